What follows belongs to an exercise in optimizing a design on an open flow for small area; a production flow would make more cautious choices. RTL that was checked went through simulation tests only; none was proved equivalent to the original. The runs stand in the order in which they began. Some may have run side by side, so a run need not build on the results above it, and the first need not be the original design. Some runs may be left out. An edit can pass the tests and still lose a function that they never use. No functional check of the RTL was part of runs 1 to 3. Power and IR drop assume default switching activity.

==> flow/design.v <==
package ritc_pkg;
	localparam int DEMUX = 16;
	localparam int SAMPLE_BITS = 3;
	localparam int NBITS = DEMUX * SAMPLE_BITS;
	localparam int NCHAN = 3;
	localparam int PHASE_BITS = 8;
	localparam int CFG_BITS = 8;
	localparam int STATUS_BITS = 8;
	typedef enum logic [1:0] {
		REG_THR_HI = 2'd0,
		REG_THR_LO = 2'd1,
		REG_MASK   = 2'd2,
		REG_STATUS = 2'd3
	} reg_addr_e;
endpackage
module ritc_channel_storage #(
	parameter int STAGES = 0
) (
	input  logic                                   clk_i,
	input  logic                                   rst_n_i,
	input  logic [ritc_pkg::NBITS-1:0]             in_i,
	output logic [ritc_pkg::NBITS*(STAGES+1)-1:0]  out_o
);
	localparam int W = ritc_pkg::NBITS;
	generate
		if (STAGES == 0) begin : g_pass
			assign out_o = in_i;
		end else begin : g_hist
			logic [W*STAGES-1:0] hist_q;
			assign out_o = {hist_q, in_i};
			always_ff @(posedge clk_i) begin
				if (!rst_n_i) begin
					hist_q <= '0;
				end else begin
					hist_q <= out_o[W*STAGES-1:0];
				end
			end
		end
	endgenerate
endmodule
module ritc_input_storage #(
	parameter int A_STAGES = 0,
	parameter int B_STAGES = 2,
	parameter int C_STAGES = 3
) (
	input  logic                                              clk_i,
	input  logic                                              rst_n_i,
	input  logic                                              sync_i,
	input  logic [ritc_pkg::NBITS-1:0]                        a_i,
	input  logic [ritc_pkg::NBITS-1:0]                        b_i,
	input  logic [ritc_pkg::NBITS-1:0]                        c_i,
	output logic [ritc_pkg::NBITS*(A_STAGES+1)-1:0]           as_o,
	output logic [ritc_pkg::NBITS*(B_STAGES+1)-1:0]           bs_o,
	output logic [ritc_pkg::NBITS*(C_STAGES+1)-1:0]           cs_o,
	output logic [ritc_pkg::DEMUX*(A_STAGES+1)-1:0]           async_o,
	output logic [ritc_pkg::DEMUX*(B_STAGES+1)-1:0]           bsync_o,
	output logic [ritc_pkg::DEMUX*(C_STAGES+1)-1:0]           csync_o
);
	localparam int DX = ritc_pkg::DEMUX;
	localparam int AB_MAX = (A_STAGES > B_STAGES) ? A_STAGES : B_STAGES;
	localparam int MAX_STAGES = (C_STAGES > AB_MAX) ? C_STAGES : AB_MAX;
	ritc_channel_storage #(.STAGES(A_STAGES)) u_store_a (
		.clk_i(clk_i), .rst_n_i(rst_n_i), .in_i(a_i), .out_o(as_o)
	);
	ritc_channel_storage #(.STAGES(B_STAGES)) u_store_b (
		.clk_i(clk_i), .rst_n_i(rst_n_i), .in_i(b_i), .out_o(bs_o)
	);
	ritc_channel_storage #(.STAGES(C_STAGES)) u_store_c (
		.clk_i(clk_i), .rst_n_i(rst_n_i), .in_i(c_i), .out_o(cs_o)
	);
	logic [MAX_STAGES:0] sync_tap;
	generate
		if (MAX_STAGES == 0) begin : g_no_chain
			assign sync_tap = sync_i;
		end else begin : g_chain
			logic [MAX_STAGES-1:0] sync_q;
			assign sync_tap = {sync_q, sync_i};
			always_ff @(posedge clk_i) begin
				if (!rst_n_i) begin
					sync_q <= '0;
				end else begin
					sync_q <= sync_tap[MAX_STAGES-1:0];
				end
			end
		end
	endgenerate
	generate
		for (genvar k = 0; k <= A_STAGES; k++) begin : g_async
			assign async_o[DX*k +: DX] = {DX{sync_tap[k]}};
		end
		for (genvar k = 0; k <= B_STAGES; k++) begin : g_bsync
			assign bsync_o[DX*k +: DX] = {DX{sync_tap[k]}};
		end
		for (genvar k = 0; k <= C_STAGES; k++) begin : g_csync
			assign csync_o[DX*k +: DX] = {DX{sync_tap[k]}};
		end
	endgenerate
endmodule
module ritc_trig_config (
	input  logic                                clk_i,
	input  logic                                rst_n_i,
	input  logic                                cfg_we_i,
	input  ritc_pkg::reg_addr_e                 cfg_addr_i,
	input  logic [ritc_pkg::CFG_BITS-1:0]       cfg_wdata_i,
	input  logic                                trig_pulse_i,
	output logic [ritc_pkg::SAMPLE_BITS-1:0]    thr_hi_o,
	output logic [ritc_pkg::SAMPLE_BITS-1:0]    thr_lo_o,
	output logic [ritc_pkg::NCHAN-1:0]          mask_o,
	output logic [ritc_pkg::CFG_BITS-1:0]       cfg_rdata_o
);
	localparam int SB = ritc_pkg::SAMPLE_BITS;
	localparam int NC = ritc_pkg::NCHAN;
	logic [SB-1:0]                       thr_hi_q;
	logic [SB-1:0]                       thr_lo_q;
	logic [NC-1:0]                       mask_q;
	logic [ritc_pkg::STATUS_BITS-1:0]    status_q;
	always_ff @(posedge clk_i) begin
		if (!rst_n_i) begin
			thr_hi_q <= '1;
			thr_lo_q <= '0;
			mask_q   <= '1;
		end else if (cfg_we_i) begin
			case (cfg_addr_i)
				ritc_pkg::REG_THR_HI: thr_hi_q <= cfg_wdata_i[SB-1:0];
				ritc_pkg::REG_THR_LO: thr_lo_q <= cfg_wdata_i[SB-1:0];
				ritc_pkg::REG_MASK:   mask_q   <= cfg_wdata_i[NC-1:0];
				default: ;
			endcase
		end
	end
	always_ff @(posedge clk_i) begin
		if (!rst_n_i) begin
			status_q <= '0;
		end else if (trig_pulse_i) begin
			status_q <= status_q + 1'b1;
		end
	end
	assign thr_hi_o = thr_hi_q;
	assign thr_lo_o = thr_lo_q;
	assign mask_o   = mask_q;
	always_comb begin
		cfg_rdata_o = '0;
		case (cfg_addr_i)
			ritc_pkg::REG_THR_HI: cfg_rdata_o[SB-1:0] = thr_hi_q;
			ritc_pkg::REG_THR_LO: cfg_rdata_o[SB-1:0] = thr_lo_q;
			ritc_pkg::REG_MASK:   cfg_rdata_o[NC-1:0] = mask_q;
			default:              cfg_rdata_o[ritc_pkg::STATUS_BITS-1:0] = status_q;
		endcase
	end
endmodule
module ritc_window_trigger #(
	parameter int A_STAGES = 0,
	parameter int B_STAGES = 2,
	parameter int C_STAGES = 3
) (
	input  logic                                              clk_i,
	input  logic                                              rst_n_i,
	input  logic [ritc_pkg::NBITS*(A_STAGES+1)-1:0]           as_i,
	input  logic [ritc_pkg::NBITS*(B_STAGES+1)-1:0]           bs_i,
	input  logic [ritc_pkg::NBITS*(C_STAGES+1)-1:0]           cs_i,
	input  logic [ritc_pkg::DEMUX*(C_STAGES+1)-1:0]           csync_i,
	input  logic [ritc_pkg::SAMPLE_BITS-1:0]                  thr_hi_i,
	input  logic [ritc_pkg::SAMPLE_BITS-1:0]                  thr_lo_i,
	input  logic [ritc_pkg::NCHAN-1:0]                        mask_i,
	output logic                                              trig_o,
	output logic [ritc_pkg::NCHAN-1:0]                        trig_hits_o,
	output logic [ritc_pkg::PHASE_BITS-1:0]                   trig_phase_o
);
	localparam int SB = ritc_pkg::SAMPLE_BITS;
	localparam int DX = ritc_pkg::DEMUX;
	localparam int AB_MAX = (A_STAGES > B_STAGES) ? A_STAGES : B_STAGES;
	localparam int MAX_STAGES = (C_STAGES > AB_MAX) ? C_STAGES : AB_MAX;
	localparam int MAX_SAMPLES = DX * (MAX_STAGES + 1);
	localparam int WIN_BITS = ritc_pkg::NBITS * (MAX_STAGES + 1);
	function automatic logic window_hit(
		input logic [WIN_BITS-1:0] win,
		input int                  nsamp,
		input logic [SB-1:0]       thr_hi,
		input logic [SB-1:0]       thr_lo
	);
		logic [SB-1:0] smp;
		logic          hit;
		hit = 1'b0;
		for (int i = 0; i < MAX_SAMPLES; i++) begin
			smp = win[i*SB +: SB];
			if ((i < nsamp) && ((smp >= thr_hi) || (smp <= thr_lo))) begin
				hit = 1'b1;
			end
		end
		window_hit = hit;
	endfunction
	logic [ritc_pkg::NCHAN-1:0] hits;
	always_comb begin
		hits[0] = window_hit(WIN_BITS'(as_i), DX * (A_STAGES + 1), thr_hi_i, thr_lo_i);
		hits[1] = window_hit(WIN_BITS'(bs_i), DX * (B_STAGES + 1), thr_hi_i, thr_lo_i);
		hits[2] = window_hit(WIN_BITS'(cs_i), DX * (C_STAGES + 1), thr_hi_i, thr_lo_i);
	end
	logic [ritc_pkg::PHASE_BITS-1:0] phase_q;
	always_ff @(posedge clk_i) begin
		if (!rst_n_i) begin
			phase_q <= '0;
		end else if (csync_i[0]) begin
			phase_q <= '0;
		end else begin
			phase_q <= phase_q + 1'b1;
		end
	end
	always_ff @(posedge clk_i) begin
		if (!rst_n_i) begin
			trig_o       <= 1'b0;
			trig_hits_o  <= '0;
			trig_phase_o <= '0;
		end else begin
			trig_o       <= (|mask_i) && ((hits & mask_i) == mask_i);
			trig_hits_o  <= hits;
			trig_phase_o <= phase_q;
		end
	end
endmodule
module ritc_trigger_top #(
	parameter int A_STAGES = 0,
	parameter int B_STAGES = 2,
	parameter int C_STAGES = 3
) (
	input  logic                                              clk_i,
	input  logic                                              rst_n_i,
	input  logic                                              sync_i,
	input  logic [ritc_pkg::NBITS-1:0]                        a_i,
	input  logic [ritc_pkg::NBITS-1:0]                        b_i,
	input  logic [ritc_pkg::NBITS-1:0]                        c_i,
	input  logic                                              cfg_we_i,
	input  ritc_pkg::reg_addr_e                               cfg_addr_i,
	input  logic [ritc_pkg::CFG_BITS-1:0]                     cfg_wdata_i,
	output logic [ritc_pkg::CFG_BITS-1:0]                     cfg_rdata_o,
	output logic [ritc_pkg::NBITS*(A_STAGES+1)-1:0]           as_o,
	output logic [ritc_pkg::NBITS*(B_STAGES+1)-1:0]           bs_o,
	output logic [ritc_pkg::NBITS*(C_STAGES+1)-1:0]           cs_o,
	output logic                                              trig_o,
	output logic [ritc_pkg::NCHAN-1:0]                        trig_hits_o,
	output logic [ritc_pkg::PHASE_BITS-1:0]                   trig_phase_o
);
	logic [ritc_pkg::DEMUX*(C_STAGES+1)-1:0]  csync;
	logic [ritc_pkg::SAMPLE_BITS-1:0]         thr_hi;
	logic [ritc_pkg::SAMPLE_BITS-1:0]         thr_lo;
	logic [ritc_pkg::NCHAN-1:0]               mask;
	ritc_input_storage #(
		.A_STAGES(A_STAGES), .B_STAGES(B_STAGES), .C_STAGES(C_STAGES)
	) u_storage (
		.clk_i(clk_i), .rst_n_i(rst_n_i), .sync_i(sync_i),
		.a_i(a_i), .b_i(b_i), .c_i(c_i),
		.as_o(as_o), .bs_o(bs_o), .cs_o(cs_o),
		.async_o(), .bsync_o(), .csync_o(csync)
	);
	ritc_trig_config u_config (
		.clk_i(clk_i), .rst_n_i(rst_n_i),
		.cfg_we_i(cfg_we_i), .cfg_addr_i(cfg_addr_i), .cfg_wdata_i(cfg_wdata_i),
		.trig_pulse_i(trig_o),
		.thr_hi_o(thr_hi), .thr_lo_o(thr_lo), .mask_o(mask),
		.cfg_rdata_o(cfg_rdata_o)
	);
	ritc_window_trigger #(
		.A_STAGES(A_STAGES), .B_STAGES(B_STAGES), .C_STAGES(C_STAGES)
	) u_trigger (
		.clk_i(clk_i), .rst_n_i(rst_n_i),
		.as_i(as_o), .bs_i(bs_o), .cs_i(cs_o), .csync_i(csync),
		.thr_hi_i(thr_hi), .thr_lo_i(thr_lo), .mask_i(mask),
		.trig_o(trig_o), .trig_hits_o(trig_hits_o), .trig_phase_o(trig_phase_o)
	);
endmodule
==> flow/run.sh <==
#!/bin/bash
# synth_recipe.tcl (not shown) runs the flow's synth.tcl, then flattens the netlist and writes it again
# the make line also repeats each setting of config.mk as NAME=value (left out here)
make -C /OpenROAD-flow-scripts/flow DESIGN_CONFIG=/design/flow/config.mk WORK_HOME=/design/flow/orfs CLKGATE_MAP_FILE= SYNTH_SCRIPT=/design/flow/synth_recipe.tcl finish
==> flow/config.mk <==
export PLATFORM = sky130hd
export DESIGN_NAME = ritc_trigger_top
export DESIGN_NICKNAME = ritc_trigger_top
export VERILOG_FILES = /design/flow/design.v
export SDC_FILE = /design/flow/constraint.sdc
export NUM_CORES = 4
export LEC_CHECK = 0
export CAP_MARGIN = 20
export CORE_MARGIN = 2
export CORE_UTILIZATION = 40
export SLEW_MARGIN = 20
==> flow/constraint.sdc <==
create_clock -name core_clock -period 4.5 [get_ports {clk_i}]
set_input_delay 0.9000 -clock core_clock [delete_from_list [all_inputs] [get_ports {clk_i}]]
set_output_delay 0.9000 -clock core_clock [all_outputs]
set_load 0.01 [all_outputs]
==> notes.md, run 1 <==
status=no timing/DRC/antenna violations; DP Worst Slack=0.2748 ns; largest net degree at the start of global routing=182; Fmax=257.8 MHz; CP Class=reg2reg; drt initial violations=1,257; type of origin of the critical path=register; Via density=5.415; Clock Skew=0.02746 ns; Req. time, crit path=4.93 ns; sequential fraction of the synthesis area=0.2230; CP max-delay cell=or4_1; iteration count of the initial detailed-routing pass=5; met3 Usage GRT=0.05325; first-pass GRT wire length=143.0 mm; Area Overhead vs Synth=28.22%; Max FO, Critical Path=15; Tot GR Track Use=0.3022; CTS tree=done; fraction of registers with async set/reset=0; Die Ht=253.3 um; met2 Usage GRT=0.5191; maximum clock path buffer count=3; hold buffers post-CTS=0; # IOs=562; Final Hold Fails=0; DP Wirelength=80.27 mm; Final Wtd Congestion=0.9839; Worst setup startpoint=u_config.thr_lo_q[1]; ant diodes=0; mean post-synth cell area=9.281 um^2; Filler cells=5,623; critical path endpoint category=register; Fin Setup TNS=0 ns; Post-synth EDFFs=0; Slew Viols, Final=0; H-tree depth=2; Yosys warning count=5; Die Footprint=64,170 um^2; Setup Fix Bufs, Post-CTS=0; Top FF cell, synth=dfxtp_1; Root Driver=clkbuf_16; GRT overflow=0; clock sink count=277; vias in the first global route=21,963; HP Class=reg2reg; final setup violating endpoints=0; leakage power=0.01510 uW; DP Area=30,770 um^2; Nets=4,069; DRT Wirelength=98.76 mm; initial antenna violation count=3; final core utilization=0.5176; reg2reg end=u_trigger.trig_o; routed len/inst=24.68 um; Initial Utilization=0.4037; Post-Synthesis Cells=2,679; # DRC=0; Die Wd=253.3 um; worst reg-to-reg path cell count=11; # rows=91; CTS buffer count=35; Netlist cell types=50; PD cells=242.3 nW/um^2; Max Cap Viol=0; Final ANT Viol Nets=0; Tmin final=3.879 ns; Skew-Pair Late Insertion Delay=0.57 ns; Syn Nets=3,607; FF-to-FF Start=u_config.thr_lo_q[1]; relative slew slack=0.3341; worst path arrival time=4.31 ns; crit-path max cell delay=0.48 ns; Worst-Margin Slew=0.9737 ns; R2R Setup Slk=0.62 ns; share of cells above drive strength 1=0.03761; Mapped Area=24,870 um^2; Synth Register Bits=277; VDD IR-drop max=0.2359 mV; met1 usage=0.3682; RSZ-0062 raised after global routing=no; post-CTS sizing=0; Total Power=7727 uW; global routing's busiest layer=met2; CORE AREA=61,600 um^2; critical path, cell by cell=clkinvlp_4 > buf_4 > ha_1 > and3_1 > a31oi_1 > nand4_1 > or4_1 > or4_1 > nor4_1 > buf_4 > a211oi_1; Design Area, Final=31,880 um^2; clk slew on worst S/H paths=0.06 ns; via count=21,666; Final Cycle Share=0.8620; I/O Buffers=556; Setup WS post-layout=0.6209 ns; crit path to=u_trigger.trig_o
## synth_stat cells (6+ instances only)
cell type	number	area (um^2)
ha_1	770	9634
dfxtp_1	277	5545
and2_1	253	1583
inv_1	223	837.1
buf_4	144	1081
a21oi_1	118	590.6
nand3_1	106	530.5
o21ai_0	100	500.5
a21o_1	92	690.7
nand2b_1	63	394.1
nor2b_1	59	369.1
nand4_1	46	287.8
nor4_1	46	287.8
o21a_1	42	315.3
nand2_1	41	153.9
nor2_1	38	142.6
clkbuf_1	32	120.1
a21boi_0	28	210.2
and3_1	26	162.7
o22ai_1	26	162.7
nor3b_1	19	142.6
a2111oi_0	18	157.7
a31oi_1	17	106.4
a221oi_1	11	96.34
nand3b_1	10	75.07
or4_1	9	67.56
o211ai_1	8	60.06
mux2i_1	6	60.06
xnor2_1	6	52.55
## kinds of logic after synthesis
group / count (synthesis) / share of synthesized area
buf+inv: 401 / 0.08288
flops: 277 / 0.2230
xor+xnor: 11 / 0.003875
fa+ha+maj: 770 / 0.3875
simple gates: 728 / 0.1729
mux: 9 / 0.005132
compound gates: 483 / 0.1247
## stage by stage
step | instances | hold slack (ns)
floorplan | 2679 | 0.4213
global placement | 3941 | 0.4341
detailed placement | 3941 | 0.4486
CTS | 4001 | 0.4618
global route | 4001 | 0.4806
finish | 4001 | 0.4544
## per-layer routing
metal | part of all wire | up-vias
met3 | 0.054 | 161
met5 | 0.00013 | -
met1 | 0.42 | 10340
met4 | 0.046 | 2
li1 | - | 10492
met2 | 0.48 | 671
## critical path: cells and delay by family, from the launching register on
| family | cells | cell delay (ns) |
|---|---|---|
| adders and majority gates | 1 | 0.32 |
| DFF | 1 | 0.42 |
| and+or+nand+nor | 5 | 1.52 |
| AOI/OAI and AO/OA | 2 | 0.45 |
| buffers and inverters | 3 | 1.04 |
## flip-flops by register name, summed over array words and instances, names as in the netlist
signal                             count
u_storage.u_store_b.g_hist.hist_q     96
u_trigger.trig_o                       1
u_config.thr_hi_q                      3
u_storage.u_store_c.g_hist.hist_q    144
u_trigger.trig_phase_o                 8
u_config.status_q                      8
u_config.mask_q                        3
u_trigger.trig_hits_o                  3
u_config.thr_lo_q                      3
u_trigger.phase_q                      8
## how the worst min path moves through the flow
stage | start | cells past startpoint | slack, ns | endpoint
after floorplan | u_trigger.phase_q[0] | 1 | 0.42 | u_trigger.phase_q[0]
after global placement | u_trigger.phase_q[0] | 1 | 0.43 | u_trigger.phase_q[0]
after detailed placement | u_trigger.phase_q[0] | 1 | 0.45 | u_trigger.phase_q[0]
after CTS | u_trigger.phase_q[0] | 1 | 0.46 | u_trigger.phase_q[0]
after global routing | u_trigger.phase_q[0] | 1 | 0.48 | u_trigger.phase_q[0]
final | u_trigger.phase_q[0] | 1 | 0.45 | u_trigger.phase_q[0]
## power by group
group	total, uW	switching (uW)	internal [uW]
combinational	2220	1170	1050
sequential	2720	161	2550
clock	2790	1170	1620
total	7730	2500	5220
## area by class of cell
cell class	count	area, um^2	area share
Sequential cell	277	5553	0.1742
Timing Repair Buffer	603	6060	0.1901
Clock buffer	46	999.7	0.03136
Tap cell	837	1047	0.03285
Multi-Input combinational cell	2001	17260	0.5413
Clock inverter	14	111.4	0.003493
Inverter	223	852.1	0.02673
## cell usage in the layout (no fill, tap or decap), drive strengths merged, types with 17 or more instances in the layout
master / Yosys / routed
clkbuf: 32 / 47
and3: 26 / 26
a21o: 92 / 92
nand4: 47 / 47
a21oi: 118 / 118
nor2b: 59 / 59
and2: 253 / 253
nand2: 41 / 41
nor4: 48 / 48
o21ai: 100 / 100
inv: 223 / 219
buf: 145 / 47
nand2b: 63 / 63
a2111oi: 19 / 19
nor2: 38 / 38
nor3b: 19 / 19
nand3: 106 / 106
ha: 770 / 770
a21boi: 28 / 28
o21a: 42 / 42
clkdlybuf4s50: 1 / 555
a31oi: 17 / 17
o22ai: 26 / 26
dfxtp: 277 / 277
==> inputs of run 2 (changes only) <==
--- a/flow/design.v
+++ b/flow/design.v
@@ -39,4 +39,26 @@
 	endgenerate
 endmodule
+module ritc_summary_storage #(
+	parameter int STAGES = 1
+) (
+	input  logic                                        clk_i,
+	input  logic                                        rst_n_i,
+	input  logic [2*ritc_pkg::SAMPLE_BITS-1:0]          in_i,
+	output logic [2*ritc_pkg::SAMPLE_BITS*STAGES-1:0]   out_o
+);
+	localparam int SW = 2 * ritc_pkg::SAMPLE_BITS;
+	logic [SW*STAGES-1:0]     sum_q;
+	logic [SW*(STAGES+1)-1:0] chain;
+	assign chain = {sum_q, in_i};
+	assign out_o = sum_q;
+	localparam logic [SW-1:0] ZERO_SUM = {{ritc_pkg::SAMPLE_BITS{1'b1}}, {ritc_pkg::SAMPLE_BITS{1'b0}}};
+	always_ff @(posedge clk_i) begin
+		if (!rst_n_i) begin
+			sum_q <= {STAGES{ZERO_SUM}};
+		end else begin
+			sum_q <= chain[SW*STAGES-1:0];
+		end
+	end
+endmodule
 module ritc_input_storage #(
 	parameter int A_STAGES = 0,
@@ -46,5 +68,4 @@
 	input  logic                                              clk_i,
 	input  logic                                              rst_n_i,
-	input  logic                                              sync_i,
 	input  logic [ritc_pkg::NBITS-1:0]                        a_i,
 	input  logic [ritc_pkg::NBITS-1:0]                        b_i,
@@ -52,12 +73,6 @@
 	output logic [ritc_pkg::NBITS*(A_STAGES+1)-1:0]           as_o,
 	output logic [ritc_pkg::NBITS*(B_STAGES+1)-1:0]           bs_o,
-	output logic [ritc_pkg::NBITS*(C_STAGES+1)-1:0]           cs_o,
-	output logic [ritc_pkg::DEMUX*(A_STAGES+1)-1:0]           async_o,
-	output logic [ritc_pkg::DEMUX*(B_STAGES+1)-1:0]           bsync_o,
-	output logic [ritc_pkg::DEMUX*(C_STAGES+1)-1:0]           csync_o
+	output logic [ritc_pkg::NBITS*(C_STAGES+1)-1:0]           cs_o
 );
-	localparam int DX = ritc_pkg::DEMUX;
-	localparam int AB_MAX = (A_STAGES > B_STAGES) ? A_STAGES : B_STAGES;
-	localparam int MAX_STAGES = (C_STAGES > AB_MAX) ? C_STAGES : AB_MAX;
 	ritc_channel_storage #(.STAGES(A_STAGES)) u_store_a (
 		.clk_i(clk_i), .rst_n_i(rst_n_i), .in_i(a_i), .out_o(as_o)
@@ -69,31 +84,4 @@
 		.clk_i(clk_i), .rst_n_i(rst_n_i), .in_i(c_i), .out_o(cs_o)
 	);
-	logic [MAX_STAGES:0] sync_tap;
-	generate
-		if (MAX_STAGES == 0) begin : g_no_chain
-			assign sync_tap = sync_i;
-		end else begin : g_chain
-			logic [MAX_STAGES-1:0] sync_q;
-			assign sync_tap = {sync_q, sync_i};
-			always_ff @(posedge clk_i) begin
-				if (!rst_n_i) begin
-					sync_q <= '0;
-				end else begin
-					sync_q <= sync_tap[MAX_STAGES-1:0];
-				end
-			end
-		end
-	endgenerate
-	generate
-		for (genvar k = 0; k <= A_STAGES; k++) begin : g_async
-			assign async_o[DX*k +: DX] = {DX{sync_tap[k]}};
-		end
-		for (genvar k = 0; k <= B_STAGES; k++) begin : g_bsync
-			assign bsync_o[DX*k +: DX] = {DX{sync_tap[k]}};
-		end
-		for (genvar k = 0; k <= C_STAGES; k++) begin : g_csync
-			assign csync_o[DX*k +: DX] = {DX{sync_tap[k]}};
-		end
-	endgenerate
 endmodule
 module ritc_trig_config (
@@ -149,4 +137,84 @@
 	end
 endmodule
+module ritc_any16 (
+	input  logic [ritc_pkg::DEMUX-1:0] in_i,
+	output logic                       out_o
+);
+	assign out_o = |in_i;
+endmodule
+module ritc_nall16 (
+	input  logic [ritc_pkg::DEMUX-1:0] in_i,
+	output logic                       out_o
+);
+	assign out_o = ~&in_i;
+endmodule
+module ritc_max_mid (
+	input  logic [ritc_pkg::DEMUX-1:0] s1_i,
+	input  logic [ritc_pkg::DEMUX-1:0] s2_i,
+	input  logic                       top_i,
+	output logic                       out_o
+);
+	assign out_o = |(s1_i & (s2_i | {ritc_pkg::DEMUX{~top_i}}));
+endmodule
+module ritc_max_low (
+	input  logic [ritc_pkg::DEMUX-1:0] s0_i,
+	input  logic [ritc_pkg::DEMUX-1:0] s1_i,
+	input  logic [ritc_pkg::DEMUX-1:0] s2_i,
+	input  logic                       top_i,
+	input  logic                       mid_i,
+	output logic                       out_o
+);
+	assign out_o = |(s0_i & (s2_i | {ritc_pkg::DEMUX{~top_i}}) & (s1_i | {ritc_pkg::DEMUX{~mid_i}}));
+endmodule
+module ritc_min_mid (
+	input  logic [ritc_pkg::DEMUX-1:0] s1_i,
+	input  logic [ritc_pkg::DEMUX-1:0] s2_i,
+	input  logic                       top_i,
+	output logic                       out_o
+);
+	assign out_o = ~&(s1_i | (s2_i & {ritc_pkg::DEMUX{top_i}}));
+endmodule
+module ritc_min_low (
+	input  logic [ritc_pkg::DEMUX-1:0] s0_i,
+	input  logic [ritc_pkg::DEMUX-1:0] s1_i,
+	input  logic [ritc_pkg::DEMUX-1:0] s2_i,
+	input  logic                       top_i,
+	input  logic                       mid_i,
+	output logic                       out_o
+);
+	assign out_o = ~&(s0_i | (s2_i & {ritc_pkg::DEMUX{top_i}}) | (s1_i & {ritc_pkg::DEMUX{mid_i}}));
+endmodule
+module ritc_word_summary (
+	input  logic [ritc_pkg::NBITS-1:0]           w_i,
+	output logic [2*ritc_pkg::SAMPLE_BITS-1:0]   sum_o
+);
+	localparam int DX = ritc_pkg::DEMUX;
+	logic [DX-1:0] s0, s1, s2;
+	always_comb begin
+		for (int i = 0; i < DX; i++) begin
+			s0[i] = w_i[i*3];
+			s1[i] = w_i[i*3+1];
+			s2[i] = w_i[i*3+2];
+		end
+	end
+	logic [2:0] mx, tmn;
+	ritc_any16   u_max_top (.in_i(s2), .out_o(mx[2]));
+	ritc_max_mid u_max_mid (.s1_i(s1), .s2_i(s2), .top_i(mx[2]), .out_o(mx[1]));
+	ritc_max_low u_max_low (.s0_i(s0), .s1_i(s1), .s2_i(s2), .top_i(mx[2]), .mid_i(mx[1]), .out_o(mx[0]));
+	ritc_nall16  u_min_top (.in_i(s2), .out_o(tmn[2]));
+	ritc_min_mid u_min_mid (.s1_i(s1), .s2_i(s2), .top_i(tmn[2]), .out_o(tmn[1]));
+	ritc_min_low u_min_low (.s0_i(s0), .s1_i(s1), .s2_i(s2), .top_i(tmn[2]), .mid_i(tmn[1]), .out_o(tmn[0]));
+	assign sum_o = {tmn, mx};
+endmodule
+module ritc_ge3 (
+	input  logic [ritc_pkg::SAMPLE_BITS-1:0] x_i,
+	input  logic [ritc_pkg::SAMPLE_BITS-1:0] y_n_i,
+	output logic                             ge_o
+);
+	logic c1, c2;
+	assign c1   = x_i[0] | y_n_i[0];
+	assign c2   = (x_i[1] & y_n_i[1]) | (x_i[1] & c1) | (y_n_i[1] & c1);
+	assign ge_o = (x_i[2] & y_n_i[2]) | (x_i[2] & c2) | (y_n_i[2] & c2);
+endmodule
 module ritc_window_trigger #(
 	parameter int A_STAGES = 0,
@@ -156,8 +224,8 @@
 	input  logic                                              clk_i,
 	input  logic                                              rst_n_i,
-	input  logic [ritc_pkg::NBITS*(A_STAGES+1)-1:0]           as_i,
-	input  logic [ritc_pkg::NBITS*(B_STAGES+1)-1:0]           bs_i,
-	input  logic [ritc_pkg::NBITS*(C_STAGES+1)-1:0]           cs_i,
-	input  logic [ritc_pkg::DEMUX*(C_STAGES+1)-1:0]           csync_i,
+	input  logic                                              sync_i,
+	input  logic [ritc_pkg::NBITS-1:0]                        a_i,
+	input  logic [ritc_pkg::NBITS-1:0]                        b_i,
+	input  logic [ritc_pkg::NBITS-1:0]                        c_i,
 	input  logic [ritc_pkg::SAMPLE_BITS-1:0]                  thr_hi_i,
 	input  logic [ritc_pkg::SAMPLE_BITS-1:0]                  thr_lo_i,
@@ -168,42 +236,72 @@
 );
 	localparam int SB = ritc_pkg::SAMPLE_BITS;
-	localparam int DX = ritc_pkg::DEMUX;
-	localparam int AB_MAX = (A_STAGES > B_STAGES) ? A_STAGES : B_STAGES;
-	localparam int MAX_STAGES = (C_STAGES > AB_MAX) ? C_STAGES : AB_MAX;
-	localparam int MAX_SAMPLES = DX * (MAX_STAGES + 1);
-	localparam int WIN_BITS = ritc_pkg::NBITS * (MAX_STAGES + 1);
-	function automatic logic window_hit(
-		input logic [WIN_BITS-1:0] win,
-		input int                  nsamp,
-		input logic [SB-1:0]       thr_hi,
-		input logic [SB-1:0]       thr_lo
-	);
-		logic [SB-1:0] smp;
-		logic          hit;
-		hit = 1'b0;
-		for (int i = 0; i < MAX_SAMPLES; i++) begin
-			smp = win[i*SB +: SB];
-			if ((i < nsamp) && ((smp >= thr_hi) || (smp <= thr_lo))) begin
-				hit = 1'b1;
-			end
+	localparam int SW = 2 * SB;
+	logic [SW-1:0] sum_a, sum_b, sum_c;
+	ritc_word_summary u_sum_a (.w_i(a_i), .sum_o(sum_a));
+	ritc_word_summary u_sum_b (.w_i(b_i), .sum_o(sum_b));
+	ritc_word_summary u_sum_c (.w_i(c_i), .sum_o(sum_c));
+	logic [SW*(A_STAGES+1)-1:0] win_a;
+	logic [SW*(B_STAGES+1)-1:0] win_b;
+	logic [SW*(C_STAGES+1)-1:0] win_c;
+	generate
+		if (A_STAGES == 0) begin : g_a_live
+			assign win_a = sum_a;
+		end else begin : g_a_hist
+			logic [SW*A_STAGES-1:0] hist_a;
+			ritc_summary_storage #(.STAGES(A_STAGES)) u_hist_a (
+				.clk_i(clk_i), .rst_n_i(rst_n_i), .in_i(sum_a), .out_o(hist_a)
+			);
+			assign win_a = {hist_a, sum_a};
 		end
-		window_hit = hit;
-	endfunction
+		if (B_STAGES == 0) begin : g_b_live
+			assign win_b = sum_b;
+		end else begin : g_b_hist
+			logic [SW*B_STAGES-1:0] hist_b;
+			ritc_summary_storage #(.STAGES(B_STAGES)) u_hist_b (
+				.clk_i(clk_i), .rst_n_i(rst_n_i), .in_i(sum_b), .out_o(hist_b)
+			);
+			assign win_b = {hist_b, sum_b};
+		end
+		if (C_STAGES == 0) begin : g_c_live
+			assign win_c = sum_c;
+		end else begin : g_c_hist
+			logic [SW*C_STAGES-1:0] hist_c;
+			ritc_summary_storage #(.STAGES(C_STAGES)) u_hist_c (
+				.clk_i(clk_i), .rst_n_i(rst_n_i), .in_i(sum_c), .out_o(hist_c)
+			);
+			assign win_c = {hist_c, sum_c};
+		end
+	endgenerate
+	logic [SB-1:0] thr_hi_n;
+	assign thr_hi_n = ~thr_hi_i;
+	logic [2*A_STAGES+1:0] hit_a;
+	logic [2*B_STAGES+1:0] hit_b;
+	logic [2*C_STAGES+1:0] hit_c;
+	generate
+		for (genvar k = 0; k <= A_STAGES; k++) begin : g_hit_a
+			ritc_ge3 u_hi (.x_i(win_a[k*SW +: SB]),      .y_n_i(thr_hi_n), .ge_o(hit_a[2*k]));
+			ritc_ge3 u_lo (.x_i(win_a[k*SW + SB +: SB]), .y_n_i(thr_lo_i), .ge_o(hit_a[2*k+1]));
+		end
+		for (genvar k = 0; k <= B_STAGES; k++) begin : g_hit_b
+			ritc_ge3 u_hi (.x_i(win_b[k*SW +: SB]),      .y_n_i(thr_hi_n), .ge_o(hit_b[2*k]));
+			ritc_ge3 u_lo (.x_i(win_b[k*SW + SB +: SB]), .y_n_i(thr_lo_i), .ge_o(hit_b[2*k+1]));
+		end
+		for (genvar k = 0; k <= C_STAGES; k++) begin : g_hit_c
+			ritc_ge3 u_hi (.x_i(win_c[k*SW +: SB]),      .y_n_i(thr_hi_n), .ge_o(hit_c[2*k]));
+			ritc_ge3 u_lo (.x_i(win_c[k*SW + SB +: SB]), .y_n_i(thr_lo_i), .ge_o(hit_c[2*k+1]));
+		end
+	endgenerate
 	logic [ritc_pkg::NCHAN-1:0] hits;
-	always_comb begin
-		hits[0] = window_hit(WIN_BITS'(as_i), DX * (A_STAGES + 1), thr_hi_i, thr_lo_i);
-		hits[1] = window_hit(WIN_BITS'(bs_i), DX * (B_STAGES + 1), thr_hi_i, thr_lo_i);
-		hits[2] = window_hit(WIN_BITS'(cs_i), DX * (C_STAGES + 1), thr_hi_i, thr_lo_i);
-	end
-	logic [ritc_pkg::PHASE_BITS-1:0] phase_q;
+	assign hits = {|hit_c, |hit_b, |hit_a};
+	logic                            phase_clr_q;
+	logic [ritc_pkg::PHASE_BITS-1:0] phase;
 	always_ff @(posedge clk_i) begin
 		if (!rst_n_i) begin
-			phase_q <= '0;
-		end else if (csync_i[0]) begin
-			phase_q <= '0;
+			phase_clr_q <= 1'b1;
 		end else begin
-			phase_q <= phase_q + 1'b1;
+			phase_clr_q <= sync_i;
 		end
 	end
+	assign phase = phase_clr_q ? '0 : trig_phase_o + 1'b1;
 	always_ff @(posedge clk_i) begin
 		if (!rst_n_i) begin
@@ -214,5 +312,5 @@
 			trig_o       <= (|mask_i) && ((hits & mask_i) == mask_i);
 			trig_hits_o  <= hits;
-			trig_phase_o <= phase_q;
+			trig_phase_o <= phase;
 		end
 	end
@@ -240,5 +338,4 @@
 	output logic [ritc_pkg::PHASE_BITS-1:0]                   trig_phase_o
 );
-	logic [ritc_pkg::DEMUX*(C_STAGES+1)-1:0]  csync;
 	logic [ritc_pkg::SAMPLE_BITS-1:0]         thr_hi;
 	logic [ritc_pkg::SAMPLE_BITS-1:0]         thr_lo;
@@ -247,8 +344,7 @@
 		.A_STAGES(A_STAGES), .B_STAGES(B_STAGES), .C_STAGES(C_STAGES)
 	) u_storage (
-		.clk_i(clk_i), .rst_n_i(rst_n_i), .sync_i(sync_i),
+		.clk_i(clk_i), .rst_n_i(rst_n_i),
 		.a_i(a_i), .b_i(b_i), .c_i(c_i),
-		.as_o(as_o), .bs_o(bs_o), .cs_o(cs_o),
-		.async_o(), .bsync_o(), .csync_o(csync)
+		.as_o(as_o), .bs_o(bs_o), .cs_o(cs_o)
 	);
 	ritc_trig_config u_config (
@@ -262,6 +358,6 @@
 		.A_STAGES(A_STAGES), .B_STAGES(B_STAGES), .C_STAGES(C_STAGES)
 	) u_trigger (
-		.clk_i(clk_i), .rst_n_i(rst_n_i),
-		.as_i(as_o), .bs_i(bs_o), .cs_i(cs_o), .csync_i(csync),
+		.clk_i(clk_i), .rst_n_i(rst_n_i), .sync_i(sync_i),
+		.a_i(a_i), .b_i(b_i), .c_i(c_i),
 		.thr_hi_i(thr_hi), .thr_lo_i(thr_lo), .mask_i(mask),
 		.trig_o(trig_o), .trig_hits_o(trig_hits_o), .trig_phase_o(trig_phase_o)
==> flow/flow/run.sh (new file) <==
#!/bin/bash
# Standard ORFS layout (standard.sh) with two layout choices changed:
#  - every input and output port still gets a buffer, but the small buf_1 cell
#  - the clock tree is built from smaller clock buffers, without dummy loads
set -o pipefail
export BUFFER_PORTS_ARGS="-buffer_cell sky130_fd_sc_hd__buf_1"
export CTS_ARGS="-sink_clustering_enable -repair_clock_nets -buf_list sky130_fd_sc_hd__clkbuf_8 -root_buf sky130_fd_sc_hd__clkbuf_8 -dont_use_dummy_load -sink_clustering_size 16 -sink_clustering_max_diameter 50"
bash standard.sh > standard.log 2>&1
==> flow/standard.sh (new file) <==
#!/bin/bash
# synth_recipe.tcl (not shown) runs the flow's synth.tcl, then flattens the netlist and writes it again
# the make line also repeats each setting of config.mk as NAME=value (left out here)
make -C /OpenROAD-flow-scripts/flow DESIGN_CONFIG=/design/flow/config.mk WORK_HOME=/design/flow/orfs CLKGATE_MAP_FILE= SYNTH_SCRIPT=/design/flow/synth_recipe.tcl "${@:-finish}"
--- a/flow/config.mk
+++ b/flow/config.mk
@@ -10,2 +10,3 @@
 export CORE_UTILIZATION = 40
 export SLEW_MARGIN = 20
+export SYNTH_HIERARCHICAL = 1
removed: flow/run.sh
==> run 2 against run 1 <==
- register-to-register slack better by 1.8 ns
- global-route usage down 6.5 points
- still clean on timing, DRC and antenna
- clock power down 48%
- sequential cell count up 23
- synthesized cell count down 55%
==> notes.md, run 2 <==
Worst-Margin Slew=0.9426 ns; final setup violating endpoints=0; Initial Utilization=0.4051; Syn Nets=1,363; Die Wd=180.0 um; CTS buffer count=31; hold buffers post-CTS=0; first-pass GRT wire length=61.18 mm; Setup Fix Bufs, Post-CTS=0; largest net degree at the start of global routing=122; type of origin of the critical path=input port; Die Ht=180.0 um; final core utilization=0.4718; RSZ-0062 raised after global routing=no; Clock Skew=0.08872 ns; drt initial violations=719; Setup WS post-layout=0.5764 ns; DP Wirelength=31.25 mm; Fin Setup TNS=0 ns; # DRC=0; Final ANT Viol Nets=0; Filler cells=3,017; iteration count of the initial detailed-routing pass=5; Max FO, Critical Path=15; PD cells=344.4 nW/um^2; Tmin final=3.924 ns; mean post-synth cell area=10.30 um^2; critical path endpoint category=register; Via density=5.300; largest register by flop count=u_storage.u_store_c.g_hist.hist_q; DRT Wirelength=40.65 mm; post-CTS sizing=0; relative slew slack=0.3716; Final Hold Fails=0; GRT overflow=0; Root Driver=clkbuf_8; leakage power=0.005224 uW; sequential fraction of the synthesis area=0.4846; post-synth top area share=0.4846; clk slew on worst S/H paths=0.06 ns; cell taking the most area after synthesis=dfxtp_1; CP Class=in2reg; commonest non-fill, non-tap cell in the layout=buf_1; Skew-Pair Late Insertion Delay=0.60 ns; worst path arrival time=4.41 ns; # IOs=562; Largest regs=u_storage.u_store_c.g_hist.hist_q x144, u_storage.u_store_b.g_hist.hist_q x96, u_trigger.g_c_hist.u_hist_c.sum_q x18; top cells by count, synth=dfxtp_1, and2_1, buf_4, a211oi_1, nand4_1; clock sink count=300; initial antenna violation count=0; Area Overhead vs Synth=16.45%; HP Class=reg2reg; DP Cell Count=2,031; Tot GR Track Use=0.2374; Post-Synthesis Cells=1,203; maximum clock path buffer count=3; Yosys warning count=13; Top FF cell, synth=dfxtp_1; Die Footprint=32,410 um^2; Final Cycle Share=0.8719; Nets=1,828; most common cell in the synthesized netlist=dfxtp_1; Synth area leaders=dfxtp_1, and2_1, buf_4, a221oi_1, o221ai_1; Post-Layout Cell Count=2,062; most frequent cells in the layout=buf_1, dfxtp_1, and2_1; CTS tree=done; Synth Register Bits=300; CORE AREA=30,590 um^2; vias in the first global route=10,372; fraction of registers with async set/reset=0; Req. time, crit path=4.99 ns; via count=10,928; DP Area=14,000 um^2; Design Area, Final=14,430 um^2; Slew Viols, Final=0; # rows=64; ant diodes=0; number of flip-flops in the largest register=144; I/O Buffers=556; share of cells above drive strength 1=0.07563; Mapped Area=12,390 um^2; DP Worst Slack=0.08166 ns; H-tree depth=1; routed len/inst=19.71 um; Fmax=254.9 MHz; status=no timing/DRC/antenna violations; Final Wtd Congestion=0.9081; Max Cap Viol=0; Post-synth EDFFs=0; Netlist cell types=49; VDD IR-drop max=0.2590 mV
==> run 2: stage by stage <==
step	hold slack, ns	power (uW)
final	0.3916	4970
after global routing	0.4025	5187
after CTS	0.3765	5020
after detailed placement	0.4313	3581
after global placement	0.4260	3578
after floorplan	0.4123	3271
==> run 2: where the power goes <==
part           internal (uW)  switching (uW)
Combinational            254             446
Clock                    606             842
Sequential              2760            57.0
Total                   3630            1340
==> run 2: area by class of cell <==
type                       instances  area (um^2)  share of cell area
sequential                       300         6006              0.4162
multi-input combinational        700         4820              0.3340
timing repair buffer             625         2646              0.1834
tap                              396        495.5             0.03433
clock buffer                      31        426.7             0.02956
inverter                          10        37.54            0.002601
==> run 2: cell families after synthesis <==
logic type,synth area share
AO/OA/AOI/OAI,0.1447
XOR/XNOR,0.004947
adder cells (fa/ha/maj),0.002019
buffers and inverters,0.1265
flip-flops,0.4846
multiplexers,0.01383
AND/OR/NAND/NOR,0.2234
==> run 2: per-layer routing <==
metal / routed length, um / part of all wire / up-vias / track usage
met5: 0 / 0 / - / 0
met4: 1226 / 0.030 / 0 / 0.07871
met3: 3429 / 0.084 / 76 / 0.05740
met2: 19840 / 0.49 / 553 / 0.4132
met1: 16150 / 0.40 / 5157 / 0.2878
li1: - / - / 5142 / -
==> run 2: critical path, cell delays in order <==
cell       delay [ns]
buf_1            0.21
nand4_1          0.15
or4_1            0.59
o2111ai_1        0.38
buf_12           0.19
a221oi_1         0.08
nor4_1           0.52
nand4_1          0.27
a211oi_1         0.23
a211oi_1         0.10
nor4_1           0.44
nand3_1          0.12
and4_1           0.21
==> run 2: path summary, 6_finish.rpt <==
path / from / end / slack, ns / cells past startpoint
worst max-delay path: c_i[8] / u_trigger.trig_o / 0.58 / 13
worst min-delay path: u_trigger.g_c_hist.u_hist_c.sum_q[4] / u_trigger.g_c_hist.u_hist_c.sum_q[10] / 0.39 / 1
worst max register to register: u_config.thr_hi_q[2] / u_trigger.trig_o / 2.40 / 6
worst min register to register: u_trigger.g_c_hist.u_hist_c.sum_q[4] / u_trigger.g_c_hist.u_hist_c.sum_q[10] / 0.39 / 1
==> run 2: Yosys stat by module (local to each module, per instance), a selection <==
module / flip-flops and latches / area (um^2) / copies in the design
ritc_max_low: 0 / 205.2 / 3
ritc_min_low: 0 / 230.2 / 3
ritc_min_mid: 0 / 113.9 / 3
ritc_any16: 0 / 31.28 / 3
ritc_max_mid: 0 / 127.6 / 3
ritc_ge3: 0 / 30.03 / 16
ritc_nall16: 0 / 32.53 / 3
ritc_trig_config: 17 / 788.3 / 1
==> inputs of run 3 (changes only) <==
==> flow/flow/run.sh (replaced) <==
#!/bin/bash
# Standard ORFS layout (standard.sh) with two layout choices changed:
#  - every input and output port still gets a buffer, but the small buf_1 cell
#  - the clock tree is built from smaller clock buffers, without dummy loads
set -o pipefail
export BUFFER_PORTS_ARGS="-buffer_cell sky130_fd_sc_hd__buf_1"
export CTS_ARGS="-sink_clustering_enable -repair_clock_nets -buf_list sky130_fd_sc_hd__clkbuf_4 -root_buf sky130_fd_sc_hd__clkbuf_8 -dont_use_dummy_load -sink_clustering_size 10 -sink_clustering_max_diameter 40"
bash standard.sh > standard.log 2>&1
--- a/flow/config.mk
+++ b/flow/config.mk
@@ -8,5 +8,5 @@
 export CAP_MARGIN = 20
 export CORE_MARGIN = 2
-export CORE_UTILIZATION = 40
+export CORE_UTILIZATION = 55
 export SLEW_MARGIN = 20
 export SYNTH_HIERARCHICAL = 1
==> run 3 against run 2 <==
- the run now fails in I/O pin placement
- synthesized cell count unchanged
- area after synthesis unchanged
==> notes.md, run 3 <==
Syn Nets=1,363; cell taking the most area after synthesis=dfxtp_1; Synth area leaders=dfxtp_1, and2_1, buf_4, a221oi_1, o221ai_1; Post-Synthesis Cells=1,203; Err=[ERROR PPL-0024] Number of IO pins (562) exceeds maximum number of available positions (550). Increase the die perimeter from 616.44um to 764.32um.; Netlist cell types=49; mean post-synth cell area=10.30 um^2; Yosys warning count=13; most common cell in the synthesized netlist=dfxtp_1; Mapped Area=12,390 um^2; top cells by count, synth=dfxtp_1, and2_1, buf_4, a211oi_1, nand4_1; Die Ht=154.1 um; status=did not finish; Fail Step=I/O pin placement; Die Wd=154.1 um; Post-synth EDFFs=0; # rows=54; Initial Utilization=0.5644; Synth Register Bits=300; sequential fraction of the synthesis area=0.4846; fraction of registers with async set/reset=0; Top FF cell, synth=dfxtp_1; post-synth top area share=0.4846
## run 3: cell counts after synthesis
No cell type changed its count.
## run 3: logic make-up after synthesis
family / Yosys count / synth area share
simple gates: 466 / 0.2234
flops: 300 / 0.4846
compound gates: 212 / 0.1447
buf+inv: 203 / 0.1265
mux: 13 / 0.01383
xor+xnor: 7 / 0.004947
fa+ha+maj: 2 / 0.002019
## run 3: Yosys stat by module, one instance, submodules excluded, a selection
| module | flops+latches | copies in the design |
|---|---|---|
| ritc_min_mid | 0 | 3 |
| ritc_ge3 | 0 | 16 |
| ritc_min_low | 0 | 3 |
| ritc_max_mid | 0 | 3 |
| ritc_any16 | 0 | 3 |
| ritc_trig_config | 17 | 1 |
| ritc_max_low | 0 | 3 |
==> inputs of run 4 (changes only) <==
--- a/flow/design.v
+++ b/flow/design.v
@@ -19,4 +19,5 @@
 	input  logic                                   clk_i,
 	input  logic                                   rst_n_i,
+	input  logic                                   rst_i,
 	input  logic [ritc_pkg::NBITS-1:0]             in_i,
 	output logic [ritc_pkg::NBITS*(STAGES+1)-1:0]  out_o
@@ -28,12 +29,39 @@
 		end else begin : g_hist
 			logic [W*STAGES-1:0] hist_q;
-			assign out_o = {hist_q, in_i};
-			always_ff @(posedge clk_i) begin
-				if (!rst_n_i) begin
-					hist_q <= '0;
-				end else begin
-					hist_q <= out_o[W*STAGES-1:0];
+			logic [W*STAGES-1:0] slot;
+			for (genvar k = 1; k <= STAGES; k++) begin : g_slot
+				localparam bit INV = (k % 2 == 1) && (k < STAGES);
+				if (INV) begin : g_inv
+					assign slot[W*(k-1) +: W] = ~hist_q[W*(k-1) +: W];
+				end else begin : g_true
+					assign slot[W*(k-1) +: W] = hist_q[W*(k-1) +: W];
+				end
+				if (INV) begin : g_ff_inv
+					always_ff @(posedge clk_i) begin
+						if (!rst_n_i) begin
+							hist_q[W*(k-1) +: W] <= '1;
+						end else begin
+							hist_q[W*(k-1) +: W] <= ~out_o[W*(k-1) +: W];
+						end
+					end
+				end else if (k > 1 && (k % 2 == 0)) begin : g_ff_after_inv
+					always_ff @(posedge clk_i) begin
+						if (rst_i) begin
+							hist_q[W*(k-1) +: W] <= '0;
+						end else begin
+							hist_q[W*(k-1) +: W] <= out_o[W*(k-1) +: W];
+						end
+					end
+				end else begin : g_ff_true
+					always_ff @(posedge clk_i) begin
+						if (!rst_n_i) begin
+							hist_q[W*(k-1) +: W] <= '0;
+						end else begin
+							hist_q[W*(k-1) +: W] <= out_o[W*(k-1) +: W];
+						end
+					end
 				end
 			end
+			assign out_o = {slot, in_i};
 		end
 	endgenerate
@@ -75,12 +103,14 @@
 	output logic [ritc_pkg::NBITS*(C_STAGES+1)-1:0]           cs_o
 );
+	logic rst;
+	assign rst = ~rst_n_i;
 	ritc_channel_storage #(.STAGES(A_STAGES)) u_store_a (
-		.clk_i(clk_i), .rst_n_i(rst_n_i), .in_i(a_i), .out_o(as_o)
+		.clk_i(clk_i), .rst_n_i(rst_n_i), .rst_i(rst), .in_i(a_i), .out_o(as_o)
 	);
 	ritc_channel_storage #(.STAGES(B_STAGES)) u_store_b (
-		.clk_i(clk_i), .rst_n_i(rst_n_i), .in_i(b_i), .out_o(bs_o)
+		.clk_i(clk_i), .rst_n_i(rst_n_i), .rst_i(rst), .in_i(b_i), .out_o(bs_o)
 	);
 	ritc_channel_storage #(.STAGES(C_STAGES)) u_store_c (
-		.clk_i(clk_i), .rst_n_i(rst_n_i), .in_i(c_i), .out_o(cs_o)
+		.clk_i(clk_i), .rst_n_i(rst_n_i), .rst_i(rst), .in_i(c_i), .out_o(cs_o)
 	);
 endmodule
==> flow/flow/run.sh (replaced) <==
#!/bin/bash
# Standard ORFS layout (standard.sh) with these layout choices changed:
#  - every input and output port still gets a buffer, but the small buf_1 cell
#  - the clock tree is built from clkbuf_8 cells in small clusters, without dummy loads
#  - global placement is not timing driven (its virtual repair keeps oversized
#    buffers); synthesis buffers are removed before it as the timing-driven mode does
set -o pipefail
HERE=$(pwd)
export BUFFER_PORTS_ARGS="-buffer_cell sky130_fd_sc_hd__buf_1"
export CTS_ARGS="-sink_clustering_enable -repair_clock_nets -buf_list sky130_fd_sc_hd__clkbuf_8 -root_buf sky130_fd_sc_hd__clkbuf_8 -dont_use_dummy_load -sink_clustering_size 16 -sink_clustering_max_diameter 50"
export GPL_TIMING_DRIVEN=0
export PRE_GLOBAL_PLACE_TCL=$HERE/flow/pre_global_place.tcl
bash standard.sh > standard.log 2>&1
==> flow/flow/pre_global_place.tcl (new file) <==
remove_buffers
--- a/flow/config.mk
+++ b/flow/config.mk
@@ -7,6 +7,7 @@
 export LEC_CHECK = 0
 export CAP_MARGIN = 20
-export CORE_MARGIN = 2
-export CORE_UTILIZATION = 55
+export CORE_AREA = 2 2 192 192
+export CORE_UTILIZATION = 40
+export DIE_AREA = 0 0 194 194
 export SLEW_MARGIN = 20
 export SYNTH_HIERARCHICAL = 1
==> run 4 against run 3 <==
- the flow stops in floorplan
==> notes.md, run 4 <==
status=did not finish; Fail Step=floorplan; Err=Error: Floorplan initialization methods are mutually exclusive, pick one.; Yosys warning count=13
==> inputs of run 5 (changes only) <==
--- a/flow/flow/run.sh
+++ b/flow/flow/run.sh
@@ -8,5 +8,5 @@
 HERE=$(pwd)
 export BUFFER_PORTS_ARGS="-buffer_cell sky130_fd_sc_hd__buf_1"
-export CTS_ARGS="-sink_clustering_enable -repair_clock_nets -buf_list sky130_fd_sc_hd__clkbuf_8 -root_buf sky130_fd_sc_hd__clkbuf_8 -dont_use_dummy_load -sink_clustering_size 16 -sink_clustering_max_diameter 50"
+export CTS_ARGS="-sink_clustering_enable -repair_clock_nets -buf_list sky130_fd_sc_hd__clkbuf_8 -root_buf sky130_fd_sc_hd__clkbuf_8 -dont_use_dummy_load -sink_clustering_size 30 -sink_clustering_max_diameter 80"
 export GPL_TIMING_DRIVEN=0
 export PRE_GLOBAL_PLACE_TCL=$HERE/flow/pre_global_place.tcl
==> run 5 against run 4 <==
- the flow again stops in floorplan
==> notes.md, run 5 <==
Fail Step=floorplan; Yosys warning count=13; status=did not finish; Err=Error: Floorplan initialization methods are mutually exclusive, pick one.
==> inputs of run 6 (changes only) <==
--- a/flow/flow/run.sh
+++ b/flow/flow/run.sh
@@ -8,5 +8,5 @@
 HERE=$(pwd)
 export BUFFER_PORTS_ARGS="-buffer_cell sky130_fd_sc_hd__buf_1"
-export CTS_ARGS="-sink_clustering_enable -repair_clock_nets -buf_list sky130_fd_sc_hd__clkbuf_8 -root_buf sky130_fd_sc_hd__clkbuf_8 -dont_use_dummy_load -sink_clustering_size 30 -sink_clustering_max_diameter 80"
+export CTS_ARGS="-sink_clustering_enable -repair_clock_nets -buf_list sky130_fd_sc_hd__clkbuf_8 -root_buf sky130_fd_sc_hd__clkbuf_8 -dont_use_dummy_load -sink_clustering_size 16 -sink_clustering_max_diameter 50"
 export GPL_TIMING_DRIVEN=0
 export PRE_GLOBAL_PLACE_TCL=$HERE/flow/pre_global_place.tcl
--- a/flow/config.mk
+++ b/flow/config.mk
@@ -8,5 +8,4 @@
 export CAP_MARGIN = 20
 export CORE_AREA = 2 2 192 192
-export CORE_UTILIZATION = 40
 export DIE_AREA = 0 0 194 194
 export SLEW_MARGIN = 20
==> run 6 against run 5 <==
- now clean on timing, DRC and antenna
==> notes.md, run 6 <==
leakage power=0.005576 uW; # rows=69; commonest non-fill, non-tap cell in the layout=buf_1; iteration count of the initial detailed-routing pass=5; critical path endpoint category=register; largest register by flop count=u_storage.u_store_c.g_hist.hist_q; Slew Viols, Final=0; routed len/inst=18.95 um; DRT Wirelength=41.04 mm; largest net degree at the start of global routing=52; Design Area, Final=14,080 um^2; sequential fraction of the synthesis area=0.4499; crit-path max cell delay=0.73 ns; Die Wd=194 um; Final Wtd Congestion=0.8941; Root Driver=clkbuf_8; Post-synth EDFFs=0; DP Cell Count=2,131; clock sink count=300; Area Overhead vs Synth=5.502%; CTS buffer count=34; post-synth top area share=0.4499; critical path, cell by cell=buf_1 > nand4_1 > or4_4 > o2111ai_4 > buf_6 > a221oi_1 > nor4_1 > nand4_1 > a211oi_1 > a211oi_1 > nor4_2 > nand3_1 > and4_1; hold buffers post-CTS=0; Tot GR Track Use=0.2053; met2 Usage GRT=0.3238; FF-to-FF Start=u_config.thr_hi_q[2]; maximum clock path buffer count=3; Largest regs=u_storage.u_store_c.g_hist.hist_q x144, u_storage.u_store_b.g_hist.hist_q x96, u_trigger.g_c_hist.u_hist_c.sum_q x18; Worst setup startpoint=b_i[8]; ant diodes=0; WHS Path Cells=1; Via density=5.157; reg2reg end=u_trigger.trig_o; most common cell in the synthesized netlist=dfxtp_1; Buffers & Inverters on Critical Path=2; global routing's busiest layer=met2; Synth Register Bits=300; fraction of registers with async set/reset=0; Yosys warning count=13; worst path arrival time=4.80 ns; Netlist cell types=50; relative slew slack=0.4001; final core utilization=0.3959; top cells by count, synth=dfxtp_1, buf_4, nor2_1, nand2_1, inv_1; CP max-delay cell=or4_4; worst reg-to-reg path cell count=6; vias in the first global route=10,296; PD cells=359.0 nW/um^2; WP depth=13; Die Footprint=37,640 um^2; Req. time, crit path=4.93 ns; R2R Setup Slk=2.36 ns; met3 Usage GRT=0.04296; # DRC=0; hold path startpoint=u_storage.u_store_c.g_hist.hist_q[17]; Final ANT Viol Nets=0; DP Wirelength=30.45 mm; status=no timing/DRC/antenna violations; Clock Skew=0.08274 ns; DP Worst Slack=-0.9310 ns; # IOs=562; Top FF cell, synth=dfxtp_1; met1 usage=0.2771; Final Hold Fails=0; initial antenna violation count=0; DP Area=13,560 um^2; Mapped Area=13,350 um^2; Hold EP=u_storage.u_store_c.g_hist.hist_q[65]; cell taking the most area after synthesis=dfxtp_1; Nets=1,866; Worst-Margin Slew=0.8986 ns; VDD IR-drop max=0.2595 mV; Max FO, Critical Path=21; GRT overflow=0; drt initial violations=881; Syn Nets=1,604; Worst path top cell family by delay=simple AND/OR/NAND/NOR gates; Synth area leaders=dfxtp_1, buf_4, nor2_1, nand2_1, and2_1; Initial Utilization=0.3753; Die Ht=194 um; final setup violating endpoints=0; Setup WS post-layout=0.1223 ns; CORE AREA=35,570 um^2; Final Cycle Share=0.9728; hold_ws=0.3543 ns; CP Class=in2reg; mean post-synth cell area=9.244 um^2; via count=11,165; first-pass GRT wire length=61.32 mm; HP Class=reg2reg; most frequent cells in the layout=buf_1, dfxtp_1, nor2_1; CTS tree=done; Skew-Pair Late Insertion Delay=0.57 ns; type of origin of the critical path=input port; Max Cap Viol=0; clk slew on worst S/H paths=0.09 ns; Post-Synthesis Cells=1,444; Fmax=228.4 MHz; number of flip-flops in the largest register=144; I/O Buffers=556; share of cells above drive strength 1=0.04460; Tmin final=4.378 ns; Post-Layout Cell Count=2,165; H-tree depth=2; RSZ-0062 raised after global routing=no
==> run 6: area by class of cell <==
type / count / area (um^2)
multi-input cells: 700 / 4418
inverters: 107 / 404.1
fillers: 3669 / 21490
clock buffers: 34 / 467.9
well taps: 461 / 576.8
repair buffers: 563 / 2211
flip-flops and latches: 300 / 6006
==> run 6: what timing repair did <==
action / CTS / global route
setup buffers: 0 / 0
setup endpoints to repair: 3 / 3
gates resized for setup: 4 / 4
==> run 6: Yosys stat by module, one instance, submodules excluded, a selection <==
module            area, um^2  cells inside  flip-flops and latches
ritc_trig_config       788.3            78                      17
ritc_min_low           230.2            25                       0
ritc_max_low           205.2            25                       0
ritc_max_mid           127.6            16                       0
ritc_min_mid           113.9            17                       0
ritc_nall16            32.53             5                       0
ritc_any16             31.28             5                       0
ritc_ge3               30.03             5                       0
==> run 6: layer usage <==
layer	share of wire	wire, um	up-vias
met3	0.081	3333	79
met5	0	0	-
li1	-	-	5214
met4	0.027	1127	0
met2	0.46	18960	632
met1	0.43	17620	5240
==> run 6: per-stage QoR <==
stage / power (uW) / TNS (ns)
2_1_floorplan: 3335 / 0
3_3_place_gp: 3558 / -1315.20
3_5_place_dp: 3557 / -2.696
4_1_cts: 5122 / 0
5_1_grt: 5277 / 0
6_report: 5056 / 0
==> run 6: where the power goes <==
part	internal, uW	switching, uW	total, uW
Combinational	215	466	681
Clock	671	877	1550
Sequential	2760	62.6	2830
==> run 6: logic make-up (layout without fill, tap and decap cells) <==
group           Yosys count  count (layout)  synth area share
xor+xnor                  7               7          0.004593
flops                   300             300            0.4499
mux                      13              13           0.01284
compound gates          212             212            0.1343
simple gates            466             466            0.1714
fa+ha+maj                 2               2          0.001874
buf+inv                 444             704            0.2250
==> run 6: how the worst max path moves through the flow <==
stage	to	slack [ns]
after floorplan	u_trigger.trig_o	0.83
final	u_trigger.trig_o	0.12
after global routing	u_trigger.trig_o	0.02
after CTS	u_trigger.trig_o	0.09
after global placement	u_storage.u_store_c.g_hist.hist_q[72]	-8.68
after detailed placement	u_trigger.trig_o	-0.93
==> inputs of run 7 (changes only) <==
--- a/flow/flow/run.sh
+++ b/flow/flow/run.sh
@@ -8,5 +8,5 @@
 HERE=$(pwd)
 export BUFFER_PORTS_ARGS="-buffer_cell sky130_fd_sc_hd__buf_1"
-export CTS_ARGS="-sink_clustering_enable -repair_clock_nets -buf_list sky130_fd_sc_hd__clkbuf_8 -root_buf sky130_fd_sc_hd__clkbuf_8 -dont_use_dummy_load -sink_clustering_size 16 -sink_clustering_max_diameter 50"
+export CTS_ARGS="-sink_clustering_enable -repair_clock_nets -buf_list sky130_fd_sc_hd__clkbuf_8 -root_buf sky130_fd_sc_hd__clkbuf_8 -dont_use_dummy_load -sink_clustering_size 20 -sink_clustering_max_diameter 60"
 export GPL_TIMING_DRIVEN=0
 export PRE_GLOBAL_PLACE_TCL=$HERE/flow/pre_global_place.tcl
==> run 7 against run 6 <==
- sequential share of layout area rose by 0.29 points
- largest power group unchanged
- via count rose by 0.39%
- critical endpoint unchanged
- area after synthesis did not move
- highest routed layer unchanged
- critical path type unchanged
- clock power fell by about 10%
- final area fell by 0.68%
- routed wire length barely moved
- non-clock buffer count did not move
- combinational power barely moved
- power fell by 3.1%
- count of clock-buffer cells in the layout fell by 7
==> notes.md, run 7 <==
I/O Buffers=556; top cells by count, synth=dfxtp_1, buf_4, nor2_1, nand2_1, inv_1; Nets=1,859; Final Cycle Share=0.9732; H-tree depth=1; CP Class=in2reg; Filler cells=3,675; most frequent cells in the layout=buf_1, dfxtp_1, nor2_1; largest net degree at the start of global routing=52; CORE AREA=35,570 um^2; CTS buffer count=27; initial antenna violation count=0; Worst-Margin Slew=0.8948 ns; mean post-synth cell area=9.244 um^2; Simple-Gate Fraction of Synth Area=0.1714; # DRC=0; Synth area leaders=dfxtp_1, buf_4, nor2_1, nand2_1, and2_1; most common cell in the synthesized netlist=dfxtp_1; Skew-Pair Late Insertion Delay=0.59 ns; Max FO, Critical Path=21; post-synth top area share=0.4499; Die Ht=194 um; Mapped Area=13,350 um^2; adder-cell share of the synthesized area=0.001875; type of origin of the critical path=input port; ant diodes=0; Setup WS post-layout=0.1206 ns; Initial Utilization=0.3753; CTS tree=done; Synth Register Bits=300; Compound-Gate Fraction of Synth Area=0.1343; Area Overhead vs Synth=4.780%; Tmin final=4.379 ns; relative slew slack=0.4026; share of cells above drive strength 1=0.04066; Final Hold Fails=0; Via density=5.194; final setup violating endpoints=0; drt initial violations=879; Post-Synthesis Cells=1,444; Fin Setup TNS=0 ns; internal power=3511 uW; critical path endpoint category=register; multiplexer area fraction after synthesis=0.01284; Netlist cell types=50; sw frac=0.2832; maximum clock path buffer count=3; XOR/XNOR Fraction of Synth Area=0.004593; sequential fraction of the synthesis area=0.4499; Max Cap Viol=0; via count=11,208; routed len/inst=19.01 um; Tot GR Track Use=0.2029; Die Wd=194 um; PD cells=350.2 nW/um^2; final core utilization=0.3932; DP Area=13,560 um^2; Yosys warning count=13; # rows=69; Die Footprint=37,640 um^2; Final Wtd Congestion=0.8941; GRT overflow=0; number of flip-flops in the largest register=144; Root Driver=clkbuf_8; Largest regs=u_storage.u_store_c.g_hist.hist_q x144, u_storage.u_store_b.g_hist.hist_q x96, u_trigger.g_c_hist.u_hist_c.sum_q x18; Post-synth EDFFs=0; sequential power share=0.577; Design Area, Final=13,990 um^2; clock sink count=300; Final ANT Viol Nets=0; logic gate share of total power=0.139; first-pass GRT wire length=61.21 mm; switching power=1387 uW; # IOs=562; RSZ-0062 raised after global routing=no; worst path arrival time=4.84 ns; DP Worst Slack=-0.9310 ns; main combinational cell family by area after synthesis=buffers and inverters; cell taking the most area after synthesis=dfxtp_1; vias in the first global route=10,205; Clock Skew=0.06776 ns; HP Class=reg2reg; DP Wirelength=30.45 mm; clk slew on worst S/H paths=0.11 ns; leakage power=0.005526 uW; commonest non-fill, non-tap cell in the layout=buf_1; status=no timing/DRC/antenna violations; Syn Nets=1,604; fraction of registers with async set/reset=0; Fmax=228.3 MHz; Slew Viols, Final=0; VDD IR-drop max=0.2332 mV; largest register by flop count=u_storage.u_store_c.g_hist.hist_q; Setup Fix Bufs, Post-CTS=0; Top FF cell, synth=dfxtp_1; iteration count of the initial detailed-routing pass=6; clock power share=0.283; Req. time, crit path=4.96 ns; DRT Wirelength=41.03 mm
-- run 7: cell counts after synthesis --
No cell type changed its count.
-- run 7: stage by stage --
step                      cells  total power, uW  hold slack (ns)
after global placement     2124             3558           0.3980
after floorplan            1444             3335           0.3915
after global routing       2158             5105           0.3431
after detailed placement   2131             3557           0.3996
final                      2158             4898           0.3246
after CTS                  2158             4942           0.3249
-- run 7: power groups by stage --
stage               combinational [uW]  clock [uW]  sequential [uW]
CTS                                674        1440             2830
global route                       737        1530             2840
finish                             682        1390             2830
detailed placement                 670           0             2890
global placement                   670           0             2890
floorplan                          470           0             2870
-- run 7: final cells by class --
type / count / area (um^2) / share of cell area
clock buffer: 27 / 371.6 / 0.02657
timing repair buffer: 563 / 2211 / 0.1581
tap: 461 / 576.8 / 0.04124
inverter: 107 / 404.1 / 0.02889
sequential: 300 / 6006 / 0.4294
multi-input combinational: 700 / 4418 / 0.3159
-- run 7: logic make-up after synthesis --
family                     after synthesis
AOI/OAI and AO/OA                      212
xor gates and xnor gates                 7
adders and majority gates                2
muxes                                   13
buffers and inverters                  444
DFF                                    300
and+or+nand+nor                        466
-- run 7: routing by layer --
metal | share of wire | vias to the layer above | track usage
met5 | 0 | - | 0
met4 | 0.027 | 0 | 0.06397
met3 | 0.084 | 87 | 0.03340
met2 | 0.46 | 665 | 0.3256
met1 | 0.43 | 5249 | 0.2789
li1 | - | 5207 | -
-- run 7: what timing repair did --
item,in CTS,in global routing
pin swaps,0,0
hold buffers,0,0
gates resized for setup,4,4
endpoints found under the setup margin,3,3
-- run 7: worst paths after layout --
kind	startpoint	depth (start not counted)	to	slack [ns]
worst max register to register	u_config.thr_hi_q[2]	6	u_trigger.trig_o	2.35
worst min-delay path	u_storage.u_store_b.g_hist.hist_q[27]	1	u_storage.u_store_b.g_hist.hist_q[75]	0.32
worst min register to register	u_storage.u_store_b.g_hist.hist_q[27]	1	u_storage.u_store_b.g_hist.hist_q[75]	0.32
worst max-delay path	b_i[8]	13	u_trigger.trig_o	0.12
-- run 7: worst max-delay path: stages --
cell and delay (ns):
buf_1 0.37, nand4_1 0.18, or4_4 0.73, o2111ai_4 0.43, buf_6 0.22, a221oi_1 0.08
nor4_1 0.53, nand4_1 0.26, a211oi_1 0.25, a211oi_1 0.13, nor4_2 0.45, nand3_1 0.12
and4_1 0.19
-- run 7: modules after synthesis (local to each module, per instance), excerpt --
| module | cells | times used |
|---|---|---|
| ritc_any16 | 5 | 3 |
| ritc_ge3 | 5 | 16 |
| ritc_max_mid | 16 | 3 |
| ritc_min_mid | 17 | 3 |
| ritc_nall16 | 5 | 3 |
| ritc_trig_config | 78 | 1 |
==> inputs of run 8 (changes only) <==
--- a/flow/design.v
+++ b/flow/design.v
@@ -185,5 +185,8 @@
 	output logic                       out_o
 );
-	assign out_o = |(s1_i & (s2_i | {ritc_pkg::DEMUX{~top_i}}));
+	logic any_hi, any;
+	assign any_hi = |(s1_i & s2_i);
+	assign any    = |s1_i;
+	assign out_o = top_i ? any_hi : any;
 endmodule
 module ritc_max_low (
@@ -203,5 +206,8 @@
 	output logic                       out_o
 );
-	assign out_o = ~&(s1_i | (s2_i & {ritc_pkg::DEMUX{top_i}}));
+	logic nall_lo, nall;
+	assign nall_lo = ~&(s1_i | s2_i);
+	assign nall    = ~&s1_i;
+	assign out_o = top_i ? nall_lo : nall;
 endmodule
 module ritc_min_low (
==> run 8 against run 7 <==
- routed wire length down 4.2%
- clock power down 6%
- first-iteration DRC count down 3.9%
- still clean on timing, DRC and antenna
- via count down 1.6%
- combinational power down 3.2%
- critical path depth unchanged
- utilization down 0.11 points
- final area down 0.29%
- sequential share of layout area up 0.12 points
- sequential power about the same
- area after synthesis down 0.17%
==> notes.md, run 8 <==
number of flip-flops in the largest register=144; DP Area=13,560 um^2; Root Driver=clkbuf_8; cell taking the most area after synthesis=dfxtp_1; drt initial violations=845; Buffers & Inverters on Critical Path=2; CTS tree=done; Die Wd=194 um; Via density=5.088; H-tree depth=1; most common cell in the synthesized netlist=dfxtp_1; Yosys warning count=13; VDD IR-drop max=0.2689 mV; share of cells above drive strength 1=0.04279; critical path endpoint category=register; Largest regs=u_storage.u_store_c.g_hist.hist_q x144, u_storage.u_store_b.g_hist.hist_q x96, u_trigger.g_c_hist.u_hist_c.sum_q x18; routed len/inst=18.14 um; R2R Setup Slk=2.53 ns; vias in the first global route=10,394; Req. time, crit path=4.98 ns; worst reg-to-reg path cell count=6; # IOs=562; post-synth top area share=0.4507; hold_ws=0.3874 ns; reg2reg end=u_trigger.trig_o; Initial Utilization=0.3747; status=no timing/DRC/antenna violations; via count=11,025; Final ANT Viol Nets=0; ant diodes=0; fraction of registers with async set/reset=0; iteration count of the initial detailed-routing pass=6; critical path, cell by cell=buf_1 > nor4_1 > nand4_1 > a31oi_1 > inv_2 > o221ai_1 > nand4_1 > or4_1 > a211oi_1 > a211oi_1 > nor4_2 > nand3_1 > and4_1; DRT Wirelength=39.30 mm; Tmin final=4.217 ns; Setup WS post-layout=0.2826 ns; final setup violating endpoints=0; DP Worst Slack=-0.8273 ns; Filler cells=3,667; Slew Viols, Final=0; sequential fraction of the synthesis area=0.4507; CP Class=in2reg; initial antenna violation count=0; Clock Skew=0.05200 ns; clk slew on worst S/H paths=0.11 ns; relative slew slack=0.3997; GRT overflow=0; crit path to=u_trigger.trig_o; Syn Nets=1,613; # DRC=0; CORE AREA=35,570 um^2; Worst setup startpoint=b_i[47]; RSZ-0062 raised after global routing=no; WP depth=13; CTS buffer count=24; Final Wtd Congestion=0.8846; Mapped Area=13,330 um^2; Max FO, Critical Path=16; most frequent cells in the layout=buf_1, dfxtp_1, nor2_1; commonest non-fill, non-tap cell in the layout=buf_1; Die Ht=194 um; top cells by count, synth=dfxtp_1, buf_4, nor2_1, nand2_1, inv_1; first-pass GRT wire length=59.20 mm; FF-to-FF Start=u_config.thr_hi_q[2]; clock sink count=300; Final Hold Fails=0; largest net degree at the start of global routing=69; # rows=69; Max Cap Viol=0; HP Class=reg2reg; Synth Register Bits=300; crit-path max cell delay=0.61 ns; largest register by flop count=u_storage.u_store_c.g_hist.hist_q; Worst-Margin Slew=0.8993 ns; Fmax=237.1 MHz; type of origin of the critical path=input port; DP Wirelength=29.73 mm; leakage power=0.005545 uW; Top FF cell, synth=dfxtp_1; Netlist cell types=51; maximum clock path buffer count=3; Final Cycle Share=0.9372; PD cells=342.9 nW/um^2; CP max-delay cell=or4_1; Die Footprint=37,640 um^2; Synth area leaders=dfxtp_1, buf_4, nor2_1, nand2_1, and2_1; Area Overhead vs Synth=4.657%; Tot GR Track Use=0.1954; mean post-synth cell area=9.172 um^2; I/O Buffers=556; Post-Synthesis Cells=1,453; worst path arrival time=4.70 ns; Worst path top cell family by delay=simple AND/OR/NAND/NOR gates; Design Area, Final=13,950 um^2; Skew-Pair Late Insertion Delay=0.58 ns; final core utilization=0.3921; Nets=1,868; WHS Path Cells=1; Post-synth EDFFs=0
[run 8: changes by cell type after synthesis, moves of 6 or more]
cell      previous run  this run
nand2_1            124       130
a221oi_2             9         3
a22o_1               6         0
a22oi_1             12        18
[run 8: Yosys stat by module, one instance, submodules excluded, excerpt]
module            area [um^2]  cells  times used
ritc_trig_config        788.3     78           1
ritc_min_low            230.2     25           3
ritc_nall16             32.53      5           3
ritc_max_mid            121.4     18           3
ritc_max_low            205.2     25           3
ritc_min_mid            112.6     18           3
ritc_any16              31.28      5           3
ritc_ge3                30.03      5          16
[run 8: logic make-up (layout without fill, tap and decap cells)]
kind of cell,count (synthesis),in the layout,synth area share
AO/OA/AOI/OAI,209,209,0.1261
XOR/XNOR,7,7,0.004601
adder cells (fa/ha/maj),2,2,0.001877
buffers and inverters,444,697,0.2254
flip-flops,300,300,0.4507
multiplexers,13,13,0.01286
AND/OR/NAND/NOR,478,478,0.1785
[run 8: final cells by class]
type | count | area (um^2) | share of cell area
sequential | 300 | 6006 | 0.4306
timing repair buffer | 566 | 2265 | 0.1624
inverter | 107 | 404.1 | 0.02898
clock buffer | 24 | 330.3 | 0.02368
tap | 461 | 576.8 | 0.04136
multi-input combinational | 709 | 4365 | 0.3130
[run 8: metal layers]
| metal | GRT usage | wire length, um |
|---|---|---|
| met1 | 0.2617 | 16880 |
| met2 | 0.3229 | 18360 |
| met3 | 0.03288 | 3161 |
| met4 | 0.05780 | 896 |
| met5 | 0 | 0 |
[run 8: through the flow]
step	instances	setup TNS [ns]	total power [uW]
final	2167	0	4783
after global routing	2167	0	4999
after CTS	2165	0	4842
after detailed placement	2141	-2.228	3544
after global placement	2133	-1262.77	3542
after floorplan	1453	0	3327
[run 8: how the worst min path moves through the flow]
stage / to / start
after floorplan: u_storage.u_store_b.g_hist.hist_q[75] / u_storage.u_store_b.g_hist.hist_q[27]
after global placement: u_storage.u_store_b.g_hist.hist_q[91] / u_storage.u_store_b.g_hist.hist_q[43]
after detailed placement: u_storage.u_store_b.g_hist.hist_q[79] / u_storage.u_store_b.g_hist.hist_q[31]
after CTS: u_storage.u_store_b.g_hist.hist_q[50] / u_storage.u_store_b.g_hist.hist_q[2]
after global routing: u_storage.u_store_b.g_hist.hist_q[50] / u_storage.u_store_b.g_hist.hist_q[2]
final: u_storage.u_store_c.g_hist.hist_q[70] / u_storage.u_store_c.g_hist.hist_q[22]
[run 8: report_power, final]
| group | internal [uW] | leakage [uW] | switching [uW] | total, uW |
|---|---|---|---|---|
| combinational | 212 | 0.00290 | 448 | 660 |
| sequential | 2760 | 0.00247 | 63.4 | 2830 |
| clock | 477 | 0.000173 | 818 | 1300 |
[run 8: timing repair]
item	CTS	global route
setup endpoints to repair	3	3
hold buffers	0	0
endpoints found under the hold margin	0	0
setup buffers	0	2
resized for setup	2	13
gates cloned	0	0
==> inputs of run 9 (changes only) <==
--- a/flow/flow/run.sh
+++ b/flow/flow/run.sh
@@ -11,3 +11,5 @@
 export GPL_TIMING_DRIVEN=0
 export PRE_GLOBAL_PLACE_TCL=$HERE/flow/pre_global_place.tcl
+# Cells off the critical paths are sized down after global routing
+export RECOVER_POWER=100
 bash standard.sh > standard.log 2>&1
==> run 9 against run 8 <==
- now fails the layout checks on max-capacitance violations, max-slew violations
- power is essentially flat
- die area is the same
- sequential power is essentially flat
- area after synthesis is the same
- critical endpoint unchanged
- largest cell class unchanged
==> notes.md, run 9 <==
status=failed layout checks; violated checks=max-capacitance violations, max-slew violations; H-tree depth=1; post-synth top area share=0.4507; Root Driver=clkbuf_8; mean post-synth cell area=9.172 um^2; final setup violating endpoints=0; Final Wtd Congestion=0.8846; via count=11,013; CORE AREA=35,570 um^2; relative slew slack=-0.2467; sw frac=0.2782; most common cell in the synthesized netlist=dfxtp_1; Max FO, Critical Path=22; drt initial violations=873; worst reg-to-reg path cell count=6; Setup WS post-layout=0.2402 ns; hold path startpoint=u_storage.u_store_b.g_hist.hist_q[2]; switching power=1330 uW; sequential power share=0.591; Die Ht=194 um; Final Hold Fails=0; CTS tree=done; Tot GR Track Use=0.1954; Synth Register Bits=300; Yosys warning count=13; Area Overhead vs Synth=4.338%; DP Worst Slack=-0.8273 ns; clock sink count=300; leakage power=0.005504 uW; final core utilization=0.3909; type of origin of the critical path=input port; DP Area=13,560 um^2; Post-Synthesis Cells=1,453; # DRC=0; Filler cells=3,670; first-pass GRT wire length=59.20 mm; clk slew on worst S/H paths=0.11 ns; Slew Viols, Final=91; most frequent cells in the layout=buf_1, dfxtp_1, nor2_1; worst path arrival time=4.74 ns; Skew-Pair Late Insertion Delay=0.58 ns; internal power=3450 uW; cell taking the most area after synthesis=dfxtp_1; Tmin final=4.260 ns; RSZ-0062 raised after global routing=no; Die Wd=194 um; CTS buffer count=24; FF-to-FF Start=u_config.thr_hi_q[2]; top cells by count, synth=dfxtp_1, buf_4, nor2_1, nand2_1, inv_1; hold buffers post-CTS=0; R2R Setup Slk=2.53 ns; reg2reg end=u_trigger.trig_o; critical path endpoint category=register; Fmax=234.8 MHz; multi-input logic area=4359 um^2; maximum clock path buffer count=3; Nets=1,868; Max Cap Viol=2; logic gate share of total power=0.138; largest net degree at the start of global routing=69; I/O Buffers=556; number of flip-flops in the largest register=144; FF/Latch Area=6006 um^2; CP Class=in2reg; Syn Nets=1,613; Top FF cell, synth=dfxtp_1; PD cells=343.8 nW/um^2; ant diodes=0; Final ANT Viol Nets=0; WHS Path Cells=1; Final Cycle Share=0.9466; Hold EP=u_storage.u_store_b.g_hist.hist_q[50]; Synth area leaders=dfxtp_1, buf_4, nor2_1, nand2_1, and2_1; Largest regs=u_storage.u_store_c.g_hist.hist_q x144, u_storage.u_store_b.g_hist.hist_q x96, u_trigger.g_c_hist.u_hist_c.sum_q x18; Req. time, crit path=4.98 ns; routed len/inst=18.19 um; Design Area, Final=13,900 um^2; Initial Utilization=0.3747; Post-Layout Cell Count=2,167; Post-synth EDFFs=0; initial antenna violation count=0; GRT overflow=0; HP Class=reg2reg; iteration count of the initial detailed-routing pass=6; Clock Skew=0.05241 ns; DP Cell Count=2,141; Worst-Margin Slew=1.870 ns; VDD IR-drop max=0.2689 mV; clock power share=0.271; Via density=5.082; DRT Wirelength=39.41 mm; DP Wirelength=29.73 mm; Die Footprint=37,640 um^2; # rows=69; Netlist cell types=51; # IOs=562; Mapped Area=13,330 um^2; sequential fraction of the synthesis area=0.4507; Total Power=4780 uW; share of cells above drive strength 1=0.03927; commonest non-fill, non-tap cell in the layout=buf_1; largest register by flop count=u_storage.u_store_c.g_hist.hist_q; fraction of registers with async set/reset=0; vias in the first global route=10,394
## run 9: cell count changes in the layout (fill, tap and decap cells not counted), sizes merged
cell,delta
buf,-110
clkbuf,+110
## run 9: worst max path at each step
stage          depth (start not counted)     from                                     to
2_1_floorplan                         16   c_i[8]                       u_trigger.trig_o
4_1_cts                               16  c_i[20]                       u_trigger.trig_o
3_5_place_dp                          16   b_i[8]                       u_trigger.trig_o
6_report                              15  c_i[17]                       u_trigger.trig_o
3_3_place_gp                           3  rst_n_i  u_storage.u_store_b.g_hist.hist_q[60]
5_1_grt                               16  c_i[26]                       u_trigger.trig_o
## run 9: logic make-up after synthesis
group / after synthesis / share of synthesized area
muxes: 13 / 0.01286
adders and majority gates: 2 / 0.001877
AOI/OAI and AO/OA: 209 / 0.1261
xor gates and xnor gates: 7 / 0.004601
DFF: 300 / 0.4507
and+or+nand+nor: 478 / 0.1785
buffers and inverters: 444 / 0.2254
## run 9: cell type report
class	instances	area share
Clock buffer	24	0.02376
Inverter	107	0.02907
Multi-Input combinational cell	709	0.3135
Timing Repair Buffer	566	0.1603
Tap cell	461	0.04148
Sequential cell	300	0.4319
## run 9: critical path, stage by stage
cell and delay (ns):
clkbuf_1 0.35, nand4_1 0.15, or4_4 0.67, o21ai_0 0.12, or3_1 0.14, nor4_1 0.05
a41oi_2 0.33, a221oi_1 0.13, nor4_1 0.57, nand4_1 0.27, a211oi_1 0.24, a211oi_1 0.12
nor4_2 0.37, nand3_1 0.11, and4_1 0.20
## run 9: metal layers
metal  up-vias  track usage  routed length, um
li1       5222            -                  -
met4         0      0.05780                906
met3        63      0.03288               3012
met1      5193       0.2617              17040
met5         -            0                  0
met2       535       0.3229              18450
## run 9: timing repair
item / CTS / global route
gates resized for setup: 2 / 13
cloned: 0 / 0
setup endpoints to repair: 3 / 3
setup buffers: 0 / 2
pin swaps: 0 / 0
## run 9: power by group through the flow
stage | registers (uW) | clock network [uW] | logic (uW)
5_1_grt | 2840 | 1440 | 716
3_5_place_dp | 2890 | 0 | 656
6_report | 2830 | 1290 | 658
3_3_place_gp | 2890 | 0 | 653
4_1_cts | 2830 | 1360 | 659
2_1_floorplan | 2870 | 0 | 462
## run 9: Yosys stat by module, one instance, submodules excluded, a selection
module            cell area [um^2]  cells  flops+latches  times used
ritc_min_mid                 112.6     18              0           3
ritc_ge3                     30.03      5              0          16
ritc_nall16                  32.53      5              0           3
ritc_max_mid                 121.4     18              0           3
ritc_min_low                 230.2     25              0           3
ritc_trig_config             788.3     78             17           1
ritc_any16                   31.28      5              0           3
ritc_max_low                 205.2     25              0           3
## run 9: per-stage QoR
| stage | hold WS [ns] | TNS (ns) |
|---|---|---|
| 2_1_floorplan | 0.3915 | 0 |
| 3_3_place_gp | 0.3984 | -1262.77 |
| 3_5_place_dp | 0.3969 | -2.228 |
| 4_1_cts | 0.3916 | 0 |
| 5_1_grt | 0.3889 | 0 |
| 6_report | 0.3896 | 0 |
==> inputs of run 10 (changes only) <==
--- a/flow/flow/run.sh
+++ b/flow/flow/run.sh
@@ -8,8 +8,8 @@
 HERE=$(pwd)
 export BUFFER_PORTS_ARGS="-buffer_cell sky130_fd_sc_hd__buf_1"
-export CTS_ARGS="-sink_clustering_enable -repair_clock_nets -buf_list sky130_fd_sc_hd__clkbuf_8 -root_buf sky130_fd_sc_hd__clkbuf_8 -dont_use_dummy_load -sink_clustering_size 20 -sink_clustering_max_diameter 60"
+export CTS_ARGS="-sink_clustering_enable -repair_clock_nets -buf_list sky130_fd_sc_hd__clkbuf_8 -root_buf sky130_fd_sc_hd__clkbuf_8 -dont_use_dummy_load -sink_clustering_size 24 -sink_clustering_max_diameter 50"
 export GPL_TIMING_DRIVEN=0
+# Pins one routing track apart, so that the die can be smaller than the pin count would allow at two
+export PLACE_PINS_ARGS="-min_distance 1 -min_distance_in_tracks"
 export PRE_GLOBAL_PLACE_TCL=$HERE/flow/pre_global_place.tcl
-# Cells off the critical paths are sized down after global routing
-export RECOVER_POWER=100
 bash standard.sh > standard.log 2>&1
--- a/flow/config.mk
+++ b/flow/config.mk
@@ -7,6 +7,6 @@
 export LEC_CHECK = 0
 export CAP_MARGIN = 20
-export CORE_AREA = 2 2 192 192
-export DIE_AREA = 0 0 194 194
+export CORE_AREA = 2 2 158 158
+export DIE_AREA = 0 0 160 160
 export SLEW_MARGIN = 20
 export SYNTH_HIERARCHICAL = 1
==> run 10 against run 9 <==
- via count increased by 0.80%
- register-to-register slack about the same
- critical endpoint unchanged
- sequential cell count unchanged
- the run now finishes clean
- power increased by 0.68%
- final cell count decreased by 6.3%
==> notes.md, run 10 <==
status=no timing/DRC/antenna violations; hold buffers post-CTS=0; Mapped Area=13,330 um^2; clk slew on worst S/H paths=0.10 ns; Buffers & Inverters on Critical Path=2; Worst-Margin Slew=0.8887 ns; Final Wtd Congestion=0.8951; Final Hold Fails=0; Top FF cell, synth=dfxtp_1; first-pass GRT wire length=55.41 mm; most common cell in the synthesized netlist=dfxtp_1; Die Wd=160 um; DP Wirelength=27.06 mm; Top Layer Used=met4; CP max-delay cell=or4_4; Die Footprint=25,600 um^2; HP Class=reg2reg; leakage power=0.005532 uW; Fin Setup TNS=0 ns; final core utilization=0.5718; largest register by flop count=u_storage.u_store_c.g_hist.hist_q; commonest non-fill, non-tap cell in the layout=buf_1; fraction of registers with async set/reset=0; # DRC=0; Req. time, crit path=4.91 ns; Skew-Pair Late Insertion Delay=0.57 ns; CORE AREA=24,110 um^2; CTS buffer count=27; iteration count of the initial detailed-routing pass=6; RSZ-0062 raised after global routing=no; Die Ht=160 um; drt initial violations=844; mean post-synth cell area=9.172 um^2; WL met2=16.79 mm; # IOs=562; post-CTS sizing=0; GRT overflow=0; Yosys warning count=13; Max FO, Critical Path=22; ant diodes=0; post-synth top area share=0.4507; Max Cap Viol=0; hold_ws=0.3736 ns; wl on met1=15.52 mm; Post-synth EDFFs=0; Final Cycle Share=0.9595; cell taking the most area after synthesis=dfxtp_1; critical path, cell by cell=buf_1 > nand4_1 > or4_4 > o21ai_0 > or3_1 > nor4_1 > a41oi_2 > buf_6 > a221oi_1 > nor4_1 > nand4_1 > a211oi_1 > a211oi_1 > nor4_2 > nand3_1 > and4_1; I/O Buffers=556; final setup violating endpoints=0; DRT Wirelength=36.63 mm; H-tree depth=1; Fmax=231.6 MHz; clock sink count=300; Initial Utilization=0.5528; share of cells above drive strength 1=0.03749; routed len/inst=18.03 um; initial antenna violation count=0; Via density=5.466; CTS tree=done; routed wl met3=3.337 mm; Clock Skew=0.06633 ns; Tot GR Track Use=0.2694; via count=11,101; Nets=1,869; relative slew slack=0.4067; most frequent cells in the layout=buf_1, dfxtp_1, nor2_1; Synth Register Bits=300; PD cells=349.1 nW/um^2; Syn Nets=1,613; crit-path max cell delay=0.71 ns; VDD IR-drop max=0.2761 mV; Netlist cell types=51; Root Driver=clkbuf_8; Final ANT Viol Nets=0; Filler cells=2,320; number of flip-flops in the largest register=144; critical path endpoint category=register; vias in the first global route=10,074; Post-Synthesis Cells=1,453; sequential fraction of the synthesis area=0.4507; Largest regs=u_storage.u_store_c.g_hist.hist_q x144, u_storage.u_store_b.g_hist.hist_q x96, u_trigger.g_c_hist.u_hist_c.sum_q x18; type of origin of the critical path=input port; # rows=57; largest net degree at the start of global routing=60; Slew Viols, Final=0; Area Overhead vs Synth=3.437%; CP Class=in2reg; Worst path top cell family by delay=simple AND/OR/NAND/NOR gates; maximum clock path buffer count=3; top cells by count, synth=dfxtp_1, buf_4, nor2_1, nand2_1, inv_1; Synth area leaders=dfxtp_1, buf_4, nor2_1, nand2_1, and2_1; Setup Fix Bufs, Post-CTS=0; Tmin final=4.318 ns; worst path arrival time=4.73 ns
-- run 10: path summary, 6_finish.rpt --
kind / startpoint / slack [ns] / endpoint / depth (start not counted)
min: u_storage.u_store_b.g_hist.hist_q[12] / 0.37 / u_storage.u_store_b.g_hist.hist_q[60] / 1
max reg2reg: u_config.thr_lo_q[2] / 2.53 / u_trigger.trig_o / 5
min reg2reg: u_storage.u_store_b.g_hist.hist_q[12] / 0.37 / u_storage.u_store_b.g_hist.hist_q[60] / 1
max: b_i[47] / 0.18 / u_trigger.trig_o / 16
-- run 10: metrics by stage --
step                      power, uW  area (um^2)  setup WS, ns  std cells
after floorplan                3327        13330        0.6921       1453
after global placement         3532        13220        -8.009       1996
after detailed placement       3534        13390       -0.5514       2004
after CTS                      4841        13760      0.002221       2031
after global routing           5020        13780       0.02536       2031
final                          4813        13780        0.1821       2031
-- run 10: where the power goes --
group	switching (uW)	internal [uW]	total (uW)
clock network	798	533	1330
registers	58.1	2760	2820
logic	449	211	659
total	1300	3510	4810
-- run 10: routing by layer --
| layer | global-route usage | vias to the layer above |
|---|---|---|
| met4 | 0.09214 | 0 |
| li1 | - | 5231 |
| met3 | 0.05403 | 80 |
| met1 | 0.3606 | 5191 |
| met2 | 0.4368 | 599 |
| met5 | 0 | - |
-- run 10: area by class of cell --
type                       count  area, um^2  share of cell area
tap                          324       405.4             0.02941
clock buffer                  27       371.6             0.02696
sequential                   300        6006              0.4357
timing repair buffer         564        2238              0.1624
multi-input combinational    709        4359              0.3162
inverter                     107       404.1             0.02932
-- run 10: per-module statistics from Yosys, one instance, submodules excluded, excerpt --
module | cells inside | cell area [um^2] | times used | flops+latches
ritc_trig_config | 78 | 788.3 | 1 | 17
ritc_ge3 | 5 | 30.03 | 16 | 0
ritc_any16 | 5 | 31.28 | 3 | 0
ritc_min_mid | 18 | 112.6 | 3 | 0
ritc_max_mid | 18 | 121.4 | 3 | 0
ritc_nall16 | 5 | 32.53 | 3 | 0
ritc_max_low | 25 | 205.2 | 3 | 0
ritc_min_low | 25 | 230.2 | 3 | 0
-- run 10: cell families after synthesis --
logic type | synth area share
and+or+nand+nor | 0.1785
buffers and inverters | 0.2254
DFF | 0.4507
AOI/OAI and AO/OA | 0.1261
muxes | 0.01286
xor gates and xnor gates | 0.004601
adders and majority gates | 0.001877
==> inputs of run 11 (changes only) <==
--- a/flow/flow/run.sh
+++ b/flow/flow/run.sh
@@ -8,5 +8,5 @@
 HERE=$(pwd)
 export BUFFER_PORTS_ARGS="-buffer_cell sky130_fd_sc_hd__buf_1"
-export CTS_ARGS="-sink_clustering_enable -repair_clock_nets -buf_list sky130_fd_sc_hd__clkbuf_8 -root_buf sky130_fd_sc_hd__clkbuf_8 -dont_use_dummy_load -sink_clustering_size 24 -sink_clustering_max_diameter 50"
+export CTS_ARGS="-sink_clustering_enable -repair_clock_nets -buf_list sky130_fd_sc_hd__clkbuf_8 -root_buf sky130_fd_sc_hd__clkbuf_8 -dont_use_dummy_load -sink_clustering_size 20 -sink_clustering_max_diameter 60"
 export GPL_TIMING_DRIVEN=0
 # Pins one routing track apart, so that the die can be smaller than the pin count would allow at two
==> run 11 against run 10 <==
- fmax rose by 0.75%
- power fell by 2.3%
- utilization fell by 0.29 points
- sequential share of layout area rose by 0.22 points
- final cell count fell by 0.25%
- critical path depth did not move
- sequential cell count did not move
- routed wire length barely moved
- clock power fell by 8%
- largest power group unchanged
==> notes.md, run 11 <==
status=no timing/DRC/antenna violations; Filler cells=2,331; relative slew slack=0.4446; Final Cycle Share=0.9524; PD cells=342.9 nW/um^2; DP Worst Slack=-0.5514 ns; CP Class=in2reg; share of cells above drive strength 1=0.03467; Tmin final=4.286 ns; worst path arrival time=4.70 ns; most frequent cells in the layout=buf_1, dfxtp_1, nor2_1; fraction of registers with async set/reset=0; first-pass GRT wire length=55.27 mm; Setup Fix Bufs, Post-CTS=0; Worst-Margin Slew=0.8320 ns; DP Cell Count=2,004; drt initial violations=918; Area Overhead vs Synth=2.920%; post-synth top area share=0.4507; clk slew on worst S/H paths=0.11 ns; Post-Layout Cell Count=2,026; Max FO, Critical Path=22; Synth area leaders=dfxtp_1, buf_4, nor2_1, nand2_1, and2_1; type of origin of the critical path=input port; Via density=5.455; Die Wd=160 um; Max Cap Viol=0; routed len/inst=18.08 um; CTS tree=done; commonest non-fill, non-tap cell in the layout=buf_1; number of flip-flops in the largest register=144; # rows=57; Worst setup startpoint=b_i[47]; Worst path top cell family by delay=simple AND/OR/NAND/NOR gates; # DRC=0; reg2reg end=u_trigger.trig_o; Post-Synthesis Cells=1,453; Syn Nets=1,613; initial antenna violation count=0; Die Footprint=25,600 um^2; maximum clock path buffer count=3; CORE AREA=24,110 um^2; RSZ-0062 raised after global routing=no; worst reg-to-reg path cell count=6; most common cell in the synthesized netlist=dfxtp_1; clock sink count=300; largest net degree at the start of global routing=60; final core utilization=0.5690; Netlist cell types=51; H-tree depth=1; Final Hold Fails=0; GRT overflow=0; largest register by flop count=u_storage.u_store_c.g_hist.hist_q; hold_ws=0.3468 ns; iteration count of the initial detailed-routing pass=6; Largest regs=u_storage.u_store_c.g_hist.hist_q x144, u_storage.u_store_b.g_hist.hist_q x96, u_trigger.g_c_hist.u_hist_c.sum_q x18; VDD IR-drop max=0.3092 mV; # IOs=562; final setup violating endpoints=0; Req. time, crit path=4.92 ns; top cells by count, synth=dfxtp_1, buf_4, nor2_1, nand2_1, inv_1; cell taking the most area after synthesis=dfxtp_1; leakage power=0.005496 uW; Buffers & Inverters on Critical Path=2; vias in the first global route=10,034; critical path, cell by cell=buf_1 > nand4_1 > or4_4 > o21ai_0 > or3_1 > nor4_1 > a41oi_2 > buf_6 > a221oi_1 > nor4_1 > nand4_1 > a211oi_1 > a211oi_1 > nor4_2 > nand3_1 > and4_1; Post-synth EDFFs=0; CP max-delay cell=or4_4; Fmax=233.3 MHz; crit-path max cell delay=0.70 ns; Total Power=4703 uW; critical path endpoint category=register; Setup WS post-layout=0.2142 ns; Yosys warning count=13; Final ANT Viol Nets=0; Clock Skew=0.05847 ns; Tot GR Track Use=0.2692; via count=11,052; Top FF cell, synth=dfxtp_1; Skew-Pair Late Insertion Delay=0.54 ns; WP depth=16; Synth Register Bits=300; crit path to=u_trigger.trig_o; mean post-synth cell area=9.172 um^2; ant diodes=0; Mapped Area=13,330 um^2; Initial Utilization=0.5528; R2R Setup Slk=2.52 ns; HP Class=reg2reg; Slew Viols, Final=0; CTS buffer count=22; Nets=1,864; DRT Wirelength=36.62 mm; Die Ht=160 um; I/O Buffers=556; Final Wtd Congestion=0.8951; DP Wirelength=27.06 mm; Root Driver=clkbuf_8; FF-to-FF Start=u_config.thr_hi_q[2]; sequential fraction of the synthesis area=0.4507
run 11: cell counts after synthesis:
Identical to the previous run, type by type.
run 11: logic make-up (layout without fill, tap and decap cells):
family | Yosys count | in the layout | synth area share
adders and majority gates | 2 | 2 | 0.001877
xor gates and xnor gates | 7 | 7 | 0.004601
DFF | 300 | 300 | 0.4507
buffers and inverters | 444 | 693 | 0.2254
muxes | 13 | 13 | 0.01286
and+or+nand+nor | 478 | 478 | 0.1785
AOI/OAI and AO/OA | 209 | 209 | 0.1261
run 11: through the flow:
step	setup TNS, ns	cell area, um^2
final	0	13720
after floorplan	0	13330
after global placement	-1215.96	13220
after detailed placement	-1.342	13390
after CTS	0	13700
after global routing	0	13720
run 11: layer usage:
| metal | part of all wire | wire [um] | vias up | track usage |
|---|---|---|---|---|
| met5 | 0 | 0 | - | 0 |
| met4 | 0.025 | 928 | 0 | 0.09091 |
| met3 | 0.092 | 3354 | 69 | 0.05662 |
| met2 | 0.46 | 16970 | 612 | 0.4370 |
| met1 | 0.42 | 15370 | 5143 | 0.3585 |
| li1 | - | - | 5228 | - |
run 11: layout make-up:
type                            instances  area [um^2]  area share
Clock buffer                           22        302.8     0.02208
Inverter                              107        404.1     0.02947
Multi-Input combinational cell        709         4359      0.3178
Sequential cell                       300         6006      0.4379
Timing Repair Buffer                  564         2238      0.1632
Tap cell                              324        405.4     0.02956
run 11: how the worst min path moves through the flow:
stage | startpoint | slack, ns | end | cells after the start
floorplan | u_storage.u_store_b.g_hist.hist_q[27] | 0.39 | u_storage.u_store_b.g_hist.hist_q[75] | 1
global placement | u_storage.u_store_b.g_hist.hist_q[34] | 0.40 | u_storage.u_store_b.g_hist.hist_q[82] | 1
detailed placement | u_storage.u_store_c.g_hist.hist_q[14] | 0.40 | u_storage.u_store_c.g_hist.hist_q[62] | 1
CTS | u_storage.u_store_b.g_hist.hist_q[38] | 0.34 | u_storage.u_store_b.g_hist.hist_q[86] | 1
global route | u_storage.u_store_b.g_hist.hist_q[38] | 0.34 | u_storage.u_store_b.g_hist.hist_q[86] | 1
finish | u_storage.u_store_b.g_hist.hist_q[38] | 0.35 | u_storage.u_store_b.g_hist.hist_q[86] | 1
run 11: power breakdown:
group	internal [uW]	leakage, uW	switching, uW
clock	439	0.000158	784
combinational	211	0.00286	449
sequential	2760	0.00247	57.4
total	3410	0.00550	1290
run 11: timing repair:
item | CTS | global route
hold buffers | 0 | 0
resized for setup | 1 | 4
endpoints found under the setup margin | 1 | 2
run 11: per-module statistics from Yosys (local to each module, per instance), a selection:
| module | cells inside | times used | flip-flops and latches | area [um^2] |
|---|---|---|---|---|
| ritc_trig_config | 78 | 1 | 17 | 788.3 |
| ritc_max_low | 25 | 3 | 0 | 205.2 |
| ritc_min_mid | 18 | 3 | 0 | 112.6 |
| ritc_nall16 | 5 | 3 | 0 | 32.53 |
| ritc_any16 | 5 | 3 | 0 | 31.28 |
| ritc_ge3 | 5 | 16 | 0 | 30.03 |
==> inputs of run 12 (changes only) <==
--- a/flow/config.mk
+++ b/flow/config.mk
@@ -6,7 +6,7 @@
 export NUM_CORES = 4
 export LEC_CHECK = 0
-export CAP_MARGIN = 20
+export CAP_MARGIN = 5
 export CORE_AREA = 2 2 158 158
 export DIE_AREA = 0 0 160 160
-export SLEW_MARGIN = 20
+export SLEW_MARGIN = 5
 export SYNTH_HIERARCHICAL = 1
==> run 12 against run 11 <==
- synthesized cell count unchanged
- combinational power about the same
- via count up 0.82%
- non-clock buffer count up 3
- count of clock-buffer cells in the layout rose by 2
- utilization increased by 0.25 points
- clock power up 5%
- critical path depth unchanged
- clock skew down 0.0053 ns
- final cell count increased by 0.25%
- power increased by 1.2%
==> notes.md, run 12 <==
most common cell in the synthesized netlist=dfxtp_1; largest net degree at the start of global routing=60; routed len/inst=18.24 um; clk slew on worst S/H paths=0.11 ns; Die Footprint=25,600 um^2; multi-input logic area=4390 um^2; commonest non-fill, non-tap cell in the layout=buf_1; number of flip-flops in the largest register=144; Slew Viols, Final=0; Req. time, crit path=4.95 ns; Mapped Area=13,330 um^2; DP Wirelength=26.90 mm; adder-cell share of the synthesized area=0.001878; Synth Register Bits=300; CP max-delay cell=or4_4; initial antenna violation count=0; ant diodes=0; Final Cycle Share=0.9539; main combinational cell family by area after synthesis=buffers and inverters; largest register by flop count=u_storage.u_store_c.g_hist.hist_q; CTS buffer count=24; Fin Setup TNS=0 ns; share of cells above drive strength 1=0.03691; drt initial violations=1,011; Die Ht=160 um; relative slew slack=0.4255; Filler cells=2,333; H-tree depth=1; top cells by count, synth=dfxtp_1, buf_4, nor2_1, nand2_1, inv_1; RSZ-0062 raised after global routing=no; iteration count of the initial detailed-routing pass=5; GRT overflow=0; Tot GR Track Use=0.2711; vias in the first global route=10,043; DRT Wirelength=37.05 mm; type of origin of the critical path=input port; critical path, cell by cell=buf_1 > nand4_1 > or4_4 > o21ai_0 > or3_1 > nor4_1 > a41oi_4 > buf_4 > a221oi_1 > nor4_1 > nand4_1 > a211oi_1 > a211oi_1 > nor4_2 > nand3_1 > and4_1; Via density=5.486; Clock Skew=0.05314 ns; CORE AREA=24,110 um^2; mean post-synth cell area=9.172 um^2; Initial Utilization=0.5528; leakage power=0.005516 uW; FF/Latch Area=6006 um^2; CTS tree=done; post-synth top area share=0.4507; Final Hold Fails=0; multiplexer area fraction after synthesis=0.01286; cell taking the most area after synthesis=dfxtp_1; Die Wd=160 um; Post-Synthesis Cells=1,453; first-pass GRT wire length=55.64 mm; clock sink count=300; HP Class=reg2reg; critical path endpoint category=register; R2R Setup Slk=2.54 ns; # rows=57; hold buffers post-CTS=0; maximum clock path buffer count=3; crit-path max cell delay=0.70 ns; Area Overhead vs Synth=3.380%; VDD IR-drop max=0.3079 mV; via count=11,143; fraction of registers with async set/reset=0; Simple-Gate Fraction of Synth Area=0.1785; I/O Buffers=556; CP Class=in2reg; final setup violating endpoints=0; sequential fraction of the synthesis area=0.4507; worst path arrival time=4.74 ns; most frequent cells in the layout=buf_1, dfxtp_1, nor2_1; Worst-Margin Slew=0.8605 ns; Nets=1,869; Yosys warning count=13; Post-synth EDFFs=0; Final Wtd Congestion=0.8951; PD cells=345.3 nW/um^2; Max Cap Viol=0; Synth area leaders=dfxtp_1, buf_4, nor2_1, nand2_1, and2_1; XOR/XNOR Fraction of Synth Area=0.004601; Compound-Gate Fraction of Synth Area=0.1261; Final ANT Viol Nets=0; Root Driver=clkbuf_8; Max FO, Critical Path=22; Top FF cell, synth=dfxtp_1; Fmax=233.0 MHz; # IOs=562; Netlist cell types=51; Tmin final=4.293 ns; # DRC=0; Largest regs=u_storage.u_store_c.g_hist.hist_q x144, u_storage.u_store_b.g_hist.hist_q x96, u_trigger.g_c_hist.u_hist_c.sum_q x18; status=no timing/DRC/antenna violations; Skew-Pair Late Insertion Delay=0.56 ns; Syn Nets=1,613; Total Power=4758 uW
==> run 12: changes by cell type in the layout (fill, tap and decap cells not counted), sizes merged <==
| cell | before | now |
|---|---|---|
| buf | 563 | 567 |
| clkbuf | 23 | 24 |
==> run 12: per-layer routing <==
metal | part of all wire | routed length (um) | track usage
met2 | 0.46 | 17020 | 0.4335
met1 | 0.42 | 15630 | 0.3669
met5 | 0 | 0 | 0
met3 | 0.087 | 3233 | 0.04961
met4 | 0.032 | 1169 | 0.1024
==> run 12: power by group <==
part | internal, uW | switching, uW | total, uW
Combinational | 209 | 451 | 660
Sequential | 2760 | 58.0 | 2820
Clock | 477 | 799 | 1280
Total | 3450 | 1310 | 4760
==> run 12: timing repair <==
item / in CTS / in global routing
setup buffers: 0 / 7
setup endpoints to repair: 3 / 3
resized for setup: 4 / 3
==> run 12: cells by family after synthesis <==
kind of cell | Yosys count
AND/OR/NAND/NOR | 478
buffers and inverters | 444
flip-flops | 300
AO/OA/AOI/OAI | 209
multiplexers | 13
XOR/XNOR | 7
adder cells (fa/ha/maj) | 2
==> run 12: per-stage QoR <==
step                  util  cell area, um^2  cells  hold WS [ns]  worst slack, ns
global placement    0.5483            13220   1996        0.3985           -8.009
detailed placement  0.5530            13330   2000        0.3977          -0.9312
global route        0.5715            13780   2031        0.3933          0.05759
floorplan                -            13330   1453        0.3915           0.6921
finish              0.5715            13780   2031        0.3845           0.2072
CTS                 0.5679            13690   2024        0.3865           0.1014
==> run 12: modules after synthesis (local to each module, per instance), excerpt <==
module / flip-flops and latches / cell area, um^2 / cells
ritc_min_mid: 0 / 112.6 / 18
ritc_nall16: 0 / 32.53 / 5
ritc_trig_config: 17 / 788.3 / 78
ritc_ge3: 0 / 30.03 / 5
ritc_max_mid: 0 / 121.4 / 18
ritc_any16: 0 / 31.28 / 5
ritc_max_low: 0 / 205.2 / 25
ritc_min_low: 0 / 230.2 / 25
==> run 12: path summary, 6_finish.rpt <==
path | depth (start not counted) | startpoint | to
min | 1 | u_storage.u_store_b.g_hist.hist_q[36] | u_storage.u_store_b.g_hist.hist_q[84]
max reg2reg | 6 | u_config.thr_hi_q[2] | u_trigger.trig_o
max | 16 | b_i[47] | u_trigger.trig_o
min reg2reg | 1 | u_storage.u_store_b.g_hist.hist_q[36] | u_storage.u_store_b.g_hist.hist_q[84]
==> run 12: worst max-delay path, delay by kind of cell <==
kind | cells | cell delay, ns
AO/OA/AOI/OAI | 5 | 0.86
buffers and inverters | 2 | 0.64
AND/OR/NAND/NOR | 9 | 2.32
==> run 12: final cells by class <==
class / count / share of cell area
Tap cell: 324 / 0.02943
Clock buffer: 24 / 0.02398
Sequential cell: 300 / 0.4359
Multi-Input combinational cell: 709 / 0.3187
Inverter: 107 / 0.02933
Timing Repair Buffer: 567 / 0.1627
==> inputs of run 13 (changes only) <==
==> flow/flow/run.sh (replaced) <==
#!/bin/bash
# Standard ORFS layout (standard.sh) with these layout choices changed:
#  - every input and output port still gets a buffer, but the small buf_1 cell
#  - the clock tree is built from clkbuf_4 cells in small clusters, without dummy loads
#  - global placement is not timing driven (its virtual repair keeps oversized
#    buffers); synthesis buffers are removed before it as the timing-driven mode does
set -o pipefail
HERE=$(pwd)
export BUFFER_PORTS_ARGS="-buffer_cell sky130_fd_sc_hd__buf_1"
export CTS_ARGS="-sink_clustering_enable -repair_clock_nets -buf_list sky130_fd_sc_hd__clkbuf_4 -root_buf sky130_fd_sc_hd__clkbuf_8 -dont_use_dummy_load -sink_clustering_size 12 -sink_clustering_max_diameter 40"
export GPL_TIMING_DRIVEN=0
# Pins one routing track apart, so that the die can be smaller than the pin count would allow at two
export PLACE_PINS_ARGS="-min_distance 1 -min_distance_in_tracks"
export PRE_GLOBAL_PLACE_TCL=$HERE/flow/pre_global_place.tcl
bash standard.sh > standard.log 2>&1
--- a/flow/config.mk
+++ b/flow/config.mk
@@ -6,7 +6,7 @@
 export NUM_CORES = 4
 export LEC_CHECK = 0
-export CAP_MARGIN = 5
+export CAP_MARGIN = 20
 export CORE_AREA = 2 2 158 158
 export DIE_AREA = 0 0 160 160
-export SLEW_MARGIN = 5
+export SLEW_MARGIN = 20
 export SYNTH_HIERARCHICAL = 1
==> run 13 against run 12 <==
- sequential cell count did not move
- via count is 0.24% higher
- clock power fell by 5%
- final cell count grew 0.44%
- routed wire length is 0.63% lower
- still clean
- highest routed layer is now met5
- combinational power about the same
- fmax rose by 0.40%
- hold slack gained 0.011 ns
- worst setup slack better by 0.017 ns
- utilization decreased by 0.26 points
==> notes.md, run 13 <==
status=no timing/DRC/antenna violations; Req. time, crit path=4.95 ns; post-CTS sizing=1; Setup Fix Bufs, Post-CTS=0; Final ANT Viol Nets=0; PD cells=343.0 nW/um^2; Slew Viols, Final=0; Die Wd=160 um; Buffers & Inverters on Critical Path=2; largest net degree at the start of global routing=60; DRT Wirelength=36.82 mm; clk slew on worst S/H paths=0.11 ns; Root Driver=clkbuf_8; ant diodes=0; RSZ-0062 raised after global routing=no; initial antenna violation count=1; R2R Setup Slk=2.56 ns; VDD IR-drop max=0.2819 mV; Max Cap Viol=0; Final Cycle Share=0.9501; Skew-Pair Late Insertion Delay=0.53 ns; Worst setup startpoint=a_i[44]; Area Overhead vs Synth=2.911%; Via density=5.475; maximum clock path buffer count=3; internal power=3397 uW; Die Ht=160 um; cell taking the most area after synthesis=dfxtp_1; sequential power share=0.600; I/O Buffers=556; type of origin of the critical path=input port; crit-path max cell delay=0.89 ns; routed len/inst=18.05 um; clock sink count=300; switching power=1307 uW; iteration count of the initial detailed-routing pass=5; final setup violating endpoints=0; worst reg-to-reg path cell count=6; CORE AREA=24,110 um^2; CTS tree=done; leakage power=0.005516 uW; Yosys warning count=13; CP max-delay cell=or4_1; CTS buffer count=36; number of flip-flops in the largest register=144; Post-Layout Cell Count=2,040; Nets=1,878; Final Hold Fails=0; most frequent cells in the layout=buf_1, dfxtp_1, nor2_1; Tmin final=4.275 ns; relative slew slack=0.4337; crit path to=u_trigger.trig_o; Fmax=233.9 MHz; CP Class=in2reg; critical path, cell by cell=buf_1 > nand4_1 > or4_1 > nand4b_1 > nor4_1 > a41oi_2 > buf_6 > a221oi_1 > nor4_1 > nand4_1 > a211oi_1 > a211oi_1 > nor2_1 > a21oi_1 > and4_1; Die Footprint=25,600 um^2; worst path arrival time=4.72 ns; most common cell in the synthesized netlist=dfxtp_1; FF-to-FF Start=u_config.thr_hi_q[1]; Tot GR Track Use=0.2727; sw frac=0.2779; DP Wirelength=27.06 mm; logic gate share of total power=0.140; largest register by flop count=u_storage.u_store_c.g_hist.hist_q; Worst path top cell family by delay=simple AND/OR/NAND/NOR gates; Synth area leaders=dfxtp_1, buf_4, nor2_1, nand2_1, and2_1; Post-Synthesis Cells=1,453; sequential fraction of the synthesis area=0.4507; WP depth=15; # DRC=0; HP Class=reg2reg; commonest non-fill, non-tap cell in the layout=buf_1; post-synth top area share=0.4507; Max FO, Critical Path=21; top cells by count, synth=dfxtp_1, buf_4, nor2_1, nand2_1, inv_1; final core utilization=0.5689; first-pass GRT wire length=55.88 mm; H-tree depth=2; Largest regs=u_storage.u_store_c.g_hist.hist_q x144, u_storage.u_store_b.g_hist.hist_q x96, u_trigger.g_c_hist.u_hist_c.sum_q x18; # rows=57; mean post-synth cell area=9.172 um^2; Clock Skew=0.05453 ns; clock power share=0.260; hold buffers post-CTS=0; share of cells above drive strength 1=0.04254; vias in the first global route=10,132; Post-synth EDFFs=0; Top FF cell, synth=dfxtp_1; reg2reg end=u_trigger.trig_o; critical path endpoint category=register; Final Wtd Congestion=0.8951; # IOs=562; Synth Register Bits=300; Initial Utilization=0.5528; Mapped Area=13,330 um^2; drt initial violations=963; Worst-Margin Slew=0.8483 ns; via count=11,170; Netlist cell types=51; Syn Nets=1,613; GRT overflow=0; fraction of registers with async set/reset=0; DP Cell Count=2,004
==> run 13: cell counts after synthesis <==
No cell type changed its count.
==> run 13: stage by stage <==
step / worst slack [ns] / total power (uW) / setup TNS, ns / hold slack (ns) / cell area (um^2)
detailed placement: -0.5514 / 3534 / -1.342 / 0.3977 / 13390
global route: 0.02046 / 4936 / 0 / 0.4038 / 13710
global placement: -8.009 / 3532 / -1215.96 / 0.3985 / 13220
finish: 0.2245 / 4705 / 0 / 0.3958 / 13710
floorplan: 0.6921 / 3327 / 0 / 0.3915 / 13330
CTS: 0.02288 / 4747 / 0 / 0.3723 / 13700
==> run 13: power by group through the flow <==
stage               registers (uW)  logic (uW)  clock network [uW]
finish                        2820         659                1220
global route                  2840         712                1390
CTS                           2820         653                1270
detailed placement            2880         651                   0
global placement              2880         650                   0
floorplan                     2870         462                   0
==> run 13: worst min path at each step <==
stage | slack (ns) | cells past startpoint | to | startpoint
floorplan | 0.39 | 1 | u_storage.u_store_b.g_hist.hist_q[75] | u_storage.u_store_b.g_hist.hist_q[27]
global placement | 0.40 | 1 | u_storage.u_store_b.g_hist.hist_q[82] | u_storage.u_store_b.g_hist.hist_q[34]
detailed placement | 0.40 | 1 | u_storage.u_store_c.g_hist.hist_q[62] | u_storage.u_store_c.g_hist.hist_q[14]
CTS | 0.37 | 1 | u_storage.u_store_c.g_hist.hist_q[80] | u_storage.u_store_c.g_hist.hist_q[32]
global route | 0.40 | 1 | u_storage.u_store_b.g_hist.hist_q[87] | u_storage.u_store_b.g_hist.hist_q[39]
finish | 0.40 | 1 | u_storage.u_store_b.g_hist.hist_q[87] | u_storage.u_store_b.g_hist.hist_q[39]
==> run 13: per-module statistics from Yosys (local to each module, per instance), a selection <==
module | cell area, um^2 | times used | cells inside
ritc_any16 | 31.28 | 3 | 5
ritc_ge3 | 30.03 | 16 | 5
ritc_max_low | 205.2 | 3 | 25
ritc_max_mid | 121.4 | 3 | 18
ritc_min_low | 230.2 | 3 | 25
ritc_min_mid | 112.6 | 3 | 18
ritc_nall16 | 32.53 | 3 | 5
ritc_trig_config | 788.3 | 1 | 78
==> run 13: cells by family (layout without fill, tap and decap cells) <==
logic type | Yosys count | in the layout | synth area share
AND/OR/NAND/NOR | 478 | 478 | 0.1785
buffers and inverters | 444 | 707 | 0.2254
AO/OA/AOI/OAI | 209 | 209 | 0.1261
multiplexers | 13 | 13 | 0.01286
adder cells (fa/ha/maj) | 2 | 2 | 0.001877
flip-flops | 300 | 300 | 0.4507
XOR/XNOR | 7 | 7 | 0.004601
==> run 13: metal layers <==
layer	vias to the layer above	global-route usage	routed length [um]
met5	-	0	10
met4	2	0.09828	1005
met3	89	0.06338	3342
met2	614	0.4376	17080
met1	5201	0.3612	15380
li1	5264	-	-
==> run 13: cell type report <==
class | count | area [um^2]
Inverter | 107 | 404.1
Fill cell | 2336 | 10390
Timing Repair Buffer | 564 | 2238
Clock buffer | 36 | 301.5
Tap cell | 324 | 405.4
Multi-Input combinational cell | 709 | 4359
Sequential cell | 300 | 6006
==> inputs of run 14 (changes only) <==
==> flow/flow/run.sh (replaced) <==
#!/bin/bash
# Standard ORFS layout (standard.sh) with these layout choices changed:
#  - every input and output port still gets a buffer, but the small buf_1 cell
#  - the clock tree is built from clkbuf_8 cells in small clusters, without dummy loads
#  - gates that synthesis sized up are put back at their smallest size first
#  - global placement is not timing driven (its virtual repair keeps oversized
#    buffers); synthesis buffers are removed before it as the timing-driven mode does
set -o pipefail
HERE=$(pwd)
export BUFFER_PORTS_ARGS="-buffer_cell sky130_fd_sc_hd__buf_1"
export CTS_ARGS="-sink_clustering_enable -repair_clock_nets -buf_list sky130_fd_sc_hd__clkbuf_8 -root_buf sky130_fd_sc_hd__clkbuf_8 -dont_use_dummy_load -sink_clustering_size 20 -sink_clustering_max_diameter 60"
export GPL_TIMING_DRIVEN=0
# Pins one routing track apart, so that the die can be smaller than the pin count would allow at two
export PLACE_PINS_ARGS="-min_distance 1 -min_distance_in_tracks"
export PRE_GLOBAL_PLACE_TCL=$HERE/flow/pre_global_place.tcl
bash standard.sh > standard.log 2>&1
==> flow/flow/pre_global_place.tcl (replaced) <==
# Synthesis (ABC) sizes some gates up for its own delay estimate. Put every
# combinational gate back at its smallest drive strength; the resizer's slew,
# capacitance and timing repairs later in the flow size up what needs it.
set n_down 0
foreach inst [get_cells *] {
  set master [get_property $inst ref_name]
  if {![regexp {^(sky130_fd_sc_hd__)([a-z0-9]+)_([0-9]+)$} $master -> pfx base sz]} { continue }
  if {[regexp {^(df|sdf|edf|dl|buf|clk|inv|conb|tap|fill|decap|diode)} $base]} { continue }
  set best ""
  set best_area [get_property [get_lib_cells */$master] area]
  foreach t {0 1 2} {
    set cand ${pfx}${base}_$t
    set lc [get_lib_cells -quiet */$cand]
    if {$lc == ""} { continue }
    if {[get_property $lc dont_use]} { continue }
    set a [get_property $lc area]
    if {$a < $best_area} { set best $cand; set best_area $a }
  }
  if {$best != ""} {
    replace_cell $inst $best
    incr n_down
  }
}
puts "Sized down $n_down gates"
remove_buffers
==> run 14 against run 13 <==
- power grew 0.17%
- sequential cell count did not move
- sequential share of layout area rose by 0.13 points
- fmax grew 1.1%
- clock skew rose by 0.0024 ns
- combinational power shrank 0.8%
- hold slack got worse by 0.042 ns
- still clean
- routed wire length down 1.2%
- global-route usage down 0.33 points
- final area is 0.30% lower
==> notes.md, run 14 <==
iteration count of the initial detailed-routing pass=6; VDD IR-drop max=0.2937 mV; Req. time, crit path=4.96 ns; Tot GR Track Use=0.2694; vias in the first global route=10,212; hold_ws=0.3540 ns; Worst-Margin Slew=0.8527 ns; RSZ-0062 raised after global routing=no; Max Cap Viol=0; adder-cell share of the synthesized area=0.001878; Post-synth EDFFs=0; Die Ht=160 um; multiplexer area fraction after synthesis=0.01286; type of origin of the critical path=input port; Area Overhead vs Synth=2.601%; cell taking the most area after synthesis=dfxtp_1; Via density=5.454; Synth Register Bits=300; CORE AREA=24,110 um^2; Netlist cell types=51; Slew Viols, Final=0; routed len/inst=17.92 um; Clock Skew=0.05696 ns; Root Driver=clkbuf_8; Final Wtd Congestion=0.8932; status=no timing/DRC/antenna violations; Die Footprint=25,600 um^2; I/O Buffers=556; PD cells=344.7 nW/um^2; # rows=57; most frequent cells in the layout=buf_1, dfxtp_1, nor2_1; ant diodes=0; Max FO, Critical Path=21; share of cells above drive strength 1=0.03284; Syn Nets=1,613; Total Power=4713 uW; CP Class=in2reg; post-synth top area share=0.4507; crit path to=u_trigger.trig_o; critical path endpoint category=register; CTS tree=done; Die Wd=160 um; top cells by count, synth=dfxtp_1, buf_4, nor2_1, nand2_1, inv_1; clock sink count=300; largest net degree at the start of global routing=70; final setup violating endpoints=0; Initial Utilization=0.5528; main combinational cell family by area after synthesis=buffers and inverters; largest register by flop count=u_storage.u_store_c.g_hist.hist_q; first-pass GRT wire length=55.55 mm; Skew-Pair Late Insertion Delay=0.57 ns; hold buffers post-CTS=0; GRT overflow=0; Mapped Area=13,330 um^2; Filler cells=2,352; relative slew slack=0.4308; sequential fraction of the synthesis area=0.4507; via count=11,066; Nets=1,867; Final ANT Viol Nets=0; Worst setup startpoint=a_i[35]; maximum clock path buffer count=3; Compound-Gate Fraction of Synth Area=0.1261; # IOs=562; HP Class=reg2reg; # DRC=0; drt initial violations=888; worst reg-to-reg path cell count=6; Simple-Gate Fraction of Synth Area=0.1785; clk slew on worst S/H paths=0.11 ns; DP Wirelength=26.84 mm; H-tree depth=1; initial antenna violation count=0; DRT Wirelength=36.37 mm; CTS buffer count=23; R2R Setup Slk=2.47 ns; reg2reg end=u_trigger.trig_o; fraction of registers with async set/reset=0; Final Hold Fails=0; Synth area leaders=dfxtp_1, buf_4, nor2_1, nand2_1, and2_1; Largest regs=u_storage.u_store_c.g_hist.hist_q x144, u_storage.u_store_b.g_hist.hist_q x96, u_trigger.g_c_hist.u_hist_c.sum_q x18; Final Cycle Share=0.9399; commonest non-fill, non-tap cell in the layout=buf_1; most common cell in the synthesized netlist=dfxtp_1; FF-to-FF Start=u_config.thr_hi_q[2]; mean post-synth cell area=9.172 um^2; Post-Synthesis Cells=1,453; Tmin final=4.230 ns; Top FF cell, synth=dfxtp_1; XOR/XNOR Fraction of Synth Area=0.004601; worst path arrival time=4.69 ns; number of flip-flops in the largest register=144; Fmax=236.4 MHz; leakage power=0.005496 uW; Yosys warning count=13
==> run 14: cell counts after synthesis <==
Identical to the previous run, type by type.
==> run 14: per-layer routing <==
layer / routed length, um / track usage
met4: 1254 / 0.1212
met3: 3612 / 0.05870
met1: 15110 / 0.3558
met5: 0 / 0
met2: 16390 / 0.4250
==> run 14: area by class of cell <==
type / instances / area [um^2] / share of cell area
inverters: 107 / 404.1 / 0.02956
well taps: 324 / 405.4 / 0.02965
flip-flops and latches: 300 / 6006 / 0.4392
multi-input cells: 709 / 4290 / 0.3138
repair buffers: 566 / 2251 / 0.1646
clock buffers: 23 / 316.6 / 0.02315
==> run 14: worst min path at each step <==
stage / from / endpoint / slack, ns / cells past startpoint
6_report: u_storage.u_store_b.g_hist.hist_q[12] / u_storage.u_store_b.g_hist.hist_q[60] / 0.35 / 1
5_1_grt: u_storage.u_store_b.g_hist.hist_q[12] / u_storage.u_store_b.g_hist.hist_q[60] / 0.36 / 1
4_1_cts: u_storage.u_store_b.g_hist.hist_q[12] / u_storage.u_store_b.g_hist.hist_q[60] / 0.36 / 1
3_5_place_dp: u_storage.u_store_c.g_hist.hist_q[22] / u_storage.u_store_c.g_hist.hist_q[70] / 0.40 / 1
3_3_place_gp: u_storage.u_store_b.g_hist.hist_q[34] / u_storage.u_store_b.g_hist.hist_q[82] / 0.40 / 1
2_1_floorplan: u_storage.u_store_b.g_hist.hist_q[27] / u_storage.u_store_b.g_hist.hist_q[75] / 0.39 / 1
==> run 14: power breakdown <==
part | total, uW | switching [uW] | internal, uW
logic | 654 | 445 | 210
clock network | 1240 | 779 | 458
registers | 2820 | 57.1 | 2760
==> run 14: kinds of logic after synthesis <==
family / Yosys count
AOI/OAI and AO/OA: 209
xor gates and xnor gates: 7
adders and majority gates: 2
buffers and inverters: 444
DFF: 300
and+or+nand+nor: 478
muxes: 13
==> run 14: modules after synthesis (local to each module, per instance), a selection <==
module / area [um^2] / cells
ritc_ge3: 30.03 / 5
ritc_trig_config: 788.3 / 78
ritc_min_low: 230.2 / 25
ritc_nall16: 32.53 / 5
ritc_any16: 31.28 / 5
ritc_max_low: 205.2 / 25
ritc_min_mid: 112.6 / 18
ritc_max_mid: 121.4 / 18
==> run 14: worst max-delay path, stage by stage <==
cell and delay, ns:
buf_1 0.31, nand4_1 0.12, or4_1 0.91, nand4b_1 0.31, nor4_1 0.33, a41oi_2 0.27
buf_6 0.23, a221oi_1 0.32, nor4_1 0.09, nand4_1 0.13, a211oi_1 0.05, a211oi_1 0.28
nor2_1 0.10, a21oi_1 0.14, and4_1 0.18
==> run 14: what timing repair did <==
action	in CTS	in global routing
gates resized for setup	1	8
setup buffers	0	2
setup endpoints to repair	2	3
==> run 14: through the flow <==
step	cells	util	area, um^2	TNS [ns]	setup slack, ns
global placement	1996	0.5454	13150	-1220.24	-8.010
finish	2029	0.5672	13670	0	0.2705
CTS	2027	0.5657	13640	0	0.06166
global route	2029	0.5672	13670	0	0.008380
floorplan	1453	-	13330	0	0.6921
detailed placement	2004	0.5524	13320	-1.783	-0.7523
==> inputs of run 15 (changes only) <==
--- a/flow/config.mk
+++ b/flow/config.mk
@@ -7,6 +7,6 @@
 export LEC_CHECK = 0
 export CAP_MARGIN = 20
-export CORE_AREA = 2 2 158 158
-export DIE_AREA = 0 0 160 160
+export CORE_AREA = 2 2 142 142
+export DIE_AREA = 0 0 144 144
 export SLEW_MARGIN = 20
 export SYNTH_HIERARCHICAL = 1
==> run 15 against run 14 <==
- still clean on timing, DRC and antenna
- sequential share of layout area increased by 0.27 points
- area after synthesis unchanged
- clock skew is 0.0033 ns lower
- non-clock buffer count did not move
- critical path depth up 1
==> notes.md, run 15 <==
status=no timing/DRC/antenna violations; Nets=1,864; # DRC=0; routed len/inst=17.88 um; CORE AREA=19,330 um^2; cell taking the most area after synthesis=dfxtp_1; critical path endpoint category=register; CP max-delay cell=or4_4; Clock Skew=0.05364 ns; Mapped Area=13,330 um^2; sequential fraction of the synthesis area=0.4507; Yosys warning count=13; Initial Utilization=0.6893; worst reg-to-reg path cell count=6; CTS tree=done; Post-synth EDFFs=0; Syn Nets=1,613; PD cells=341.7 nW/um^2; HP Class=reg2reg; RSZ-0062 raised after global routing=no; largest register by flop count=u_storage.u_store_c.g_hist.hist_q; Final Wtd Congestion=0.9318; # rows=51; Largest regs=u_storage.u_store_c.g_hist.hist_q x144, u_storage.u_store_b.g_hist.hist_q x96, u_trigger.g_c_hist.u_hist_c.sum_q x18; WP depth=16; WHS Path Cells=1; Buffers & Inverters on Critical Path=2; most common cell in the synthesized netlist=dfxtp_1; Synth Register Bits=300; Via density=5.688; Die Footprint=20,740 um^2; DRT Wirelength=35.17 mm; H-tree depth=1; iteration count of the initial detailed-routing pass=8; Fmax=236.3 MHz; first-pass GRT wire length=52.08 mm; post-synth top area share=0.4507; Skew-Pair Late Insertion Delay=0.53 ns; Final Cycle Share=0.9405; Area Overhead vs Synth=1.972%; final setup violating endpoints=0; most frequent cells in the layout=buf_1, dfxtp_1, nor2_1; Die Ht=144 um; Netlist cell types=51; critical path, cell by cell=buf_1 > nand4_1 > or4_4 > o21ai_0 > or3_1 > nor4_1 > a41oi_4 > buf_12 > a221oi_1 > nor4_1 > nand4_1 > a211oi_1 > a211oi_1 > nor4_2 > nand3_1 > and4_1; Final ANT Viol Nets=0; worst path arrival time=4.64 ns; Tot GR Track Use=0.3136; initial antenna violation count=0; Post-Synthesis Cells=1,453; fraction of registers with async set/reset=0; maximum clock path buffer count=3; ant diodes=0; Req. time, crit path=4.91 ns; clk slew on worst S/H paths=0.11 ns; commonest non-fill, non-tap cell in the layout=buf_1; VDD IR-drop max=0.3656 mV; Max FO, Critical Path=22; DP Wirelength=25.86 mm; Top FF cell, synth=dfxtp_1; Final Hold Fails=0; Fin Setup TNS=0 ns; Synth area leaders=dfxtp_1, buf_4, nor2_1, nand2_1, and2_1; # IOs=562; final core utilization=0.7028; GRT overflow=0; relative slew slack=0.4354; vias in the first global route=10,087; Die Wd=144 um; Slew Viols, Final=0; top cells by count, synth=dfxtp_1, buf_4, nor2_1, nand2_1, inv_1; number of flip-flops in the largest register=144; DP Cell Count=1,943; via count=11,189; hold buffers post-CTS=0; CTS buffer count=20; leakage power=0.005481 uW; clock sink count=300; CP Class=in2reg; Max Cap Viol=0; Root Driver=clkbuf_8; type of origin of the critical path=input port; Tmin final=4.232 ns; Worst path top cell family by delay=simple AND/OR/NAND/NOR gates; Post-Layout Cell Count=1,967; I/O Buffers=556; Worst-Margin Slew=0.8457 ns; drt initial violations=1,007; share of cells above drive strength 1=0.03173; crit-path max cell delay=0.70 ns; largest net degree at the start of global routing=60; mean post-synth cell area=9.172 um^2
run 15: cell families (layout without fill, tap and decap cells):
group	count (synthesis)	in the layout	synth area share
adders and majority gates	2	2	0.001877
AOI/OAI and AO/OA	209	209	0.1261
DFF	300	300	0.4507
buffers and inverters	444	693	0.2254
xor gates and xnor gates	7	7	0.004601
and+or+nand+nor	478	478	0.1785
muxes	13	13	0.01286
run 15: through the flow:
stage	setup WS (ns)	area, um^2	hold WS (ns)	total power [uW]
detailed placement	-0.8520	13220	0.3976	3518
finish	0.2677	13590	0.3439	4643
global placement	-7.212	13070	0.3964	3513
floorplan	0.6921	13330	0.3915	3327
global route	0.03549	13590	0.3664	4838
CTS	0.07314	13510	0.3456	4652
run 15: per-layer routing:
| layer | GRT usage | vias up | part of all wire |
|---|---|---|---|
| met4 | 0.1342 | 0 | 0.036 |
| met3 | 0.07351 | 128 | 0.11 |
| li1 | - | 5227 | - |
| met1 | 0.4108 | 5118 | 0.39 |
| met2 | 0.4987 | 716 | 0.46 |
| met5 | 0 | - | 0 |
run 15: what timing repair did:
item	CTS	global route
setup buffers	0	4
setup endpoints to repair	2	4
resized for setup	2	10
pin swaps	0	0
run 15: per-module statistics from Yosys (local to each module, per instance), a selection:
module	flip-flops and latches	cell area [um^2]
ritc_min_low	0	230.2
ritc_any16	0	31.28
ritc_trig_config	17	788.3
ritc_ge3	0	30.03
ritc_min_mid	0	112.6
ritc_nall16	0	32.53
ritc_max_mid	0	121.4
ritc_max_low	0	205.2
run 15: report_power, final:
| group | internal [uW] | switching [uW] | leakage (uW) |
|---|---|---|---|
| Combinational | 210 | 446 | 0.00286 |
| Clock | 402 | 765 | 0.000144 |
| Sequential | 2760 | 56.3 | 0.00247 |
| Total | 3380 | 1270 | 0.00548 |
run 15: worst paths after layout:
check | startpoint | endpoint | slack, ns
worst min-delay path | u_storage.u_store_b.g_hist.hist_q[38] | u_storage.u_store_b.g_hist.hist_q[86] | 0.34
worst max-delay path | b_i[47] | u_trigger.trig_o | 0.27
worst min register to register | u_storage.u_store_b.g_hist.hist_q[38] | u_storage.u_store_b.g_hist.hist_q[86] | 0.34
worst max register to register | u_config.thr_hi_q[2] | u_trigger.trig_o | 2.50
run 15: area by class of cell:
type	count	area, um^2
well taps	265	331.6
repair buffers	566	2256
inverters	107	404.1
flip-flops and latches	300	6006
multi-input cells	709	4317
fillers	1664	5746
clock buffers	20	275.3
==> inputs of run 16 (changes only) <==
--- a/flow/config.mk
+++ b/flow/config.mk
@@ -7,6 +7,6 @@
 export LEC_CHECK = 0
 export CAP_MARGIN = 20
-export CORE_AREA = 2 2 142 142
-export DIE_AREA = 0 0 144 144
+export CORE_AREA = 2 2 148 148
+export DIE_AREA = 0 0 150 150
 export SLEW_MARGIN = 20
 export SYNTH_HIERARCHICAL = 1
==> run 16 against run 15 <==
- register-to-register slack worse by 0.02 ns
- die area up 8.5%
- power up 0.60%
- routed wire length up 0.73%
- final cell count up 0.41%
- critical path depth down 2
- sequential power about the same
- clock skew down 0.018 ns
- non-clock buffer count down 3
- count of clock-buffer cells in the layout up 1
- combinational power about the same
==> notes.md, run 16 <==
clk slew on worst S/H paths=0.08 ns; Yosys warning count=13; vias in the first global route=9,754; commonest non-fill, non-tap cell in the layout=buf_1; final core utilization=0.6477; critical path endpoint category=register; final setup violating endpoints=0; status=no timing/DRC/antenna violations; routed len/inst=17.94 um; cell taking the most area after synthesis=dfxtp_1; Die Ht=150 um; Max FO, Critical Path=21; type of origin of the critical path=input port; most frequent cells in the layout=buf_1, dfxtp_1, nor2_1; Synth area leaders=dfxtp_1, buf_4, nor2_1, nand2_1, and2_1; first-pass GRT wire length=52.30 mm; CORE AREA=20,960 um^2; Final Cycle Share=0.9466; I/O Buffers=556; R2R Setup Slk=2.48 ns; Die Wd=150 um; top cells by count, synth=dfxtp_1, buf_4, nor2_1, nand2_1, inv_1; # rows=53; Top FF cell, synth=dfxtp_1; Die Footprint=22,500 um^2; H-tree depth=1; Syn Nets=1,613; CTS buffer count=21; DP Worst Slack=-0.5776 ns; Req. time, crit path=4.97 ns; number of flip-flops in the largest register=144; mean post-synth cell area=9.172 um^2; PD cells=344.2 nW/um^2; XOR/XNOR Fraction of Synth Area=0.004601; Filler cells=1,902; Synth Register Bits=300; worst path arrival time=4.73 ns; Final Wtd Congestion=0.9399; Fmax=234.8 MHz; # IOs=562; maximum clock path buffer count=3; Compound-Gate Fraction of Synth Area=0.1261; leakage power=0.005467 uW; Tmin final=4.260 ns; GRT overflow=0; Area Overhead vs Synth=1.840%; Nets=1,862; Setup WS post-layout=0.2402 ns; hold buffers post-CTS=0; Largest regs=u_storage.u_store_c.g_hist.hist_q x144, u_storage.u_store_b.g_hist.hist_q x96, u_trigger.g_c_hist.u_hist_c.sum_q x18; Post-Synthesis Cells=1,453; Total Power=4671 uW; Via density=5.596; HP Class=reg2reg; Clock Skew=0.03611 ns; Worst-Margin Slew=0.8556 ns; via count=11,052; most common cell in the synthesized netlist=dfxtp_1; Mapped Area=13,330 um^2; # DRC=0; DP Wirelength=26.22 mm; iteration count of the initial detailed-routing pass=7; Final ANT Viol Nets=0; Slew Viols, Final=0; share of cells above drive strength 1=0.02882; Simple-Gate Fraction of Synth Area=0.1785; adder-cell share of the synthesized area=0.001878; CP Class=in2reg; ant diodes=0; drt initial violations=932; Initial Utilization=0.6360; initial antenna violation count=0; main combinational cell family by area after synthesis=buffers and inverters; Netlist cell types=51; post-synth top area share=0.4507; Skew-Pair Late Insertion Delay=0.53 ns; DRT Wirelength=35.42 mm; Root Driver=clkbuf_8; clock sink count=300; CTS tree=done; largest net degree at the start of global routing=60; Max Cap Viol=0; Final Hold Fails=0; relative slew slack=0.4288; VDD IR-drop max=0.2782 mV; largest register by flop count=u_storage.u_store_c.g_hist.hist_q; Post-synth EDFFs=0; multiplexer area fraction after synthesis=0.01286; sequential fraction of the synthesis area=0.4507; Tot GR Track Use=0.2903; fraction of registers with async set/reset=0
-- run 16: cell counts after synthesis --
Identical to the previous run, type by type.
-- run 16: final cells by class --
type | instances | area (um^2) | share of cell area
sequential | 300 | 6006 | 0.4425
multi-input combinational | 709 | 4299 | 0.3168
timing repair buffer | 563 | 2230 | 0.1643
inverter | 107 | 404.1 | 0.02978
tap | 275 | 344.1 | 0.02535
clock buffer | 21 | 289.0 | 0.02130
-- run 16: path summary, 6_finish.rpt --
kind	from	end	cells after the start
hold / removal	u_storage.u_store_b.g_hist.hist_q[37]	u_storage.u_store_b.g_hist.hist_q[85]	1
setup / recovery	a_i[11]	u_trigger.trig_o	14
hold reg to reg	u_storage.u_store_b.g_hist.hist_q[37]	u_storage.u_store_b.g_hist.hist_q[85]	1
setup reg to reg	u_config.thr_hi_q[2]	u_trigger.trig_o	6
-- run 16: cells by family (layout without fill, tap and decap cells) --
kind of cell             count (synthesis)  count (layout)
flip-flops                             300             300
XOR/XNOR                                 7               7
buffers and inverters                  444             691
AO/OA/AOI/OAI                          209             209
AND/OR/NAND/NOR                        478             478
multiplexers                            13              13
adder cells (fa/ha/maj)                  2               2
-- run 16: timing repair --
action	CTS	global route
endpoints found under the setup margin	1	3
setup buffers	0	0
gates resized for setup	1	7
pin swaps	0	0
-- run 16: report_power, final --
part | internal, uW | switching (uW)
registers | 2760 | 57.9
clock network | 421 | 776
logic | 209 | 444
total | 3390 | 1280
-- run 16: critical path: stages --
cell,delay (ns)
buf_1,0.29
nand4_1,0.18
or4_4,0.69
nand4b_1,0.22
nor4_1,0.62
a41oi_4,0.39
a221oi_1,0.38
nor4_1,0.12
nand4_1,0.15
a211oi_1,0.06
a211oi_1,0.28
nor2_1,0.10
a21oi_1,0.15
and4_1,0.20
-- run 16: routing by layer --
metal / wire length [um] / vias to the layer above / global-route usage
li1: - / 5216 / -
met1: 14160 / 5034 / 0.3851
met2: 16160 / 697 / 0.4683
met3: 4080 / 105 / 0.06524
met4: 1020 / 0 / 0.09906
met5: 0 / - / 0
-- run 16: Yosys stat by module, one instance, submodules excluded, a selection --
module | copies in the design | flops+latches | cells
ritc_any16 | 3 | 0 | 5
ritc_ge3 | 16 | 0 | 5
ritc_max_low | 3 | 0 | 25
ritc_max_mid | 3 | 0 | 18
ritc_min_low | 3 | 0 | 25
ritc_min_mid | 3 | 0 | 18
ritc_nall16 | 3 | 0 | 5
ritc_trig_config | 1 | 17 | 78
-- run 16: per-stage QoR --
stage | instances | cell area (um^2) | hold slack [ns] | TNS [ns]
floorplan | 1453 | 13330 | 0.3915 | 0
global placement | 1947 | 13090 | 0.3968 | -1120.65
detailed placement | 1954 | 13250 | 0.3969 | -1.566
CTS | 1975 | 13540 | 0.3761 | 0
global route | 1975 | 13570 | 0.3842 | -0.01330
finish | 1975 | 13570 | 0.3779 | 0

port drivers added, routing unchanged:
Ports are ideal in the flow. The routed layouts listed here were re-timed in OpenROAD. Step 1 sets driving cells, clkbuf_16 on the clock port and buf_2 on the other inputs (assumed; they add their load-dependent delay and slew). Step 2 moves the port delays by t, midway between the first and last clock arrival at a register: inputs arrive t later, outputs are due t later. That takes back most of the time a late clock gives input paths. a / b / c = ideal ports / drivers / drivers and shift; a / b = the first two.
run	t (ns)	setup slack, ns	worst register clock-pin slew, ns	worst slew at a driven data input, ns
run 1	0.619	0.621 / 0.621 / 0.226	0.07 / 0.07	0.09
run 2	0.619	0.576 / 0.600 / -0.019	0.10 / 0.10	0.09
run 6	0.583	0.122 / 0.147 / -0.436	0.10 / 0.10	0.09
run 7	0.623	0.121 / 0.145 / -0.478	0.12 / 0.12	0.09
run 8	0.598	0.283 / 0.305 / -0.293	0.11 / 0.11	0.07
run 9	0.599	0.240 / 0.259 / -0.340	0.11 / 0.11	0.07
run 10	0.569	0.182 / 0.206 / -0.363	0.10 / 0.10	0.06
run 11	0.572	0.214 / 0.237 / -0.334	0.12 / 0.12	0.06
run 12	0.575	0.207 / 0.230 / -0.345	0.12 / 0.12	0.07
run 13	0.546	0.225 / 0.244 / -0.302	0.12 / 0.12	0.06
run 14	0.577	0.270 / 0.292 / -0.285	0.12 / 0.12	0.06
run 15	0.546	0.268 / 0.287 / -0.260	0.12 / 0.12	0.06
run 16	0.568	0.240 / 0.257 / -0.311	0.12 / 0.12	0.06
For run 7, which loses most, drivers alone change the setup slack by +0.024 ns; drivers and shift together by -0.599 ns.
